Source: an optimization exercise on an open RTL-to-GDS flow (aim: a short achievable clock period and few clock cycles). Production flows keep margins and buffers that such runs may drop.
The RTL was checked by simulation tests, not by an equivalence proof against the original design.
Order is by start time. A run may have started before the one above it ended, and the first run may already hold edits.
Some runs may be left out. An edit can pass the tests and still lose a function that they never use.
Power figures rest on the tool's default switching activity, not on a simulated workload.

==> design/flow/design.v <==
package rv_isa_pkg;
	typedef enum logic [6:0] {
		OP     = 7'b0110011,
		OP_IMM = 7'b0010011,
		LOAD   = 7'b0000011,
		STORE  = 7'b0100011,
		BRANCH = 7'b1100011,
		JAL    = 7'b1101111,
		JALR   = 7'b1100111,
		LUI    = 7'b0110111,
		AUIPC  = 7'b0010111
	} opcode_t;
	typedef struct packed {
		logic [6:0] funct7;
		logic [4:0] rs2;
		logic [4:0] rs1;
		logic [2:0] funct3;
		logic [4:0] rd;
		opcode_t    opcode;
	} r_fmt_t;
	typedef struct packed {
		logic [11:0] imm;
		logic [4:0]  rs1;
		logic [2:0]  funct3;
		logic [4:0]  rd;
		opcode_t     opcode;
	} i_fmt_t;
	typedef struct packed {
		logic [6:0] imm_hi;    
		logic [4:0] rs2;
		logic [4:0] rs1;
		logic [2:0] funct3;
		logic [4:0] imm_lo;    
		opcode_t    opcode;
	} s_fmt_t;
	typedef struct packed {
		logic       imm12;
		logic [5:0] imm10_5;
		logic [4:0] rs2;
		logic [4:0] rs1;
		logic [2:0] funct3;
		logic [3:0] imm4_1;
		logic       imm11;
		opcode_t    opcode;
	} b_fmt_t;
	typedef struct packed {
		logic       imm20;
		logic [9:0] imm10_1;
		logic       imm11;
		logic [7:0] imm19_12;
		logic [4:0] rd;
		opcode_t    opcode;
	} j_fmt_t;
	typedef struct packed {
		logic [19:0] imm31_12;
		logic [4:0]  rd;
		opcode_t     opcode;
	} u_fmt_t;
	typedef union packed {
		r_fmt_t r;
		i_fmt_t i;
		s_fmt_t s;
		b_fmt_t b;
		j_fmt_t j;
		u_fmt_t u;
	} inst_t;
	localparam logic [2:0] F3_ADD  = 3'b000;
	localparam logic [2:0] F3_SLL  = 3'b001;
	localparam logic [2:0] F3_SLT  = 3'b010;
	localparam logic [2:0] F3_SLTU = 3'b011;
	localparam logic [2:0] F3_XOR  = 3'b100;
	localparam logic [2:0] F3_SR   = 3'b101;    
	localparam logic [2:0] F3_OR   = 3'b110;
	localparam logic [2:0] F3_AND  = 3'b111;
	localparam logic [2:0] F3_LB   = 3'b000;
	localparam logic [2:0] F3_LH   = 3'b001;
	localparam logic [2:0] F3_LW   = 3'b010;
	localparam logic [2:0] F3_LBU  = 3'b100;
	localparam logic [2:0] F3_LHU  = 3'b101;
	localparam logic [2:0] F3_BEQ  = 3'b000;
	localparam logic [2:0] F3_BNE  = 3'b001;
	localparam logic [2:0] F3_BLT  = 3'b100;
	localparam logic [2:0] F3_BGE  = 3'b101;
	localparam logic [2:0] F3_BLTU = 3'b110;
	localparam logic [2:0] F3_BGEU = 3'b111;
endpackage
package core_pkg;
	localparam int XLEN  = 32;
	localparam int NREGS = 32;
	typedef logic [XLEN-1:0]          word_t;
	typedef logic [$clog2(NREGS)-1:0] reg_idx_t;
	typedef enum logic [3:0] {
		ALU_ADD,
		ALU_SUB,
		ALU_SLL,
		ALU_SLT,
		ALU_SLTU,
		ALU_XOR,
		ALU_SRL,
		ALU_SRA,
		ALU_OR,
		ALU_AND,
		ALU_PASS_B    
	} alu_op_t;
	typedef enum logic [2:0] {
		IMM_I,
		IMM_S,
		IMM_B,
		IMM_J,
		IMM_U
	} imm_sel_t;
	typedef enum logic [1:0] {
		WB_LOAD,
		WB_ALU,
		WB_PC4
	} wb_sel_t;
	typedef struct packed {
		logic     reg_we;
		logic     a_pc;       
		logic     b_imm;      
		alu_op_t  alu_op;
		imm_sel_t imm_sel;
		wb_sel_t  wb_sel;
		logic     mem_we;
		logic     is_branch;
		logic     is_jump;
	} ctrl_t;
	typedef struct packed {
		word_t addr;     
		word_t wdata;
		logic  we;
	} dmem_req_t;
endpackage
`timescale 1ns/10ps
module decoder (
	input  rv_isa_pkg::inst_t inst,
	output core_pkg::ctrl_t   ctrl
);
	logic alt_bit;    
	function automatic core_pkg::alu_op_t alu_dec(input logic [2:0] funct3, input logic alt);
		core_pkg::alu_op_t op;
		case (funct3)
			rv_isa_pkg::F3_ADD:  op = alt ? core_pkg::ALU_SUB : core_pkg::ALU_ADD;
			rv_isa_pkg::F3_SLL:  op = core_pkg::ALU_SLL;
			rv_isa_pkg::F3_SLT:  op = core_pkg::ALU_SLT;
			rv_isa_pkg::F3_SLTU: op = core_pkg::ALU_SLTU;
			rv_isa_pkg::F3_XOR:  op = core_pkg::ALU_XOR;
			rv_isa_pkg::F3_SR:   op = alt ? core_pkg::ALU_SRA : core_pkg::ALU_SRL;
			rv_isa_pkg::F3_OR:   op = core_pkg::ALU_OR;
			rv_isa_pkg::F3_AND:  op = core_pkg::ALU_AND;
			default:             op = core_pkg::ALU_ADD;
		endcase
		alu_dec = op;
	endfunction
	assign alt_bit = inst.r.funct7[5];
	always_comb begin
		ctrl = '0;    
		case (inst.r.opcode)
			rv_isa_pkg::OP: begin
				ctrl.reg_we = 1'b1;
				ctrl.wb_sel = core_pkg::WB_ALU;
				ctrl.alu_op = alu_dec(inst.r.funct3, alt_bit);
			end
			rv_isa_pkg::OP_IMM: begin
				ctrl.reg_we  = 1'b1;
				ctrl.b_imm   = 1'b1;
				ctrl.imm_sel = core_pkg::IMM_I;
				ctrl.wb_sel  = core_pkg::WB_ALU;
				ctrl.alu_op  = alu_dec(inst.i.funct3,
					alt_bit && (inst.i.funct3 == rv_isa_pkg::F3_SR));
			end
			rv_isa_pkg::LOAD: begin
				ctrl.reg_we  = 1'b1;
				ctrl.b_imm   = 1'b1;
				ctrl.imm_sel = core_pkg::IMM_I;
				ctrl.alu_op  = core_pkg::ALU_ADD;
				ctrl.wb_sel  = core_pkg::WB_LOAD;
			end
			rv_isa_pkg::STORE: begin
				ctrl.b_imm   = 1'b1;
				ctrl.imm_sel = core_pkg::IMM_S;
				ctrl.alu_op  = core_pkg::ALU_ADD;
				ctrl.mem_we  = (inst.s.funct3 == rv_isa_pkg::F3_LW);    
			end
			rv_isa_pkg::BRANCH: begin
				ctrl.a_pc      = 1'b1;
				ctrl.b_imm     = 1'b1;
				ctrl.imm_sel   = core_pkg::IMM_B;
				ctrl.alu_op    = core_pkg::ALU_ADD;    
				ctrl.is_branch = 1'b1;
			end
			rv_isa_pkg::JAL: begin
				ctrl.reg_we  = 1'b1;
				ctrl.a_pc    = 1'b1;
				ctrl.b_imm   = 1'b1;
				ctrl.imm_sel = core_pkg::IMM_J;
				ctrl.alu_op  = core_pkg::ALU_ADD;
				ctrl.wb_sel  = core_pkg::WB_PC4;
				ctrl.is_jump = 1'b1;
			end
			rv_isa_pkg::JALR: begin
				ctrl.reg_we  = 1'b1;
				ctrl.b_imm   = 1'b1;
				ctrl.imm_sel = core_pkg::IMM_I;
				ctrl.alu_op  = core_pkg::ALU_ADD;    
				ctrl.wb_sel  = core_pkg::WB_PC4;
				ctrl.is_jump = 1'b1;
			end
			rv_isa_pkg::LUI: begin
				ctrl.reg_we  = 1'b1;
				ctrl.b_imm   = 1'b1;
				ctrl.imm_sel = core_pkg::IMM_U;
				ctrl.alu_op  = core_pkg::ALU_PASS_B;
				ctrl.wb_sel  = core_pkg::WB_ALU;
			end
			rv_isa_pkg::AUIPC: begin
				ctrl.reg_we  = 1'b1;
				ctrl.a_pc    = 1'b1;
				ctrl.b_imm   = 1'b1;
				ctrl.imm_sel = core_pkg::IMM_U;
				ctrl.alu_op  = core_pkg::ALU_ADD;
				ctrl.wb_sel  = core_pkg::WB_ALU;
			end
			default: ctrl = '0;
		endcase
	end
endmodule
`timescale 1ns/10ps
module imm_gen (
	input  rv_isa_pkg::inst_t  inst,
	input  core_pkg::imm_sel_t imm_sel,
	output core_pkg::word_t    imm
);
	always_comb begin
		case (imm_sel)
			core_pkg::IMM_I:
				imm = {{20{inst.i.imm[11]}}, inst.i.imm};
			core_pkg::IMM_S:
				imm = {{20{inst.s.imm_hi[6]}}, inst.s.imm_hi, inst.s.imm_lo};
			core_pkg::IMM_B:    
				imm = {{19{inst.b.imm12}}, inst.b.imm12, inst.b.imm11,
					inst.b.imm10_5, inst.b.imm4_1, 1'b0};
			core_pkg::IMM_J:
				imm = {{11{inst.j.imm20}}, inst.j.imm20, inst.j.imm19_12,
					inst.j.imm11, inst.j.imm10_1, 1'b0};
			core_pkg::IMM_U:
				imm = {inst.u.imm31_12, 12'b0};
			default:
				imm = '0;
		endcase
	end
endmodule
`timescale 1ns/10ps
module alu (
	input  core_pkg::word_t   a,
	input  core_pkg::word_t   b,
	input  core_pkg::alu_op_t op,
	output core_pkg::word_t   result
);
	logic [4:0] shamt;
	assign shamt = b[4:0];    
	always_comb begin
		case (op)
			core_pkg::ALU_ADD:    result = a + b;
			core_pkg::ALU_SUB:    result = a - b;
			core_pkg::ALU_SLL:    result = a << shamt;
			core_pkg::ALU_SLT:    result = core_pkg::word_t'($signed(a) < $signed(b));
			core_pkg::ALU_SLTU:   result = core_pkg::word_t'(a < b);
			core_pkg::ALU_XOR:    result = a ^ b;
			core_pkg::ALU_SRL:    result = a >> shamt;
			core_pkg::ALU_SRA:    result = $signed(a) >>> shamt;
			core_pkg::ALU_OR:     result = a | b;
			core_pkg::ALU_AND:    result = a & b;
			core_pkg::ALU_PASS_B: result = b;
			default:              result = '0;
		endcase
	end
endmodule
`timescale 1ns/10ps
module regfile (
	input  logic                clk,
	input  logic                reset,
	input  core_pkg::reg_idx_t  rs1,
	input  core_pkg::reg_idx_t  rs2,
	input  core_pkg::reg_idx_t  rd,
	input  logic                we,
	input  core_pkg::word_t     wdata,
	output core_pkg::word_t     rs1_data,
	output core_pkg::word_t     rs2_data
);
	core_pkg::word_t regs [core_pkg::NREGS];
	always_ff @(posedge clk or posedge reset) begin
		if (reset) begin
			for (int i = 0; i < core_pkg::NREGS; i++) begin
				regs[i] <= '0;
			end
		end else if (we && (rd != '0)) begin
			regs[rd] <= wdata;    
		end
	end
	assign rs1_data = (rs1 == '0) ? '0 : regs[rs1];
	assign rs2_data = (rs2 == '0) ? '0 : regs[rs2];
endmodule
`timescale 1ns/10ps
module fetch_unit (
	input  logic              clk,
	input  logic              reset,
	input  rv_isa_pkg::inst_t inst,
	input  core_pkg::ctrl_t   ctrl,
	input  core_pkg::word_t   rs1_data,
	input  core_pkg::word_t   rs2_data,
	input  core_pkg::word_t   target,
	output core_pkg::word_t   pc,
	output core_pkg::word_t   pc4
);
	logic            eq;
	logic            lt;
	logic            ltu;
	logic            cond;
	logic            redirect;
	core_pkg::word_t next_pc;
	assign eq  = (rs1_data == rs2_data);
	assign lt  = ($signed(rs1_data) < $signed(rs2_data));
	assign ltu = (rs1_data < rs2_data);
	always_comb begin
		case (inst.b.funct3)
			rv_isa_pkg::F3_BEQ:  cond = eq;
			rv_isa_pkg::F3_BNE:  cond = !eq;
			rv_isa_pkg::F3_BLT:  cond = lt;
			rv_isa_pkg::F3_BGE:  cond = !lt;
			rv_isa_pkg::F3_BLTU: cond = ltu;
			rv_isa_pkg::F3_BGEU: cond = !ltu;
			default:             cond = 1'b0;
		endcase
	end
	assign redirect = ctrl.is_jump || (ctrl.is_branch && cond);
	assign pc4      = pc + 32'd4;
	assign next_pc  = redirect ? {target[31:1], 1'b0} : pc4;
	always_ff @(posedge clk or posedge reset) begin
		if (reset)
			pc <= '0;
		else
			pc <= next_pc;
	end
endmodule
`timescale 1ns/10ps
module lsu (
	input  rv_isa_pkg::inst_t   inst,
	input  core_pkg::ctrl_t     ctrl,
	input  core_pkg::word_t     addr,
	input  core_pkg::word_t     store_data,
	input  core_pkg::word_t     dmem_rdata,
	output core_pkg::dmem_req_t dmem_req,
	output core_pkg::word_t     load_data
);
	logic [7:0]  lane_b;
	logic [15:0] lane_h;
	assign dmem_req.addr  = addr;
	assign dmem_req.wdata = store_data;
	assign dmem_req.we    = ctrl.mem_we;
	assign lane_b = dmem_rdata[{addr[1:0], 3'b000} +: 8];
	assign lane_h = addr[1] ? dmem_rdata[31:16] : dmem_rdata[15:0];
	always_comb begin
		case (inst.i.funct3)
			rv_isa_pkg::F3_LB:  load_data = {{24{lane_b[7]}}, lane_b};
			rv_isa_pkg::F3_LH:  load_data = {{16{lane_h[15]}}, lane_h};
			rv_isa_pkg::F3_LW:  load_data = dmem_rdata;
			rv_isa_pkg::F3_LBU: load_data = {24'b0, lane_b};
			rv_isa_pkg::F3_LHU: load_data = {16'b0, lane_h};
			default:            load_data = '0;
		endcase
	end
endmodule
`timescale 1ns/10ps
module rv_core (
	input  logic                clk,
	input  logic                reset,
	output core_pkg::word_t     imem_addr,
	input  rv_isa_pkg::inst_t   imem_data,
	output core_pkg::dmem_req_t dmem_req,
	input  core_pkg::word_t     dmem_rdata
);
	core_pkg::ctrl_t ctrl;
	core_pkg::word_t imm;
	core_pkg::word_t rs1_data;
	core_pkg::word_t rs2_data;
	core_pkg::word_t alu_a;
	core_pkg::word_t alu_b;
	core_pkg::word_t alu_result;    
	core_pkg::word_t pc;
	core_pkg::word_t pc4;
	core_pkg::word_t load_data;
	core_pkg::word_t wb_data;
	assign imem_addr = pc;
	decoder u_decoder (
		.inst (imem_data),
		.ctrl (ctrl)
	);
	imm_gen u_imm_gen (
		.inst    (imem_data),
		.imm_sel (ctrl.imm_sel),
		.imm     (imm)
	);
	regfile u_regfile (
		.clk      (clk),
		.reset    (reset),
		.rs1      (imem_data.r.rs1),
		.rs2      (imem_data.r.rs2),
		.rd       (imem_data.r.rd),
		.we       (ctrl.reg_we),
		.wdata    (wb_data),
		.rs1_data (rs1_data),
		.rs2_data (rs2_data)
	);
	assign alu_a = ctrl.a_pc  ? pc  : rs1_data;
	assign alu_b = ctrl.b_imm ? imm : rs2_data;
	alu u_alu (
		.a      (alu_a),
		.b      (alu_b),
		.op     (ctrl.alu_op),
		.result (alu_result)
	);
	fetch_unit u_fetch (
		.clk      (clk),
		.reset    (reset),
		.inst     (imem_data),
		.ctrl     (ctrl),
		.rs1_data (rs1_data),
		.rs2_data (rs2_data),
		.target   (alu_result),
		.pc       (pc),
		.pc4      (pc4)
	);
	lsu u_lsu (
		.inst       (imem_data),
		.ctrl       (ctrl),
		.addr       (alu_result),
		.store_data (rs2_data),
		.dmem_rdata (dmem_rdata),
		.dmem_req   (dmem_req),
		.load_data  (load_data)
	);
	always_comb begin
		case (ctrl.wb_sel)
			core_pkg::WB_LOAD: wb_data = load_data;
			core_pkg::WB_ALU:  wb_data = alu_result;
			core_pkg::WB_PC4:  wb_data = pc4;    
			default:           wb_data = alu_result;
		endcase
	end
endmodule
==> design/flow/run.sh <==
#!/bin/bash
# synth_recipe.tcl (not shown) runs the flow's synth.tcl, then flattens the netlist and writes it again
# the make line also repeats each setting of config.mk as NAME=value (left out here)
make -C /OpenROAD-flow-scripts/flow DESIGN_CONFIG=/design/flow/config.mk WORK_HOME=/design/flow/orfs CLKGATE_MAP_FILE= SYNTH_SCRIPT=/design/flow/synth_recipe.tcl finish
==> design/flow/config.mk <==
export PLATFORM = sky130hd
export DESIGN_NAME = rv_core
export DESIGN_NICKNAME = rv_core
export VERILOG_FILES = /design/flow/design.v
export SDC_FILE = /design/flow/constraint.sdc
export NUM_CORES = 4
export LEC_CHECK = 0
export ABC_CLOCK_PERIOD_IN_PS = 6000
export CAP_MARGIN = 20
export CORE_MARGIN = 2
export CORE_UTILIZATION = 30
export SETUP_SLACK_MARGIN = 5
export SLEW_MARGIN = 20
export TNS_END_PERCENT = 10
==> design/flow/constraint.sdc <==
create_clock -name core_clock -period 11.0 [get_ports {clk}]
set_input_delay 2.2000 -clock core_clock [delete_from_list [all_inputs] [get_ports {clk}]]
set_output_delay 2.2000 -clock core_clock [all_outputs]
set_load 0.01 [all_outputs]
==> impl_metrics.json, run 1 <==
{
  "grt_pass1_wl_mm": 662,
  "ioPinCount": 163,
  "cts.sinks": 1023,
  "gp_congestion": 1.09,
  "cap_violations": 0,
  "rows": 173,
  "crit_required_ps": 8800,
  "yosysWarnings": 8,
  "cp_slowest_stage_delay_ps": 410,
  "drc_errors": 0,
  "dp_hpwl_mm": 354,
  "clockBufferDepth": 3,
  "grt_max_degree": 144,
  "layout.nets": 9055,
  "setup_viol": 0,
  "reg2reg_setup_slack_ps": 2670,
  "max_freq_ghz": 0.0965,
  "die_y_um": 477,
  "cts_hold_buf": 0,
  "drive_gt1_frac": 0.307,
  "placed_area_sq_um": 81400,
  "cts-root-buf": "clkbuf_16",
  "power_leakage_nw": 41.2,
  "synthesis.area_sq_um": 67000,
  "vias": 80800,
  "final_common_cell": "buf_4",
  "seq_area_frac_synth": 0.382,
  "tightest_slew_ps": 1240,
  "die_area_sq_um": 227000,
  "drt_first_pass_iters": 10,
  "start_util": 0.302,
  "design_area_sq_um": 92100,
  "cp_common_cell": "buf_4",
  "outcome": "finished clean",
  "tritoncts": "built",
  "port_buffers": 161,
  "gr-total-overflow": 0,
  "hold_viol": 0,
  "antenna_found_initial": 59,
  "rsz0062_at_grt": "yes",
  "area_delta_synth_final_pct": 37.5,
  "cp_slowest_cell": "a31oi_2",
  "period_share": 0.942,
  "insertion_delay_ps": 860,
  "avgRoutedWirePerCell_um": 41.9,
  "fp.dieW_um": 477,
  "slew_violations": 0,
  "hp-class": "register to register",
  "synth_edf_count": 0,
  "vdd_ir_drop_max_mv": 0.132,
  "viasPerCell": 6.75,
  "htreeDepth": 3,
  "grtUsageTotal": 0.420,
  "syn-instance-count": 7745,
  "numCtsBuffers": 117,
  "synth_flop_cell": "dfrtp_1",
  "critPathMaxFanout": 8,
  "cp-start-kind": "input pin",
  "core_sq_um": 222000,
  "synthArstFlopShare": 1.00,
  "syn_avg_cell_area_sq_um": 8.65,
  "path_clk_slew_ps": 70,
  "synth-seq-cells": 1023,
  "drt_iter0_drc": 15000,
  "fin_skew_ps": 118,
  "wl_mm": 501,
  "yosys.cell_types.count": 121,
  "worst_setup_path_end_kind": "primary output",
  "crit_type": "input pin to primary output",
  "p_per_area_nw_per_um2": 122,
  "fin_crit_ps": 10360,
  "fin_setup_tns_ps": 0,
  "relSlewSlack": 0.173,
  "ant_nets": 0,
  "grt_pass1_vias": 74300,
  "final_cell_mix": "buf_4, dfrtp_1, nand2_1",
  "arrival_ps": 8160
}
stage by stage:
step | worst slack (ps) | hold WS (ps) | util | instances | power (mW)
after global placement | -1050 | 485 | 0.366 | 11500 | 6.43
after global routing | 608 | 535 | 0.415 | 11900 | 11.4
after CTS | 752 | 509 | 0.405 | 11900 | 11.0
final | 638 | 513 | 0.415 | 12000 | 11.3
after detailed placement | -876 | 496 | 0.366 | 11500 | 6.44
after floorplan | -5300 | 453 | - | 7745 | 5.10
final cells by class:
class                           count  area (sq um)
Antenna cell                       39          97.6
Inverter                          163           623
Clock buffer                      154          3290
Timing Repair Buffer             1739         16600
Multi-Input combinational cell   5812         41200
Sequential cell                  1023         25600
Clock inverter                     65           983
Fill cell                       22000        130000
Tap cell                         2975          3720
worst max-delay path, delay by kind of cell:
kind / cells / cell delay (ps)
buffers and inverters: 12 / 2320
AO/OA/AOI/OAI: 8 / 2000
AND/OR/NAND/NOR: 6 / 1140
adder cells (fa/ha/maj): 1 / 290
XOR/XNOR: 1 / 180
state kept, by name (all words and copies together) (netlist names):
name and cells:
u_fetch.pc 31, u_regfile.regs 992
synth_stat cells (38+ instances only):
library cell  count  area share
o21ai_0         383       0.029
buf_2           159       0.012
a221oi_1         65      0.0085
a22oi_1         503       0.056
nor4_1           39      0.0036
o221ai_1         38      0.0050
dfrtp_1        1023        0.38
mux2i_1         133       0.020
o31ai_1          81      0.0091
and3_1          355       0.033
nor2_1          630       0.035
inv_1           146      0.0082
mux2_2          343       0.058
a31oi_1         133       0.012
nor3_1          133      0.0099
nand3_1         267       0.020
clkbuf_1        494       0.028
a2111oi_0       120       0.016
ha_1            131       0.024
o21ai_1         125      0.0093
nand4_1         133       0.012
a22o_1           46      0.0060
nand2_1         833       0.047
a21oi_1         434       0.032
o211ai_1         38      0.0043
a211oi_1        121       0.014
buf_1            47      0.0026
path summary, 6_finish.rpt:
check	startpoint	end	depth (start not counted)
max in group asynchronous	reset	u_regfile.regs[11][21]	4
max	imem_data[15]	dmem_req[49]	28
min in group asynchronous	reset	u_regfile.regs[8][19]	3
max reg2reg	u_regfile.regs[12][2]	u_regfile.regs[1][5]	44
min reg2reg	u_regfile.regs[1][16]	u_regfile.regs[1][16]	2
min	u_regfile.regs[1][16]	u_regfile.regs[1][16]	2
cell families after synthesis:
| kind of cell | after synthesis | synth area share |
|---|---|---|
| AOI/OAI and AO/OA | 2448 | 0.252 |
| buffers and inverters | 910 | 0.0576 |
| muxes | 490 | 0.0819 |
| other | 1 | 0.0000560 |
| xor gates and xnor gates | 51 | 0.00667 |
| and+or+nand+nor | 2689 | 0.195 |
| adders and majority gates | 133 | 0.0251 |
| DFF | 1023 | 0.382 |
metal layers:
metal,routed length (um),track usage,vias up
met4,42500,0.274,48
met3,73600,0.181,2094
met1,190000,0.532,39900
met2,195000,0.574,7446
met5,437,0.00420,-
li1,-,-,31300
report_power, final:
group	internal (mW)	leakage (nW)	switching, mW
logic	0.987	25.0	1.58
registers	3.92	14.1	0.302
clock network	2.55	2.05	1.91
timing repair:
| action | in CTS | in global routing |
|---|---|---|
| gates cloned | 9 | 12 |
| setup buffers | 174 | 56 |
| gates resized for setup | 625 | 309 |
| endpoints found under the setup margin | 1088 | 1088 |
| pin swaps | 181 | 186 |
| hold endpoints to repair | 0 | 0 |
Testbench counts, summed over its fixed seeds: cycles 38,141.
==> run 2, diff against run 1 <==
==> design/flow/design.v (replaced) <==
package rv_isa_pkg;
	typedef enum logic [6:0] {
		OP     = 7'b0110011,
		OP_IMM = 7'b0010011,
		LOAD   = 7'b0000011,
		STORE  = 7'b0100011,
		BRANCH = 7'b1100011,
		JAL    = 7'b1101111,
		JALR   = 7'b1100111,
		LUI    = 7'b0110111,
		AUIPC  = 7'b0010111
	} opcode_t;
	typedef struct packed {
		logic [6:0] funct7;
		logic [4:0] rs2;
		logic [4:0] rs1;
		logic [2:0] funct3;
		logic [4:0] rd;
		opcode_t    opcode;
	} r_fmt_t;
	typedef struct packed {
		logic [11:0] imm;
		logic [4:0]  rs1;
		logic [2:0]  funct3;
		logic [4:0]  rd;
		opcode_t     opcode;
	} i_fmt_t;
	typedef struct packed {
		logic [6:0] imm_hi;    
		logic [4:0] rs2;
		logic [4:0] rs1;
		logic [2:0] funct3;
		logic [4:0] imm_lo;    
		opcode_t    opcode;
	} s_fmt_t;
	typedef struct packed {
		logic       imm12;
		logic [5:0] imm10_5;
		logic [4:0] rs2;
		logic [4:0] rs1;
		logic [2:0] funct3;
		logic [3:0] imm4_1;
		logic       imm11;
		opcode_t    opcode;
	} b_fmt_t;
	typedef struct packed {
		logic       imm20;
		logic [9:0] imm10_1;
		logic       imm11;
		logic [7:0] imm19_12;
		logic [4:0] rd;
		opcode_t    opcode;
	} j_fmt_t;
	typedef struct packed {
		logic [19:0] imm31_12;
		logic [4:0]  rd;
		opcode_t     opcode;
	} u_fmt_t;
	typedef union packed {
		r_fmt_t r;
		i_fmt_t i;
		s_fmt_t s;
		b_fmt_t b;
		j_fmt_t j;
		u_fmt_t u;
	} inst_t;
	localparam logic [2:0] F3_ADD  = 3'b000;
	localparam logic [2:0] F3_SLL  = 3'b001;
	localparam logic [2:0] F3_SLT  = 3'b010;
	localparam logic [2:0] F3_SLTU = 3'b011;
	localparam logic [2:0] F3_XOR  = 3'b100;
	localparam logic [2:0] F3_SR   = 3'b101;    
	localparam logic [2:0] F3_OR   = 3'b110;
	localparam logic [2:0] F3_AND  = 3'b111;
	localparam logic [2:0] F3_LB   = 3'b000;
	localparam logic [2:0] F3_LH   = 3'b001;
	localparam logic [2:0] F3_LW   = 3'b010;
	localparam logic [2:0] F3_LBU  = 3'b100;
	localparam logic [2:0] F3_LHU  = 3'b101;
	localparam logic [2:0] F3_BEQ  = 3'b000;
	localparam logic [2:0] F3_BNE  = 3'b001;
	localparam logic [2:0] F3_BLT  = 3'b100;
	localparam logic [2:0] F3_BGE  = 3'b101;
	localparam logic [2:0] F3_BLTU = 3'b110;
	localparam logic [2:0] F3_BGEU = 3'b111;
endpackage
package core_pkg;
	localparam int XLEN  = 32;
	localparam int NREGS = 32;
	typedef logic [XLEN-1:0]          word_t;
	typedef logic [$clog2(NREGS)-1:0] reg_idx_t;
	typedef enum logic [3:0] {
		ALU_ADD,
		ALU_SUB,
		ALU_SLL,
		ALU_SLT,
		ALU_SLTU,
		ALU_XOR,
		ALU_SRL,
		ALU_SRA,
		ALU_OR,
		ALU_AND,
		ALU_PASS_B    
	} alu_op_t;
	typedef enum logic [2:0] {
		IMM_I,
		IMM_S,
		IMM_B,
		IMM_J,
		IMM_U
	} imm_sel_t;
	typedef enum logic [1:0] {
		WB_LOAD,
		WB_ALU,
		WB_PC4
	} wb_sel_t;
	typedef struct packed {
		logic     reg_we;
		logic     a_pc;       
		logic     b_imm;      
		alu_op_t  alu_op;
		imm_sel_t imm_sel;
		wb_sel_t  wb_sel;
		logic     mem_we;
		logic     is_branch;
		logic     is_jump;
	} ctrl_t;
	typedef struct packed {
		word_t addr;     
		word_t wdata;
		logic  we;
	} dmem_req_t;
endpackage
`timescale 1ns/10ps
module rv_core (
	input  logic        clk,
	input  logic        reset,
	output logic [31:0] imem_addr,
	input  logic [31:0] imem_data,
	output logic [64:0] dmem_req,
	input  logic [31:0] dmem_rdata
);
	localparam logic [6:0] OPC_OP     = 7'b0110011;
	localparam logic [6:0] OPC_OP_IMM = 7'b0010011;
	localparam logic [6:0] OPC_LOAD   = 7'b0000011;
	localparam logic [6:0] OPC_STORE  = 7'b0100011;
	localparam logic [6:0] OPC_BRANCH = 7'b1100011;
	localparam logic [6:0] OPC_JAL    = 7'b1101111;
	localparam logic [6:0] OPC_JALR   = 7'b1100111;
	localparam logic [6:0] OPC_LUI    = 7'b0110111;
	localparam logic [6:0] OPC_AUIPC  = 7'b0010111;
	logic [31:0] pc_f;
	localparam int NB = 8;
	logic [NB-1:0] btb_v;
	logic [31:1]   btb_tag [NB];
	logic [31:1]   btb_tgt [NB];
	logic [1:0]    btb_ctr [NB];
	logic [NB-1:0] btb_bwd;
	logic [2:0]    btb_lc [NB];
	logic [2:0]    btb_lt [NB];
	logic [NB-1:0] btb_lv;
	logic [NB-1:0] btb_ex;
	logic [$clog2(NB)-1:0] btb_ptr;
	logic          req_v;         
	logic [31:1]   req_tag;
	logic [31:1]   req_tgt;
	logic          req_bwd;
	logic [NB-1:0] req_inv;       
	logic          upd_v;         
	logic [NB-1:0] upd_vec;
	logic          upd_taken;
	logic        v_d;
	logic [31:0] ir_d;
	logic [31:0] pc_d;
	logic [31:0] sel1_d;         
	logic [31:0] sel2_d;         
	logic [NB-1:0] hvec_d;
	logic        hit_d, pred_d;
	logic [31:1] ptgt_d;
	logic        v_e;
	logic        regwe_e;        
	logic [4:0]  rd_e;
	logic        load_e;
	logic        memwe_e;
	logic        br_e;
	logic [5:0]  bt_e;           
	logic        jalr_e;
	logic        pred_e;         
	logic        hit_e;
	logic [NB-1:0] hvec_e;
	logic [31:0] pc_e;
	logic [31:1] ptgt_e;         
	logic        pre_sel_e;      
	logic [31:0] pre_e;
	logic [2:0]  f3_e;           
	logic [2:0]  lf3_e;          
	logic        sub_e;          
	logic        sra_e;
	logic [31:0] a_e;            
	logic [31:0] s_e;            
	logic [31:0] bx_e;           
	logic        fa_m, fa_w, fa_n;    
	logic        fb_m, fb_w, fb_n;    
	logic        fs_m, fs_w, fs_n;    
	logic [31:0] brt_e;          
	logic [31:0] pc4_e;
	logic        v_m;
	logic        regwe_m;
	logic [4:0]  rd_m;
	logic        load_m;
	logic [2:0]  f3_m;
	logic [31:0] res_m;
	logic [31:0] daddr_q;
	logic [31:0] dwdata_q;
	logic        dwe_q;
	logic        jalr_m;         
	logic        jpred_m;        
	logic [31:1] jptgt_m;
	logic [31:1] jt_m;           
	logic [31:0] pc_m;
	logic [NB-1:0] hvec_m;
	logic        v_w;
	logic        regwe_w;
	logic [4:0]  rd_w;
	logic [31:0] res_w;          
	logic [31:0] regs [32];      
	logic [31:1] rvalid;         
	assign imem_addr = pc_f;
	assign dmem_req  = {daddr_q, dwdata_q, dwe_q};
	logic [NB-1:0] hvec_f;
	logic [31:1]   ptgt_f;
	logic [1:0]    pctr_f;
	logic          pex_f;
	logic          hit_f, pred_f;
	logic [31:0]   sel1_f, sel2_f;
	logic          jal_f, bwd_f;      
	logic [31:0]   stgt_f;            
	always_comb begin
		ptgt_f = '0;
		pctr_f = '0;
		pex_f  = 1'b0;
		for (int i = 0; i < NB; i++) begin
			hvec_f[i] = btb_v[i] && (btb_tag[i] == pc_f[31:1]);
			if (hvec_f[i]) begin
				ptgt_f = ptgt_f | btb_tgt[i];
				pctr_f = pctr_f | btb_ctr[i];
				pex_f  = pex_f | btb_ex[i];
			end
		end
		hit_f = |hvec_f;
	end
	assign jal_f  = (imem_data[6:0] == OPC_JAL);
	assign bwd_f  = (imem_data[6:0] == OPC_BRANCH) && imem_data[31];
	assign stgt_f = pc_f + (jal_f
		? {{11{imem_data[31]}}, imem_data[31], imem_data[19:12], imem_data[20], imem_data[30:21], 1'b0}
		: {{19{imem_data[31]}}, imem_data[31], imem_data[7], imem_data[30:25], imem_data[11:8], 1'b0});
	assign pred_f = hit_f ? (pctr_f[1] && !pex_f) : (jal_f || bwd_f);
	always_comb begin
		for (int i = 0; i < 32; i++) begin
			sel1_f[i] = (i != 0) && (imem_data[19:15] == i[4:0]);
			sel2_f[i] = (i != 0) && (imem_data[24:20] == i[4:0]);
		end
	end
	logic wb_en;
	assign wb_en = v_w && regwe_w;
	logic [6:0] opc_d;
	logic [2:0] f3_d;
	logic [4:0] rs1_d, rs2_d, rd_d;
	logic is_op_d, is_opimm_d, is_load_d, is_store_d, is_br_d;
	logic is_jal_d, is_jalr_d, is_lui_d, is_auipc_d;
	logic use1_d, use2_d, regwe_d, bimm_d, sub_d;
	logic [31:0] imm_i_d, imm_s_d, imm_b_d, imm_j_d, imm_u_d;
	logic [31:0] rf1_d, rf2_d, rv1_d, rv2_d;
	logic [31:0] tgt_d;
	logic [31:0] pc4_d;
	assign opc_d = ir_d[6:0];
	assign f3_d  = ir_d[14:12];
	assign rd_d  = ir_d[11:7];
	assign rs1_d = ir_d[19:15];
	assign rs2_d = ir_d[24:20];
	assign is_op_d    = (opc_d == OPC_OP);
	assign is_opimm_d = (opc_d == OPC_OP_IMM);
	assign is_load_d  = (opc_d == OPC_LOAD);
	assign is_store_d = (opc_d == OPC_STORE);
	assign is_br_d    = (opc_d == OPC_BRANCH);
	assign is_jal_d   = (opc_d == OPC_JAL);
	assign is_jalr_d  = (opc_d == OPC_JALR);
	assign is_lui_d   = (opc_d == OPC_LUI);
	assign is_auipc_d = (opc_d == OPC_AUIPC);
	assign use1_d  = is_op_d || is_opimm_d || is_load_d || is_store_d || is_br_d || is_jalr_d;
	assign use2_d  = is_op_d || is_store_d || is_br_d;
	assign regwe_d = (is_op_d || is_opimm_d || is_load_d || is_jal_d || is_jalr_d
		|| is_lui_d || is_auipc_d) && (rd_d != 5'd0);
	assign bimm_d  = !(is_op_d || is_br_d);
	assign sub_d   = (is_op_d && f3_d == 3'b000 && ir_d[30])
		|| ((is_op_d || is_opimm_d) && (f3_d == 3'b010 || f3_d == 3'b011));
	assign imm_i_d = {{20{ir_d[31]}}, ir_d[31:20]};
	assign imm_s_d = {{20{ir_d[31]}}, ir_d[31:25], ir_d[11:7]};
	assign imm_b_d = {{19{ir_d[31]}}, ir_d[31], ir_d[7], ir_d[30:25], ir_d[11:8], 1'b0};
	assign imm_j_d = {{11{ir_d[31]}}, ir_d[31], ir_d[19:12], ir_d[20], ir_d[30:21], 1'b0};
	assign imm_u_d = {ir_d[31:12], 12'b0};
	always_comb begin
		rf1_d = '0;
		rf2_d = '0;
		for (int i = 1; i < 32; i++) begin
			rf1_d = rf1_d | ({32{sel1_d[i] && rvalid[i]}} & regs[i]);
			rf2_d = rf2_d | ({32{sel2_d[i] && rvalid[i]}} & regs[i]);
		end
		rv1_d = (wb_en && rd_w == rs1_d && rs1_d != 5'd0) ? res_w : rf1_d;
		rv2_d = (wb_en && rd_w == rs2_d && rs2_d != 5'd0) ? res_w : rf2_d;
	end
	assign tgt_d = pc_d + (is_jal_d ? imm_j_d : imm_b_d);
	assign pc4_d = pc_d + 32'd4;
	logic m1_e, m2_e, m1_m, m2_m;
	assign m1_e = v_e && regwe_e && (rd_e == rs1_d);
	assign m2_e = v_e && regwe_e && (rd_e == rs2_d);
	assign m1_m = v_m && regwe_m && (rd_m == rs1_d);
	assign m2_m = v_m && regwe_m && (rd_m == rs2_d);
	logic [31:0] a, b, b2, s;
	logic [32:0] sum;
	logic [31:0] alu, res_e, sra, sll, srl;
	logic        lt_a, ltu_a;
	logic        eq, lt, ltu, cond;
	logic        ex_redir;
	logic [31:0] ex_tgt;
	assign a  = ({32{fa_m}} & res_m) | ({32{fa_w}} & res_w) | ({32{fa_n}} & a_e);
	assign s  = ({32{fs_m}} & res_m) | ({32{fs_w}} & res_w) | ({32{fs_n}} & s_e);
	assign b2 = ({32{fb_m}} & (res_m ^ {32{sub_e}})) | ({32{fb_w}} & (res_w ^ {32{sub_e}}))
		| ({32{fb_n}} & bx_e);
	assign b  = b2;    
	logic [31:0] pg_g [6];
	logic [31:0] pg_p [6];
	logic [32:0] carry;
	assign pg_g[0] = (a & b2) | {31'b0, (a[0] ^ b2[0]) & sub_e};
	assign pg_p[0] = a ^ b2;
	for (genvar k = 0; k < 5; k++) begin : g_pfx
		for (genvar i = 0; i < 32; i++) begin : g_bit
			if (i >= (1 << k)) begin : g_op
				assign pg_g[k+1][i] = pg_g[k][i] | (pg_p[k][i] & pg_g[k][i - (1 << k)]);
				assign pg_p[k+1][i] = pg_p[k][i] & pg_p[k][i - (1 << k)];
			end else begin : g_pass
				assign pg_g[k+1][i] = pg_g[k][i];
				assign pg_p[k+1][i] = pg_p[k][i];
			end
		end
	end
	assign carry = {pg_g[5], sub_e};
	assign sum   = {carry[32], pg_p[0] ^ carry[31:0]};
	assign ltu_a = !sum[32];
	assign lt_a  = (a[31] == b2[31]) ? a[31] : sum[31];    
	assign sra   = $signed(a) >>> b[4:0];
	assign sll   = a << b[4:0];
	assign srl   = a >> b[4:0];
	always_comb begin
		case (f3_e)
			3'b000:  alu = sum[31:0];
			3'b001:  alu = sll;
			3'b010:  alu = {31'b0, lt_a};
			3'b011:  alu = {31'b0, ltu_a};
			3'b100:  alu = a ^ b;
			3'b101:  alu = sra_e ? sra : srl;
			3'b110:  alu = a | b;
			default: alu = a & b;
		endcase
	end
	assign res_e = pre_sel_e ? pre_e : alu;
	assign eq  = (a == s);
	assign lt  = ($signed(a) < $signed(s));
	assign ltu = (a < s);
	assign cond = |(bt_e & {!ltu, ltu, !lt, lt, !eq, eq});
	assign ex_redir = v_e && br_e && (cond != pred_e);
	assign ex_tgt   = pred_e ? pc4_e : brt_e;
	logic m_redir;
	assign m_redir = jalr_m && !(jpred_m && jptgt_m == jt_m);
	logic [1:0]  a10_m;
	logic [7:0]  lane_b;
	logic [15:0] lane_h;
	logic [31:0] load_val;
	assign a10_m = res_m[1:0];
	always_comb begin
		case (a10_m)
			2'd0: lane_b = dmem_rdata[7:0];
			2'd1: lane_b = dmem_rdata[15:8];
			2'd2: lane_b = dmem_rdata[23:16];
			default: lane_b = dmem_rdata[31:24];
		endcase
		lane_h = a10_m[1] ? dmem_rdata[31:16] : dmem_rdata[15:0];
		case (f3_m)
			3'b000:  load_val = {{24{lane_b[7]}}, lane_b};
			3'b001:  load_val = {{16{lane_h[15]}}, lane_h};
			3'b010:  load_val = dmem_rdata;
			3'b100:  load_val = {24'b0, lane_b};
			3'b101:  load_val = {16'b0, lane_h};
			default: load_val = 32'b0;
		endcase
	end
	logic stall;
	logic [31:0] pc_seq;         
	assign stall = v_d && v_e && load_e && regwe_e
		&& ((use1_d && rs1_d == rd_e) || (use2_d && rs2_d == rd_e));
	always_comb begin
		if (m_redir)
			pc_seq = {jt_m, 1'b0};
		else if (stall)
			pc_seq = pc_f;
		else if (pred_f)
			pc_seq = hit_f ? {ptgt_f, 1'b0} : stgt_f;
		else
			pc_seq = pc_f + 32'd4;
	end
	always_ff @(posedge clk or posedge reset) begin
		if (reset) begin
			pc_f   <= 32'b0;
			v_d    <= 1'b0;
			v_e    <= 1'b0;
			v_m    <= 1'b0;
			v_w    <= 1'b0;
			dwe_q  <= 1'b0;
			jalr_m <= 1'b0;
		end else begin
			pc_f   <= (ex_redir && !m_redir) ? ex_tgt : pc_seq;
			if (m_redir || ex_redir)
				v_d <= 1'b0;
			else if (!stall)
				v_d <= 1'b1;
			v_e    <= v_d && !m_redir && !ex_redir && !stall;
			v_m    <= v_e && !m_redir;
			dwe_q  <= v_e && memwe_e && !m_redir;
			jalr_m <= v_e && jalr_e && !m_redir;
			v_w    <= v_m;
		end
	end
	always_ff @(posedge clk) begin
		if (!stall) begin
			ir_d   <= imem_data;
			sel1_d <= sel1_f;
			sel2_d <= sel2_f;
			pc_d   <= pc_f;
			hvec_d <= hvec_f;
			hit_d  <= hit_f;
			pred_d <= pred_f;
			ptgt_d <= ptgt_f;
		end
		if (!stall) begin
			regwe_e   <= regwe_d;
			rd_e      <= rd_d;
			load_e    <= is_load_d;
			memwe_e   <= is_store_d && (f3_d == 3'b010);
			br_e      <= is_br_d;
			bt_e      <= {is_br_d && f3_d == 3'b111, is_br_d && f3_d == 3'b110,
			              is_br_d && f3_d == 3'b101, is_br_d && f3_d == 3'b100,
			              is_br_d && f3_d == 3'b001, is_br_d && f3_d == 3'b000};
			jalr_e    <= is_jalr_d;
			pred_e    <= pred_d;
			hit_e     <= hit_d;
			hvec_e    <= hvec_d;
			pc_e      <= pc_d;
			ptgt_e    <= ptgt_d;
			pre_sel_e <= is_lui_d || is_auipc_d || is_jal_d || is_jalr_d;
			pre_e     <= is_lui_d ? imm_u_d : is_auipc_d ? (pc_d + imm_u_d) : pc4_d;
			f3_e      <= (is_op_d || is_opimm_d) ? f3_d : 3'b000;
			lf3_e     <= f3_d;
			sub_e     <= sub_d;
			sra_e     <= ir_d[30];
			a_e       <= rv1_d;
			s_e       <= rv2_d;
			bx_e      <= (!bimm_d ? rv2_d : is_store_d ? imm_s_d : imm_i_d) ^ {32{sub_d}};
			fa_m      <= m1_e;
			fa_w      <= m1_m && !m1_e;
			fa_n      <= !m1_m && !m1_e;
			fb_m      <= m2_e && !bimm_d;
			fb_w      <= m2_m && !m2_e && !bimm_d;
			fb_n      <= !(m2_m || m2_e) || bimm_d;
			fs_m      <= m2_e;
			fs_w      <= m2_m && !m2_e;
			fs_n      <= !m2_m && !m2_e;
			brt_e     <= tgt_d;
			pc4_e     <= pc4_d;
		end
		regwe_m  <= regwe_e;
		rd_m     <= rd_e;
		load_m   <= load_e;
		f3_m     <= lf3_e;
		res_m    <= res_e;
		daddr_q  <= sum[31:0];
		dwdata_q <= s;
		jpred_m  <= pred_e;
		jptgt_m  <= ptgt_e;
		jt_m     <= sum[31:1];
		pc_m     <= pc_e;
		hvec_m   <= hvec_e;
		regwe_w <= regwe_m;
		rd_w    <= rd_m;
		res_w   <= load_m ? load_val : res_m;
	end
	logic e_alloc;
	assign e_alloc = v_e && br_e && !hit_e && cond;
	always_ff @(posedge clk or posedge reset) begin
		if (reset) begin
			req_v   <= 1'b0;
			upd_v   <= 1'b0;
			btb_v   <= '0;
			btb_ptr <= '0;
		end else begin
			req_v <= m_redir || e_alloc;
			upd_v <= v_e && br_e && hit_e;
			btb_v <= btb_v & ~req_inv;
			if (req_v) begin
				btb_v[btb_ptr] <= 1'b1;
				btb_ptr <= btb_ptr + 1'b1;
			end
		end
	end
	always_ff @(posedge clk) begin
		if (m_redir) begin
			req_tag <= pc_m[31:1];
			req_tgt <= jt_m;
			req_bwd <= 1'b0;
		end else begin
			req_tag <= pc_e[31:1];
			req_tgt <= brt_e[31:1];
			req_bwd <= brt_e[31:1] < pc_e[31:1];
		end
		req_inv   <= m_redir ? hvec_m : '0;
		upd_vec   <= hvec_e;
		upd_taken <= cond;
		if (upd_v) begin
			for (int i = 0; i < NB; i++) begin
				if (upd_vec[i]) begin
					if (upd_taken && btb_ctr[i] != 2'b11)
						btb_ctr[i] <= btb_ctr[i] + 1'b1;
					else if (!upd_taken && btb_ctr[i] != 2'b00)
						btb_ctr[i] <= btb_ctr[i] - 1'b1;
					if (upd_taken) begin
						btb_lc[i] <= btb_lc[i] + 3'd1;
						if (btb_lc[i] == 3'd7)
							btb_lv[i] <= 1'b0;
						btb_ex[i] <= btb_bwd[i] && btb_lv[i] && (btb_lc[i] != 3'd7)
							&& (btb_lc[i] + 3'd1 == btb_lt[i]);
					end else begin
						btb_lc[i] <= 3'd0;
						btb_lt[i] <= btb_lc[i];
						btb_lv[i] <= (btb_lc[i] != 3'd7);
						btb_ex[i] <= btb_bwd[i] && (btb_lc[i] == 3'd0);
					end
				end
			end
		end
		if (req_v) begin
			btb_tag[btb_ptr] <= req_tag;
			btb_tgt[btb_ptr] <= req_tgt;
			btb_ctr[btb_ptr] <= 2'b11;
			btb_bwd[btb_ptr] <= req_bwd;
			btb_lc[btb_ptr]  <= 3'd1;
			btb_lv[btb_ptr]  <= 1'b0;
			btb_ex[btb_ptr]  <= 1'b0;
		end
	end
	always_ff @(posedge clk or posedge reset) begin
		if (reset)
			rvalid <= '0;
		else if (wb_en)
			rvalid[rd_w] <= 1'b1;
	end
	always_ff @(posedge clk) begin
		if (wb_en)
			regs[rd_w] <= res_w;
	end
endmodule
==> design/flow/flow/run.sh (new file) <==
#!/bin/bash
# The standard layout (standard.sh), with stronger timing repair:
#  - sizing may change a cell's footprint (the platform default forbids it)
#  - port buffers are buf_4 cells (every port still gets its own buffer)
# All tool output stays in the ORFS logs under orfs/logs, and standard.log.
set -o pipefail
MARGIN=${MARGIN:-7}
TNS=${TNS:-100}
sed -E "s/SETUP_SLACK_MARGIN=[^ ]+/SETUP_SLACK_MARGIN=$MARGIN/; s/TNS_END_PERCENT=[^ ]+/TNS_END_PERCENT=$TNS/; s/^make -C ([^ ]+) /make -C \1 MATCH_CELL_FOOTPRINT=0 BUFFER_PORTS_ARGS='-buffer_cell sky130_fd_sc_hd__buf_4' /" standard.sh > my_standard.sh
bash my_standard.sh > standard.log 2>&1
==> design/flow/standard.sh (new file) <==
#!/bin/bash
# synth_recipe.tcl (not shown) runs the flow's synth.tcl, then flattens the netlist and writes it again
# the make line also repeats each setting of config.mk as NAME=value (left out here)
make -C /OpenROAD-flow-scripts/flow DESIGN_CONFIG=/design/flow/config.mk WORK_HOME=/design/flow/orfs CLKGATE_MAP_FILE= SYNTH_SCRIPT=/design/flow/synth_recipe.tcl "${@:-finish}"
--- a/design/flow/config.mk
+++ b/design/flow/config.mk
@@ -6,9 +6,9 @@
 export NUM_CORES = 4
 export LEC_CHECK = 0
-export ABC_CLOCK_PERIOD_IN_PS = 6000
+export ABC_CLOCK_PERIOD_IN_PS = 3000
 export CAP_MARGIN = 20
 export CORE_MARGIN = 2
-export CORE_UTILIZATION = 30
+export CORE_UTILIZATION = 35
 export SETUP_SLACK_MARGIN = 5
 export SLEW_MARGIN = 20
-export TNS_END_PERCENT = 10
+export TNS_END_PERCENT = 100
removed: design/flow/run.sh
==> run 2 against run 1 <==
Effect of this change: sequential cell count rose by 1385; first-iteration DRC count is 14% higher; critical path depth fell by 7; maximum frequency grew 100%; via count is 9.6% higher; final cell count grew 12%.
==> impl_metrics.json, run 2 <==
{
  "reg2reg_setup_slack_ps": 6180,
  "crit_required_ps": 11750,
  "critPathMaxFanout": 4,
  "gr-total-overflow": 0,
  "seq_area_frac_synth": 0.624,
  "final_common_cell": "edfxtp_1",
  "p_per_area_nw_per_um2": 210,
  "slew_violations": 0,
  "crit_type": "input pin to register",
  "max_freq_ghz": 0.196,
  "grt_max_degree": 158,
  "synthArstFlopShare": 0.0341,
  "hold_path_depth": 0,
  "syn_avg_cell_area_sq_um": 12.7,
  "avgRoutedWirePerCell_um": 37.1,
  "synthAdderAreaFrac": 0.0294,
  "fin_setup_tns_ps": 0,
  "clockBufferDepth": 4,
  "yosys.cell_types.count": 98,
  "timing.final.ws_setup_ps": 5900,
  "die_y_um": 564,
  "core_sq_um": 312000,
  "synth_top_area_share": 0.543,
  "synth_flop_cell": "edfxtp_1",
  "place_ws_ps": 4470,
  "cap_violations": 0,
  "dp_hpwl_mm": 297,
  "path_cells": "buf_8 -> nor2b_4 -> nand4_1 -> nor2_4 -> buf_12 -> mux2_4 -> ha_4 -> fa_2 -> a211oi_4 -> o21ai_2 -> a21oi_4 -> buf_6 -> a211oi_4 -> o311ai_4 -> o21ai_2 -> buf_4 -> a21oi_4 -> xor2_1 -> o21ai_1 -> a311oi_1 -> a21oi_1",
  "worst_hold_slack_ps": 302,
  "rsz0062_at_grt": "yes",
  "path_clk_slew_ps": 60,
  "fp.dieW_um": 564,
  "largest_register_ffs": 992,
  "layout.nets": 9320,
  "setup_viol": 0,
  "tritoncts": "built",
  "hold_viol": 0,
  "synth_edf_count": 1983,
  "vias": 88600,
  "drc_errors": 0,
  "vdd_ir_drop_max_mv": 0.136,
  "worstRegToRegCells": 19,
  "synthesis.area_sq_um": 110000,
  "yosysWarnings": 4,
  "synth_xor_area_frac": 0.0422,
  "rows": 205,
  "gp_congestion": 0.986,
  "yosys.cell_count.top_type": "edfxtp_1",
  "grt_pass1_vias": 82800,
  "tightest_slew_ps": 1360,
  "ant_nets": 0,
  "cp_slowest_stage_delay_ps": 370,
  "synth_area_leaders": "edfxtp_1, dfxtp_1, xnor2_1",
  "top_register": "regs",
  "cp_slowest_cell": "fa_2",
  "cts-root-buf": "clkbuf_16",
  "synth_largest_area_cell": "edfxtp_1",
  "arrival_ps": 5850,
  "cp-start-kind": "input pin",
  "synth_compound_area_frac": 0.170,
  "drive_gt1_frac": 0.184,
  "synthSimpleGateAreaFrac": 0.0868,
  "htreeDepth": 5,
  "period_share": 0.463,
  "dp.cells": 12600,
  "start_util": 0.352,
  "cts.sinks": 2408,
  "synth_comb_area_leader": "compound AO/OA/AOI/OAI gates",
  "grtUsageTotal": 0.298,
  "synthTopCellsByCount": "edfxtp_1, a22oi_1, xnor2_1",
  "drt_first_pass_iters": 14,
  "fin_cells": 13400,
  "viasPerCell": 6.62,
  "die_area_sq_um": 318000,
  "fin_crit_ps": 5100,
  "cts_hold_buf": 0,
  "antenna_found_initial": 43,
  "hp-class": "register to register",
  "numCtsBuffers": 265,
  "final_cell_mix": "edfxtp_1, buf_4, a22oi_1",
  "synth-seq-cells": 2408,
  "grt_pass1_wl_mm": 665,
  "synth.mux.area_fraction": 0.0163,
  "wl_mm": 497,
  "port_buffers": 162,
  "syn-instance-count": 8654,
  "fin_skew_ps": 94.9,
  "outcome": "finished clean",
  "relSlewSlack": 0.0869,
  "reg_top3": "regs x992, btb_tag x248, btb_tgt x248",
  "area_delta_synth_final_pct": 18.9,
  "worst_setup_path_end_kind": "register",
  "drt_iter0_drc": 17100,
  "ioPinCount": 163,
  "power_leakage_nw": 46.0,
  "insertion_delay_ps": 960
}
==> run 2: cell types whose count changed in the layout (fill, tap and decap cells not counted), sizes merged, moves of 262 or more <==
cell | before | now
buf | 1577 | 651
dfrtp | 1023 | 82
nand2 | 834 | 439
mux2 | 344 | 79
a22o | 46 | 319
edfxtp | 0 | 1983
a221oi | 65 | 327
dfxtp | 0 | 343
xnor2 | 30 | 450
==> run 2: worst paths after layout <==
| kind | from | to |
|---|---|---|
| max in group asynchronous | reset | pc_f[3] |
| hold reg to reg | hvec_e[6] | upd_vec[6] |
| min in group asynchronous | reset | rvalid[26] |
| setup / recovery | imem_data[4] | pc_f[27] |
| setup reg to reg | fa_m | pc_f[21] |
| hold / removal | hvec_e[6] | upd_vec[6] |
==> run 2: cells by family after synthesis <==
family,count (synthesis)
simple gates,1922
compound gates,2502
flops,2408
xor+xnor,529
fa+ha+maj,254
buf+inv,878
mux,161
==> run 2: stage by stage <==
| stage | total power, mW | utilization | area, sq um |
|---|---|---|---|
| 2_1_floorplan | 15.0 | - | 110000 |
| 6_report | 27.4 | 0.418 | 130000 |
| 4_1_cts | 27.0 | 0.413 | 129000 |
| 5_1_grt | 28.1 | 0.418 | 130000 |
| 3_5_place_dp | 17.4 | 0.373 | 116000 |
| 3_3_place_gp | 17.3 | 0.373 | 116000 |
==> run 2: layout make-up <==
| type | count | area [sq um] |
|---|---|---|
| timing repair buffer | 671 | 6040 |
| timing repair inverter | 5 | 58.8 |
| multi-input combinational | 5369 | 40500 |
| tap | 4140 | 5180 |
| antenna | 23 | 57.6 |
| clock inverter | 142 | 1600 |
| fill | 28600 | 181000 |
| sequential | 2408 | 68600 |
| inverter | 280 | 1180 |
| clock buffer | 343 | 7220 |
==> run 2: power by group <==
| group | switching [mW] | internal, mW |
|---|---|---|
| sequential | 1.24 | 11.1 |
| clock | 3.92 | 5.19 |
| combinational | 3.61 | 2.38 |
| total | 8.76 | 18.6 |
==> run 2: per-layer routing <==
metal	part of all wire	track usage	vias up
li1	-	-	34800
met1	0.35	0.357	43500
met2	0.43	0.447	7995
met3	0.14	0.109	2316
met4	0.086	0.200	35
met5	0.00079	0.00238	-
==> run 2: what timing repair did <==
item                       in CTS  in global routing
cloned                         19                  7
setup buffers                 194                 58
setup endpoints to repair     215                124
pin swaps                     159                149
gates resized for setup       446                201
==> run 2: worst max-delay path: cells and delay by family <==
| kind | cells | cell delay [ps] |
|---|---|---|
| fa+ha+maj | 2 | 530 |
| mux | 1 | 310 |
| simple gates | 3 | 390 |
| compound gates | 10 | 1720 |
| buf+inv | 4 | 500 |
| xor+xnor | 1 | 180 |
Testbench counts for the RTL of run 2, summed over its fixed seeds: cycles 41,207.
==> run 3, diff against run 2 <==
--- a/design/flow/design.v
+++ b/design/flow/design.v
@@ -133,4 +133,83 @@
 endpackage
 `timescale 1ns/10ps
+module pg_op (
+	input  logic gh,
+	input  logic ph,
+	input  logic gl,
+	input  logic pl,
+	output logic g,
+	output logic p
+);
+	assign g = gh | (ph & gl);
+	assign p = ph & pl;
+endmodule
+module g_op (
+	input  logic gh,
+	input  logic ph,
+	input  logic gl,
+	output logic g
+);
+	assign g = gh | (ph & gl);
+endmodule
+module ks_add32 (
+	input  logic [31:0] a,
+	input  logic [31:0] b,
+	input  logic        cin,
+	output logic [31:0] sum,
+	output logic        cout
+);
+	logic [31:0] gg [6];
+	logic [31:0] pp [6];
+	logic [31:0] p0;
+	assign p0 = a ^ b;
+	assign pp[0] = p0;
+	assign gg[0][31:1] = a[31:1] & b[31:1];
+	g_op u_g0 (.gh(a[0] & b[0]), .ph(p0[0]), .gl(cin), .g(gg[0][0]));
+	for (genvar k = 0; k < 5; k++) begin : g_lvl
+		for (genvar i = 0; i < 32; i++) begin : g_bit
+			if (i >= (1 << k)) begin : g_op_i
+				pg_op u_pg (
+					.gh(gg[k][i]), .ph(pp[k][i]),
+					.gl(gg[k][i - (1 << k)]), .pl(pp[k][i - (1 << k)]),
+					.g(gg[k+1][i]), .p(pp[k+1][i])
+				);
+			end else begin : g_pass
+				assign gg[k+1][i] = gg[k][i];
+				assign pp[k+1][i] = pp[k][i];
+			end
+		end
+	end
+	assign sum  = p0 ^ {gg[5][30:0], cin};
+	assign cout = gg[5][31];
+endmodule
+module ks_cout32 (
+	input  logic [31:0] a,
+	input  logic [31:0] b,
+	input  logic        cin,
+	output logic        cout
+);
+	logic [31:0] g1, p1;
+	logic [15:0] g2, p2;
+	logic [7:0]  g3, p3;
+	logic [3:0]  g4, p4;
+	logic [1:0]  g5, p5;
+	assign p1 = a ^ b;
+	assign g1[31:1] = a[31:1] & b[31:1];
+	g_op u_g0 (.gh(a[0] & b[0]), .ph(p1[0]), .gl(cin), .g(g1[0]));
+	for (genvar i = 0; i < 16; i++) begin : g_l2
+		pg_op u (.gh(g1[2*i+1]), .ph(p1[2*i+1]), .gl(g1[2*i]), .pl(p1[2*i]), .g(g2[i]), .p(p2[i]));
+	end
+	for (genvar i = 0; i < 8; i++) begin : g_l3
+		pg_op u (.gh(g2[2*i+1]), .ph(p2[2*i+1]), .gl(g2[2*i]), .pl(p2[2*i]), .g(g3[i]), .p(p3[i]));
+	end
+	for (genvar i = 0; i < 4; i++) begin : g_l4
+		pg_op u (.gh(g3[2*i+1]), .ph(p3[2*i+1]), .gl(g3[2*i]), .pl(p3[2*i]), .g(g4[i]), .p(p4[i]));
+	end
+	for (genvar i = 0; i < 2; i++) begin : g_l5
+		pg_op u (.gh(g4[2*i+1]), .ph(p4[2*i+1]), .gl(g4[2*i]), .pl(p4[2*i]), .g(g5[i]), .p(p5[i]));
+	end
+	g_op u_top (.gh(g5[1]), .ph(p5[1]), .gl(g5[0]), .g(cout));
+endmodule
+`timescale 1ns/10ps
 module rv_core (
 	input  logic        clk,
@@ -185,4 +264,5 @@
 	logic        br_e;
 	logic [5:0]  bt_e;           
+	logic        k1_e;           
 	logic        jalr_e;
 	logic        pred_e;         
@@ -192,4 +272,5 @@
 	logic [31:1] ptgt_e;         
 	logic        pre_sel_e;      
+	logic [7:0]  rs_e;           
 	logic [31:0] pre_e;
 	logic [2:0]  f3_e;           
@@ -235,5 +316,5 @@
 	logic [31:0]   sel1_f, sel2_f;
 	logic          jal_f, bwd_f;      
-	logic [31:0]   stgt_f;            
+	logic [31:0]   tj_f, tb_f;        
 	always_comb begin
 		ptgt_f = '0;
@@ -252,7 +333,10 @@
 	assign jal_f  = (imem_data[6:0] == OPC_JAL);
 	assign bwd_f  = (imem_data[6:0] == OPC_BRANCH) && imem_data[31];
-	assign stgt_f = pc_f + (jal_f
-		? {{11{imem_data[31]}}, imem_data[31], imem_data[19:12], imem_data[20], imem_data[30:21], 1'b0}
-		: {{19{imem_data[31]}}, imem_data[31], imem_data[7], imem_data[30:25], imem_data[11:8], 1'b0});
+	ks_add32 u_tj (.a(pc_f), .b({{11{imem_data[31]}}, imem_data[31], imem_data[19:12], imem_data[20],
+		imem_data[30:21], 1'b0}), .cin(1'b0), .sum(tj_f), .cout());
+	ks_add32 u_tb (.a(pc_f), .b({{19{imem_data[31]}}, imem_data[31], imem_data[7], imem_data[30:25],
+		imem_data[11:8], 1'b0}), .cin(1'b0), .sum(tb_f), .cout());
+	logic [31:0] pc4_f;
+	ks_add32 u_pc4f (.a(pc_f), .b(32'd4), .cin(1'b0), .sum(pc4_f), .cout());
 	assign pred_f = hit_f ? (pctr_f[1] && !pex_f) : (jal_f || bwd_f);
 	always_comb begin
@@ -269,5 +353,5 @@
 	logic is_op_d, is_opimm_d, is_load_d, is_store_d, is_br_d;
 	logic is_jal_d, is_jalr_d, is_lui_d, is_auipc_d;
-	logic use1_d, use2_d, regwe_d, bimm_d, sub_d;
+	logic use1_d, use2_d, regwe_d, bimm_d, sub_d, pre_sel_d;
 	logic [31:0] imm_i_d, imm_s_d, imm_b_d, imm_j_d, imm_u_d;
 	logic [31:0] rf1_d, rf2_d, rv1_d, rv2_d;
@@ -293,4 +377,5 @@
 		|| is_lui_d || is_auipc_d) && (rd_d != 5'd0);
 	assign bimm_d  = !(is_op_d || is_br_d);
+	assign pre_sel_d = is_lui_d || is_auipc_d || is_jal_d || is_jalr_d;
 	assign sub_d   = (is_op_d && f3_d == 3'b000 && ir_d[30])
 		|| ((is_op_d || is_opimm_d) && (f3_d == 3'b010 || f3_d == 3'b011));
@@ -310,6 +395,10 @@
 		rv2_d = (wb_en && rd_w == rs2_d && rs2_d != 5'd0) ? res_w : rf2_d;
 	end
-	assign tgt_d = pc_d + (is_jal_d ? imm_j_d : imm_b_d);
-	assign pc4_d = pc_d + 32'd4;
+	logic [31:0] tgtj_d, tgtb_d, auipc_d;
+	ks_add32 u_tgtj (.a(pc_d), .b(imm_j_d), .cin(1'b0), .sum(tgtj_d), .cout());
+	ks_add32 u_tgtb (.a(pc_d), .b(imm_b_d), .cin(1'b0), .sum(tgtb_d), .cout());
+	ks_add32 u_pc4d (.a(pc_d), .b(32'd4), .cin(1'b0), .sum(pc4_d), .cout());
+	ks_add32 u_auipc (.a(pc_d), .b(imm_u_d), .cin(1'b0), .sum(auipc_d), .cout());
+	assign tgt_d = is_jal_d ? tgtj_d : tgtb_d;
 	logic m1_e, m2_e, m1_m, m2_m;
 	assign m1_e = v_e && regwe_e && (rd_e == rs1_d);
@@ -329,22 +418,5 @@
 		| ({32{fb_n}} & bx_e);
 	assign b  = b2;    
-	logic [31:0] pg_g [6];
-	logic [31:0] pg_p [6];
-	logic [32:0] carry;
-	assign pg_g[0] = (a & b2) | {31'b0, (a[0] ^ b2[0]) & sub_e};
-	assign pg_p[0] = a ^ b2;
-	for (genvar k = 0; k < 5; k++) begin : g_pfx
-		for (genvar i = 0; i < 32; i++) begin : g_bit
-			if (i >= (1 << k)) begin : g_op
-				assign pg_g[k+1][i] = pg_g[k][i] | (pg_p[k][i] & pg_g[k][i - (1 << k)]);
-				assign pg_p[k+1][i] = pg_p[k][i] & pg_p[k][i - (1 << k)];
-			end else begin : g_pass
-				assign pg_g[k+1][i] = pg_g[k][i];
-				assign pg_p[k+1][i] = pg_p[k][i];
-			end
-		end
-	end
-	assign carry = {pg_g[5], sub_e};
-	assign sum   = {carry[32], pg_p[0] ^ carry[31:0]};
+	ks_add32 u_alu_add (.a(a), .b(b2), .cin(sub_e), .sum(sum[31:0]), .cout(sum[32]));
 	assign ltu_a = !sum[32];
 	assign lt_a  = (a[31] == b2[31]) ? a[31] : sum[31];    
@@ -352,22 +424,62 @@
 	assign sll   = a << b[4:0];
 	assign srl   = a >> b[4:0];
-	always_comb begin
-		case (f3_e)
-			3'b000:  alu = sum[31:0];
-			3'b001:  alu = sll;
-			3'b010:  alu = {31'b0, lt_a};
-			3'b011:  alu = {31'b0, ltu_a};
-			3'b100:  alu = a ^ b;
-			3'b101:  alu = sra_e ? sra : srl;
-			3'b110:  alu = a | b;
-			default: alu = a & b;
-		endcase
-	end
-	assign res_e = pre_sel_e ? pre_e : alu;
-	assign eq  = (a == s);
-	assign lt  = ($signed(a) < $signed(s));
-	assign ltu = (a < s);
+	assign res_e = ({32{rs_e[0]}} & sum[31:0])
+		| ({32{rs_e[1]}} & sll)
+		| ({32{rs_e[2]}} & {31'b0, lt_a})
+		| ({32{rs_e[3]}} & {31'b0, ltu_a})
+		| ({32{rs_e[4]}} & (a ^ b))
+		| ({32{rs_e[5] && sra_e}} & sra)
+		| ({32{rs_e[5] && !sra_e}} & srl)
+		| ({32{rs_e[6]}} & (a | b))
+		| ({32{rs_e[7]}} & (a & b))
+		| ({32{pre_sel_e}} & pre_e);
+	logic [8:0] c_e;             
+	logic eq_mw, eq_mn, eq_wn, eq_nm, eq_nw, eq_nn;
+	logic lt_mw, lt_mn, lt_wm, lt_wn, lt_nm, lt_nw, lt_nn;
+	logic lu_mw, lu_mn, lu_wm, lu_wn, lu_nm, lu_nw, lu_nn;
+	logic ge_mw, ge_mn, ge_wm, ge_wn, ge_nm, ge_nw, ge_nn;
+	logic geu_mw, geu_mn, geu_wm, geu_wn, geu_nm, geu_nw, geu_nn;
+	assign eq_mw = (res_m == res_w);
+	assign eq_mn = (res_m == s_e);
+	assign eq_wn = (res_w == s_e);
+	assign eq_nm = (a_e == res_m);
+	assign eq_nw = (a_e == res_w);
+	assign eq_nn = (a_e == s_e);
+	ks_cout32 u_lt_mw (.a({!res_m[31], res_m[30:0]}), .b({res_w[31], ~res_w[30:0]}), .cin(1'b1), .cout(ge_mw));
+	ks_cout32 u_lu_mw (.a(res_m), .b(~res_w), .cin(1'b1), .cout(geu_mw));
+	assign lt_mw = !ge_mw;
+	assign lu_mw = !geu_mw;
+	ks_cout32 u_lt_mn (.a({!res_m[31], res_m[30:0]}), .b({s_e[31], ~s_e[30:0]}), .cin(1'b1), .cout(ge_mn));
+	ks_cout32 u_lu_mn (.a(res_m), .b(~s_e), .cin(1'b1), .cout(geu_mn));
+	assign lt_mn = !ge_mn;
+	assign lu_mn = !geu_mn;
+	ks_cout32 u_lt_wm (.a({!res_w[31], res_w[30:0]}), .b({res_m[31], ~res_m[30:0]}), .cin(1'b1), .cout(ge_wm));
+	ks_cout32 u_lu_wm (.a(res_w), .b(~res_m), .cin(1'b1), .cout(geu_wm));
+	assign lt_wm = !ge_wm;
+	assign lu_wm = !geu_wm;
+	ks_cout32 u_lt_wn (.a({!res_w[31], res_w[30:0]}), .b({s_e[31], ~s_e[30:0]}), .cin(1'b1), .cout(ge_wn));
+	ks_cout32 u_lu_wn (.a(res_w), .b(~s_e), .cin(1'b1), .cout(geu_wn));
+	assign lt_wn = !ge_wn;
+	assign lu_wn = !geu_wn;
+	ks_cout32 u_lt_nm (.a({!a_e[31], a_e[30:0]}), .b({res_m[31], ~res_m[30:0]}), .cin(1'b1), .cout(ge_nm));
+	ks_cout32 u_lu_nm (.a(a_e), .b(~res_m), .cin(1'b1), .cout(geu_nm));
+	assign lt_nm = !ge_nm;
+	assign lu_nm = !geu_nm;
+	ks_cout32 u_lt_nw (.a({!a_e[31], a_e[30:0]}), .b({res_w[31], ~res_w[30:0]}), .cin(1'b1), .cout(ge_nw));
+	ks_cout32 u_lu_nw (.a(a_e), .b(~res_w), .cin(1'b1), .cout(geu_nw));
+	assign lt_nw = !ge_nw;
+	assign lu_nw = !geu_nw;
+	ks_cout32 u_lt_nn (.a({!a_e[31], a_e[30:0]}), .b({s_e[31], ~s_e[30:0]}), .cin(1'b1), .cout(ge_nn));
+	ks_cout32 u_lu_nn (.a(a_e), .b(~s_e), .cin(1'b1), .cout(geu_nn));
+	assign lt_nn = !ge_nn;
+	assign lu_nn = !geu_nn;
+	assign eq  = c_e[8] | (c_e[7] & eq_mw) | (c_e[6] & eq_mn) | (c_e[5] & eq_mw) | c_e[4]
+		| (c_e[3] & eq_wn) | (c_e[2] & eq_nm) | (c_e[1] & eq_nw) | (c_e[0] & eq_nn);
+	assign lt  = (c_e[7] & lt_mw) | (c_e[6] & lt_mn) | (c_e[5] & lt_wm)
+		| (c_e[3] & lt_wn) | (c_e[2] & lt_nm) | (c_e[1] & lt_nw) | (c_e[0] & lt_nn);
+	assign ltu = (c_e[7] & lu_mw) | (c_e[6] & lu_mn) | (c_e[5] & lu_wm)
+		| (c_e[3] & lu_wn) | (c_e[2] & lu_nm) | (c_e[1] & lu_nw) | (c_e[0] & lu_nn);
 	assign cond = |(bt_e & {!ltu, ltu, !lt, lt, !eq, eq});
-	assign ex_redir = v_e && br_e && (cond != pred_e);
+	assign ex_redir = v_e && br_e && !k1_e && (cond != pred_e);
 	assign ex_tgt   = pred_e ? pc4_e : brt_e;
 	logic m_redir;
@@ -397,4 +509,5 @@
 	logic stall;
 	logic [31:0] pc_seq;         
+	logic        s_tj, s_tb;     
 	assign stall = v_d && v_e && load_e && regwe_e
 		&& ((use1_d && rs1_d == rd_e) || (use2_d && rs2_d == rd_e));
@@ -404,9 +517,11 @@
 		else if (stall)
 			pc_seq = pc_f;
-		else if (pred_f)
-			pc_seq = hit_f ? {ptgt_f, 1'b0} : stgt_f;
+		else if (hit_f && pred_f)
+			pc_seq = {ptgt_f, 1'b0};
 		else
-			pc_seq = pc_f + 32'd4;
+			pc_seq = pc4_f;
 	end
+	assign s_tj = !m_redir && !stall && !hit_f && jal_f;
+	assign s_tb = !m_redir && !stall && !hit_f && bwd_f;
 	always_ff @(posedge clk or posedge reset) begin
 		if (reset) begin
@@ -419,5 +534,6 @@
 			jalr_m <= 1'b0;
 		end else begin
-			pc_f   <= (ex_redir && !m_redir) ? ex_tgt : pc_seq;
+			pc_f   <= (ex_redir && !m_redir) ? ex_tgt
+				: (({32{s_tj}} & tj_f) | ({32{s_tb}} & tb_f) | ({32{!s_tj && !s_tb}} & pc_seq));
 			if (m_redir || ex_redir)
 				v_d <= 1'b0;
@@ -442,5 +558,5 @@
 			ptgt_d <= ptgt_f;
 		end
-		if (!stall) begin
+		begin
 			regwe_e   <= regwe_d;
 			rd_e      <= rd_d;
@@ -452,4 +568,5 @@
 			              is_br_d && f3_d == 3'b001, is_br_d && f3_d == 3'b000};
 			jalr_e    <= is_jalr_d;
+			k1_e      <= (imm_b_d == 32'd4);
 			pred_e    <= pred_d;
 			hit_e     <= hit_d;
@@ -457,7 +574,9 @@
 			pc_e      <= pc_d;
 			ptgt_e    <= ptgt_d;
-			pre_sel_e <= is_lui_d || is_auipc_d || is_jal_d || is_jalr_d;
-			pre_e     <= is_lui_d ? imm_u_d : is_auipc_d ? (pc_d + imm_u_d) : pc4_d;
+			pre_sel_e <= pre_sel_d;
+			pre_e     <= is_lui_d ? imm_u_d : is_auipc_d ? auipc_d : pc4_d;
 			f3_e      <= (is_op_d || is_opimm_d) ? f3_d : 3'b000;
+			for (int i = 0; i < 8; i++)
+				rs_e[i] <= pre_sel_d ? 1'b0 : ((is_op_d || is_opimm_d) ? (f3_d == i[2:0]) : (i == 0));
 			lf3_e     <= f3_d;
 			sub_e     <= sub_d;
@@ -475,4 +594,9 @@
 			fs_w      <= m2_m && !m2_e;
 			fs_n      <= !m2_m && !m2_e;
+			c_e       <= {m1_e && m2_e, m1_e && !m2_e && m2_m, m1_e && !m2_e && !m2_m,
+			              !m1_e && m1_m && m2_e, !m1_e && m1_m && !m2_e && m2_m,
+			              !m1_e && m1_m && !m2_e && !m2_m,
+			              !m1_e && !m1_m && m2_e, !m1_e && !m1_m && !m2_e && m2_m,
+			              !m1_e && !m1_m && !m2_e && !m2_m};
 			brt_e     <= tgt_d;
 			pc4_e     <= pc4_d;
--- a/design/flow/config.mk
+++ b/design/flow/config.mk
@@ -12,3 +12,4 @@
 export SETUP_SLACK_MARGIN = 5
 export SLEW_MARGIN = 20
+export SYNTH_HIERARCHICAL = 1
 export TNS_END_PERCENT = 100
==> run 3 against run 2 <==
Effect of this change: critical path type is now register to register; final cell count grew 30%; critical path depth fell by 10; sequential share of layout area fell by 9.4 points; highest routed layer unchanged; combinational power grew 89%; hold slack lost 1.4 ps.
==> impl_metrics.json, run 3 <==
{
  "outcome": "finished clean",
  "ioPinCount": 163,
  "drc_errors": 0,
  "placed_area_sq_um": 142000,
  "critPathMaxFanout": 32,
  "use_met1": 0.400,
  "drt_iter0_drc": 19800,
  "htreeDepth": 5,
  "cp_common_cell": "mux2i_1",
  "rsz0062_at_grt": "yes",
  "cts-root-buf": "clkbuf_16",
  "drive_gt1_frac": 0.116,
  "hp-class": "register to register",
  "viasPerCell": 6.38,
  "vias": 111000,
  "place_ws_ps": 5870,
  "yosysWarnings": 13,
  "worst_hold_slack_ps": 301,
  "ant_nets": 0,
  "die_area_sq_um": 385000,
  "rows": 226,
  "fin_setup_tns_ps": 0,
  "gr-total-overflow": 0,
  "final_common_cell": "edfxtp_1",
  "design_area_sq_um": 153000,
  "p_per_area_nw_per_um2": 217,
  "wl_mm": 616,
  "vdd_ir_drop_max_mv": 0.178,
  "path_clk_slew_ps": 60,
  "top_register": "regs",
  "final_cell_mix": "edfxtp_1, a21o_1, and2_1",
  "hold_viol": 0,
  "timing.final.ws_setup_ps": 6940,
  "numCtsBuffers": 274,
  "avgRoutedWirePerCell_um": 35.5,
  "syn_avg_cell_area_sq_um": 11.3,
  "cp-start-kind": "register",
  "gp_congestion": 1.00,
  "cp_slowest_cell": "nand2_1",
  "largest_register_ffs": 992,
  "synthesis.area_sq_um": 133000,
  "fp.dieW_um": 621,
  "worst_setup_path_end_kind": "register",
  "cap_violations": 0,
  "period_share": 0.369,
  "grtUsageTotal": 0.306,
  "die_y_um": 621,
  "core_sq_um": 379000,
  "antenna_found_initial": 71,
  "path_cells": "buf_4 -> a22oi_1 -> nand2_1 -> inv_1 -> a21oi_2 -> nor3_1 -> a21o_1 -> mux2i_1 -> mux2i_1 -> o21a_1 -> o221ai_1",
  "reg_top3": "regs x992, btb_tag x248, btb_tgt x248",
  "cts.sinks": 2425,
  "relSlewSlack": 0.137,
  "slew_violations": 0,
  "fin_skew_ps": 120,
  "cts_hold_buf": 0,
  "dp_hpwl_mm": 398,
  "use_met3": 0.0924,
  "cp_slowest_stage_delay_ps": 540,
  "grt_max_degree": 82,
  "area_delta_synth_final_pct": 14.9,
  "setup_viol": 0,
  "drt_first_pass_iters": 13,
  "port_buffers": 162,
  "fin_crit_ps": 4060,
  "fin_cells": 17400,
  "met2_usage": 0.441,
  "insertion_delay_ps": 970,
  "grt_pass1_vias": 104000,
  "arrival_ps": 4850,
  "max_freq_ghz": 0.246,
  "top_usage_layer": "met2",
  "tritoncts": "built",
  "dp.cells": 16800,
  "layout.nets": 13000,
  "clockBufferDepth": 4,
  "n_fill_cell": 36200,
  "power_leakage_nw": 65.0,
  "syn-instance-count": 11800,
  "grt_pass1_wl_mm": 831,
  "tightest_slew_ps": 1290,
  "start_util": 0.351,
  "crit_required_ps": 11790,
  "crit_type": "register to register"
}
[run 3: path summary, 6_finish.rpt]
kind	from	to	slack, ps	cells past startpoint
max reg2reg	fa_m	res_m[0]	6940	11
max in group asynchronous	reset	pc_f[3]	8080	4
min	ptgt_e[24]	jptgt_m[24]	300	0
min in group asynchronous	reset	dwe_q	1390	3
max	fa_m	res_m[0]	6940	11
min reg2reg	ptgt_e[24]	jptgt_m[24]	300	0
[run 3: area by class of cell]
class	count	area, sq um	share of cell area
antenna	28	70.1	0.000458
timing repair inverter	2	15.0	0.0000982
clock buffer	369	7550	0.0494
sequential	2425	66000	0.432
timing repair buffer	592	5490	0.0359
tap	5016	6280	0.0410
inverter	389	1540	0.0101
multi-input combinational	8409	64400	0.421
clock inverter	129	1580	0.0103
[run 3: repair_timing]
item,4_1_cts,5_1_grt
hold endpoints to repair,0,0
setup buffers,30,28
cloned,6,13
endpoints found under the setup margin,146,73
pin swaps,5,21
gates resized for setup,233,135
[run 3: per-stage QoR]
stage               total power, mW  utilization
floorplan                      18.3            -
global placement               23.0        0.374
detailed placement             22.9        0.374
CTS                            32.5        0.401
global route                   34.1        0.404
finish                         33.3        0.404
[run 3: worst max-delay path: cells and delay by family (launching register included)]
family	cells	cell delay, ps
buffers and inverters	2	790
DFF	1	300
and+or+nand+nor	2	630
AOI/OAI and AO/OA	5	1410
muxes	2	790
[run 3: where the power goes]
part	switching (mW)	internal [mW]	leakage, nW
Clock	4.01	5.49	4.44
Sequential	1.53	10.9	22.1
Combinational	6.97	4.38	38.5
[run 3: per-layer routing]
layer | wire length [um] | vias up
met3 | 84100 | 2209
li1 | - | 45500
met5 | 249 | -
met1 | 233000 | 54200
met2 | 250000 | 8895
met4 | 48600 | 30
Testbench counts for the RTL of run 3, summed over its fixed seeds: cycles 41,087.
==> run 4, diff against run 3 <==
--- a/design/flow/design.v
+++ b/design/flow/design.v
@@ -211,4 +211,23 @@
 	g_op u_top (.gh(g5[1]), .ph(p5[1]), .gl(g5[0]), .g(cout));
 endmodule
+module fwd3 (
+	input  logic        sm,
+	input  logic        sw,
+	input  logic        sn,
+	input  logic [31:0] xm,
+	input  logic [31:0] xw,
+	input  logic [31:0] xn,
+	output logic [31:0] y
+);
+	assign y = ({32{sm}} & xm) | ({32{sw}} & xw) | ({32{sn}} & xn);
+endmodule
+module res_sel (
+	input  logic [31:0] sum,
+	input  logic        sel_sum,
+	input  logic [31:0] rest,
+	output logic [31:0] y
+);
+	assign y = ({32{sel_sum}} & sum) | rest;
+endmodule
 `timescale 1ns/10ps
 module rv_core (
@@ -254,4 +273,8 @@
 	logic [31:0] sel1_d;         
 	logic [31:0] sel2_d;         
+	logic [31:0] sel1v_d;        
+	logic [31:0] sel2v_d;        
+	logic        byp1_d;         
+	logic        byp2_d;
 	logic [NB-1:0] hvec_d;
 	logic        hit_d, pred_d;
@@ -280,4 +303,5 @@
 	logic [31:0] a_e;            
 	logic [31:0] s_e;            
+	logic [31:0] s_n_e;          
 	logic [31:0] bx_e;           
 	logic        fa_m, fa_w, fa_n;    
@@ -292,4 +316,5 @@
 	logic [2:0]  f3_m;
 	logic [31:0] res_m;
+	logic [31:0] res_m_n;        
 	logic [31:0] daddr_q;
 	logic [31:0] dwdata_q;
@@ -305,7 +330,9 @@
 	logic [4:0]  rd_w;
 	logic [31:0] res_w;          
+	logic [31:0] res_w_n;        
 	logic [31:0] regs [32];      
 	logic [31:1] rvalid;         
-	assign imem_addr = pc_f;
+	logic [31:0] ia_q;
+	assign imem_addr = ia_q;
 	assign dmem_req  = {daddr_q, dwdata_q, dwe_q};
 	logic [NB-1:0] hvec_f;
@@ -348,4 +375,14 @@
 	logic wb_en;
 	assign wb_en = v_w && regwe_w;
+	logic [31:0] rvalid_n, wm_n, dec1_n, dec2_n, rvalid32;
+	assign rvalid32 = {rvalid, 1'b0};
+	always_comb begin
+		for (int i = 0; i < 32; i++) begin
+			rvalid_n[i] = (i != 0) && (rvalid32[i] || (wb_en && rd_w == i[4:0]));
+			wm_n[i]     = v_m && regwe_m && (rd_m == i[4:0]);
+		end
+	end
+	assign dec1_n = stall ? sel1_d : sel1_f;
+	assign dec2_n = stall ? sel2_d : sel2_f;
 	logic [6:0] opc_d;
 	logic [2:0] f3_d;
@@ -386,12 +423,12 @@
 	assign imm_u_d = {ir_d[31:12], 12'b0};
 	always_comb begin
-		rf1_d = '0;
-		rf2_d = '0;
+		rf1_d = {32{byp1_d}} & res_w;
+		rf2_d = {32{byp2_d}} & res_w;
 		for (int i = 1; i < 32; i++) begin
-			rf1_d = rf1_d | ({32{sel1_d[i] && rvalid[i]}} & regs[i]);
-			rf2_d = rf2_d | ({32{sel2_d[i] && rvalid[i]}} & regs[i]);
+			rf1_d = rf1_d | ({32{sel1v_d[i]}} & regs[i]);
+			rf2_d = rf2_d | ({32{sel2v_d[i]}} & regs[i]);
 		end
-		rv1_d = (wb_en && rd_w == rs1_d && rs1_d != 5'd0) ? res_w : rf1_d;
-		rv2_d = (wb_en && rd_w == rs2_d && rs2_d != 5'd0) ? res_w : rf2_d;
+		rv1_d = rf1_d;
+		rv2_d = rf2_d;
 	end
 	logic [31:0] tgtj_d, tgtb_d, auipc_d;
@@ -413,17 +450,24 @@
 	logic        ex_redir;
 	logic [31:0] ex_tgt;
-	assign a  = ({32{fa_m}} & res_m) | ({32{fa_w}} & res_w) | ({32{fa_n}} & a_e);
-	assign s  = ({32{fs_m}} & res_m) | ({32{fs_w}} & res_w) | ({32{fs_n}} & s_e);
-	assign b2 = ({32{fb_m}} & (res_m ^ {32{sub_e}})) | ({32{fb_w}} & (res_w ^ {32{sub_e}}))
-		| ({32{fb_n}} & bx_e);
-	assign b  = b2;    
-	ks_add32 u_alu_add (.a(a), .b(b2), .cin(sub_e), .sum(sum[31:0]), .cout(sum[32]));
+	logic [31:0] a_ad, b_ad;
+	fwd3 u_fa  (.sm(fa_m), .sw(fa_w), .sn(fa_n), .xm(res_m), .xw(res_w), .xn(a_e), .y(a));
+	fwd3 u_fs  (.sm(fs_m), .sw(fs_w), .sn(fs_n), .xm(res_m), .xw(res_w), .xn(s_e), .y(s));
+	fwd3 u_fb  (.sm(fb_m), .sw(fb_w), .sn(fb_n), .xm(res_m), .xw(res_w), .xn(bx_e), .y(b));
+	fwd3 u_fa2 (.sm(fa_m), .sw(fa_w), .sn(fa_n), .xm(res_m), .xw(res_w), .xn(a_e), .y(a_ad));
+	fwd3 u_fb2 (.sm(fb_m), .sw(fb_w), .sn(fb_n), .xm(res_m ^ {32{sub_e}}), .xw(res_w ^ {32{sub_e}}),
+		.xn(bx_e), .y(b_ad));
+	assign b2 = b_ad;
+	logic [31:0] a_sh, b_sh;
+	fwd3 u_fa3 (.sm(fa_m), .sw(fa_w), .sn(fa_n), .xm(res_m), .xw(res_w), .xn(a_e), .y(a_sh));
+	fwd3 u_fb3 (.sm(fb_m), .sw(fb_w), .sn(fb_n), .xm(res_m), .xw(res_w), .xn(bx_e), .y(b_sh));
+	ks_add32 u_alu_add (.a(a_ad), .b(b_ad), .cin(sub_e), .sum(sum[31:0]), .cout(sum[32]));
 	assign ltu_a = !sum[32];
 	assign lt_a  = (a[31] == b2[31]) ? a[31] : sum[31];    
-	assign sra   = $signed(a) >>> b[4:0];
-	assign sll   = a << b[4:0];
-	assign srl   = a >> b[4:0];
-	assign res_e = ({32{rs_e[0]}} & sum[31:0])
-		| ({32{rs_e[1]}} & sll)
+	assign sra   = $signed(a_sh) >>> b_sh[4:0];
+	assign sll   = a_sh << b_sh[4:0];
+	assign srl   = a_sh >> b_sh[4:0];
+	logic [31:0] res_rest;
+	res_sel u_res (.sum(sum[31:0]), .sel_sum(rs_e[0]), .rest(res_rest), .y(res_e));
+	assign res_rest = ({32{rs_e[1]}} & sll)
 		| ({32{rs_e[2]}} & {31'b0, lt_a})
 		| ({32{rs_e[3]}} & {31'b0, ltu_a})
@@ -446,30 +490,30 @@
 	assign eq_nw = (a_e == res_w);
 	assign eq_nn = (a_e == s_e);
-	ks_cout32 u_lt_mw (.a({!res_m[31], res_m[30:0]}), .b({res_w[31], ~res_w[30:0]}), .cin(1'b1), .cout(ge_mw));
-	ks_cout32 u_lu_mw (.a(res_m), .b(~res_w), .cin(1'b1), .cout(geu_mw));
+	ks_cout32 u_lt_mw (.a({!res_m[31], res_m[30:0]}), .b({res_w[31], res_w_n[30:0]}), .cin(1'b1), .cout(ge_mw));
+	ks_cout32 u_lu_mw (.a(res_m), .b(res_w_n), .cin(1'b1), .cout(geu_mw));
 	assign lt_mw = !ge_mw;
 	assign lu_mw = !geu_mw;
-	ks_cout32 u_lt_mn (.a({!res_m[31], res_m[30:0]}), .b({s_e[31], ~s_e[30:0]}), .cin(1'b1), .cout(ge_mn));
-	ks_cout32 u_lu_mn (.a(res_m), .b(~s_e), .cin(1'b1), .cout(geu_mn));
+	ks_cout32 u_lt_mn (.a({!res_m[31], res_m[30:0]}), .b({s_e[31], s_n_e[30:0]}), .cin(1'b1), .cout(ge_mn));
+	ks_cout32 u_lu_mn (.a(res_m), .b(s_n_e), .cin(1'b1), .cout(geu_mn));
 	assign lt_mn = !ge_mn;
 	assign lu_mn = !geu_mn;
-	ks_cout32 u_lt_wm (.a({!res_w[31], res_w[30:0]}), .b({res_m[31], ~res_m[30:0]}), .cin(1'b1), .cout(ge_wm));
-	ks_cout32 u_lu_wm (.a(res_w), .b(~res_m), .cin(1'b1), .cout(geu_wm));
+	ks_cout32 u_lt_wm (.a({!res_w[31], res_w[30:0]}), .b({res_m[31], res_m_n[30:0]}), .cin(1'b1), .cout(ge_wm));
+	ks_cout32 u_lu_wm (.a(res_w), .b(res_m_n), .cin(1'b1), .cout(geu_wm));
 	assign lt_wm = !ge_wm;
 	assign lu_wm = !geu_wm;
-	ks_cout32 u_lt_wn (.a({!res_w[31], res_w[30:0]}), .b({s_e[31], ~s_e[30:0]}), .cin(1'b1), .cout(ge_wn));
-	ks_cout32 u_lu_wn (.a(res_w), .b(~s_e), .cin(1'b1), .cout(geu_wn));
+	ks_cout32 u_lt_wn (.a({!res_w[31], res_w[30:0]}), .b({s_e[31], s_n_e[30:0]}), .cin(1'b1), .cout(ge_wn));
+	ks_cout32 u_lu_wn (.a(res_w), .b(s_n_e), .cin(1'b1), .cout(geu_wn));
 	assign lt_wn = !ge_wn;
 	assign lu_wn = !geu_wn;
-	ks_cout32 u_lt_nm (.a({!a_e[31], a_e[30:0]}), .b({res_m[31], ~res_m[30:0]}), .cin(1'b1), .cout(ge_nm));
-	ks_cout32 u_lu_nm (.a(a_e), .b(~res_m), .cin(1'b1), .cout(geu_nm));
+	ks_cout32 u_lt_nm (.a({!a_e[31], a_e[30:0]}), .b({res_m[31], res_m_n[30:0]}), .cin(1'b1), .cout(ge_nm));
+	ks_cout32 u_lu_nm (.a(a_e), .b(res_m_n), .cin(1'b1), .cout(geu_nm));
 	assign lt_nm = !ge_nm;
 	assign lu_nm = !geu_nm;
-	ks_cout32 u_lt_nw (.a({!a_e[31], a_e[30:0]}), .b({res_w[31], ~res_w[30:0]}), .cin(1'b1), .cout(ge_nw));
-	ks_cout32 u_lu_nw (.a(a_e), .b(~res_w), .cin(1'b1), .cout(geu_nw));
+	ks_cout32 u_lt_nw (.a({!a_e[31], a_e[30:0]}), .b({res_w[31], res_w_n[30:0]}), .cin(1'b1), .cout(ge_nw));
+	ks_cout32 u_lu_nw (.a(a_e), .b(res_w_n), .cin(1'b1), .cout(geu_nw));
 	assign lt_nw = !ge_nw;
 	assign lu_nw = !geu_nw;
-	ks_cout32 u_lt_nn (.a({!a_e[31], a_e[30:0]}), .b({s_e[31], ~s_e[30:0]}), .cin(1'b1), .cout(ge_nn));
-	ks_cout32 u_lu_nn (.a(a_e), .b(~s_e), .cin(1'b1), .cout(geu_nn));
+	ks_cout32 u_lt_nn (.a({!a_e[31], a_e[30:0]}), .b({s_e[31], s_n_e[30:0]}), .cin(1'b1), .cout(ge_nn));
+	ks_cout32 u_lu_nn (.a(a_e), .b(s_n_e), .cin(1'b1), .cout(geu_nn));
 	assign lt_nn = !ge_nn;
 	assign lu_nn = !geu_nn;
@@ -509,4 +553,5 @@
 	logic stall;
 	logic [31:0] pc_seq;         
+	logic [31:0] pc_next;
 	logic        s_tj, s_tb;     
 	assign stall = v_d && v_e && load_e && regwe_e
@@ -524,4 +569,6 @@
 	assign s_tj = !m_redir && !stall && !hit_f && jal_f;
 	assign s_tb = !m_redir && !stall && !hit_f && bwd_f;
+	assign pc_next = (ex_redir && !m_redir) ? ex_tgt
+		: (({32{s_tj}} & tj_f) | ({32{s_tb}} & tb_f) | ({32{!s_tj && !s_tb}} & pc_seq));
 	always_ff @(posedge clk or posedge reset) begin
 		if (reset) begin
@@ -534,6 +581,5 @@
 			jalr_m <= 1'b0;
 		end else begin
-			pc_f   <= (ex_redir && !m_redir) ? ex_tgt
-				: (({32{s_tj}} & tj_f) | ({32{s_tb}} & tb_f) | ({32{!s_tj && !s_tb}} & pc_seq));
+			pc_f   <= pc_next;
 			if (m_redir || ex_redir)
 				v_d <= 1'b0;
@@ -548,4 +594,9 @@
 	end
 	always_ff @(posedge clk) begin
+		ia_q <= reset ? 32'b0 : pc_next;
+		sel1v_d <= dec1_n & rvalid_n & ~wm_n;
+		sel2v_d <= dec2_n & rvalid_n & ~wm_n;
+		byp1_d  <= |(dec1_n & wm_n);
+		byp2_d  <= |(dec2_n & wm_n);
 		if (!stall) begin
 			ir_d   <= imem_data;
@@ -584,4 +635,5 @@
 			a_e       <= rv1_d;
 			s_e       <= rv2_d;
+			s_n_e     <= ~rv2_d;
 			bx_e      <= (!bimm_d ? rv2_d : is_store_d ? imm_s_d : imm_i_d) ^ {32{sub_d}};
 			fa_m      <= m1_e;
@@ -607,9 +659,11 @@
 		f3_m     <= lf3_e;
 		res_m    <= res_e;
+		res_m_n  <= ~res_e;
 		daddr_q  <= sum[31:0];
 		dwdata_q <= s;
 		jpred_m  <= pred_e;
 		jptgt_m  <= ptgt_e;
-		jt_m     <= sum[31:1];
+		if (jalr_e)
+			jt_m <= sum[31:1];
 		pc_m     <= pc_e;
 		hvec_m   <= hvec_e;
@@ -617,4 +671,5 @@
 		rd_w    <= rd_m;
 		res_w   <= load_m ? load_val : res_m;
+		res_w_n <= ~(load_m ? load_val : res_m);
 	end
 	logic e_alloc;
--- a/design/flow/flow/run.sh
+++ b/design/flow/flow/run.sh
@@ -5,5 +5,5 @@
 # All tool output stays in the ORFS logs under orfs/logs, and standard.log.
 set -o pipefail
-MARGIN=${MARGIN:-7}
+MARGIN=${MARGIN:-7.5}
 TNS=${TNS:-100}
 sed -E "s/SETUP_SLACK_MARGIN=[^ ]+/SETUP_SLACK_MARGIN=$MARGIN/; s/TNS_END_PERCENT=[^ ]+/TNS_END_PERCENT=$TNS/; s/^make -C ([^ ]+) /make -C \1 MATCH_CELL_FOOTPRINT=0 BUFFER_PORTS_ARGS='-buffer_cell sky130_fd_sc_hd__buf_4' /" standard.sh > my_standard.sh
==> run 4 against run 3 <==
Effect of this change: die area grew 5.9%; sequential share of layout area shrank 0.90 points; via count grew 6.8%; sequential power grew 19%; synthesized cell count grew 4.9%; combinational power grew 43%; non-clock buffer count grew 127; critical path depth grew 6; final cell count grew 6.3%; count of clock-buffer cells in the layout grew 2.
==> impl_metrics.json, run 4 <==
{
  "path_clk_slew_ps": 60,
  "fin_skew_ps": 125,
  "port_buffers": 162,
  "clockBufferDepth": 4,
  "cp-endpoint": "ia_q[26]",
  "final_common_cell": "edfxtp_1",
  "yosysWarnings": 13,
  "numCtsBuffers": 293,
  "power_frac_comb": 0.395,
  "dr_wl_met2_mm": 266,
  "power_leakage_nw": 71.4,
  "drive_gt1_frac": 0.166,
  "ant_nets": 0,
  "htreeDepth": 5,
  "critical_path.startpoint": "a_e[0]",
  "reg_top3": "regs x992, btb_tag x248, btb_tgt x248",
  "r2r_start": "a_e[0]",
  "cap_violations": 0,
  "layout.nets": 13800,
  "dp.cells": 17600,
  "switching_power_mw": 16.2,
  "hp-class": "register to register",
  "pwr-share-clk": 0.249,
  "drt_iter0_drc": 22600,
  "slew_violations": 0,
  "cts.sinks": 2650,
  "period_share": 0.393,
  "path_cells": "buf_6 -> ha_1 -> a21o_1 -> a21o_1 -> a21o_1 -> a21o_1 -> a21o_1 -> a21o_1 -> o2111ai_2 -> nor3_2 -> nand4b_1 -> buf_6 -> or4_4 -> a211o_4 -> and2_4 -> clkbuf_16 -> a211oi_2",
  "drc_errors": 0,
  "cts-root-buf": "clkbuf_16",
  "insertion_delay_ps": 1020,
  "grtUsageTotal": 0.305,
  "fin_cells": 18500,
  "vias": 118000,
  "tightest_slew_ps": 1320,
  "dp_hpwl_mm": 412,
  "grt_pass1_vias": 111000,
  "r2r-end": "ia_q[26]",
  "cp-start-kind": "register",
  "fin_setup_tns_ps": 0,
  "fin_crit_ps": 4330,
  "core_sq_um": 402000,
  "rows": 233,
  "reg2reg_setup_slack_ps": 6670,
  "area_delta_synth_final_pct": 18.5,
  "syn_avg_cell_area_sq_um": 11.4,
  "wl_mm": 654,
  "synthesis.area_sq_um": 141000,
  "crit_required_ps": 11860,
  "die_area_sq_um": 408000,
  "arrival_ps": 5190,
  "p_seq_frac": 0.357,
  "max_freq_ghz": 0.231,
  "top_layer_used": "met5",
  "gp_congestion": 0.982,
  "avgRoutedWirePerCell_um": 35.4,
  "hold_viol": 0,
  "largest_register_ffs": 992,
  "relSlewSlack": 0.119,
  "die_y_um": 639,
  "grt_max_degree": 97,
  "drt_first_pass_iters": 14,
  "setup_viol": 0,
  "gr-total-overflow": 0,
  "tritoncts": "built",
  "cp_common_cell": "a21o_1",
  "intPower_mw": 24.9,
  "ioPinCount": 163,
  "p_per_area_nw_per_um2": 246,
  "vdd_ir_drop_max_mv": 0.206,
  "syn-instance-count": 12400,
  "viasPerCell": 6.41,
  "outcome": "finished clean",
  "rsz0062_at_grt": "yes",
  "worstRegToRegCells": 17,
  "top_register": "regs",
  "crit_type": "register to register",
  "fin_util": 0.416,
  "final_cell_mix": "edfxtp_1, a21o_1, and2_1",
  "routed-wl-met3_mm": 92.8,
  "grt_pass1_wl_mm": 879,
  "worst_setup_path_end_kind": "register",
  "cp_slowest_stage_delay_ps": 490,
  "antenna_found_initial": 60,
  "sw_frac_of_total": 0.394,
  "start_util": 0.351,
  "fp.dieW_um": 639,
  "cp_slowest_cell": "or4_4",
  "critPathMaxFanout": 8,
  "wl_met1_mm": 246
}
## run 4: repair_timing
item                                    in CTS  in global routing
pin swaps                                   97                149
hold buffers                                 0                  0
setup buffers                              152                 97
gates resized for setup                    673                315
cloned                                      26                  8
endpoints found under the setup margin     460                362
## run 4: critical path: cells and delay by family, from the launching register on
family / cells / cell delay, ps
compound gates: 9 / 2030
fa+ha+maj: 1 / 270
buf+inv: 3 / 510
flops: 1 / 380
simple gates: 4 / 990
## run 4: metal layers
metal / GRT usage / vias to the layer above
met5: 0.000236 / -
met4: 0.183 / 16
met3: 0.104 / 2285
met2: 0.437 / 9771
met1: 0.394 / 58000
li1: - / 48200
## run 4: cell type report
class | instances | area (sq um)
Antenna cell | 54 | 135
Inverter | 558 | 2130
Clock buffer | 371 | 8080
Clock inverter | 163 | 1780
Timing Repair Buffer | 719 | 7590
Multi-Input combinational cell | 8652 | 70100
Fill cell | 37700 | 235000
Sequential cell | 2650 | 70600
Tap cell | 5287 | 6620
## run 4: worst min-delay path by stage
| stage | from | to | slack, ps | cells past startpoint |
|---|---|---|---|---|
| floorplan | lf3_e[0] | f3_m[0] | 310 | 0 |
| global placement | ptgt_e[4] | jptgt_m[4] | 310 | 0 |
| detailed placement | ptgt_e[1] | jptgt_m[1] | 310 | 0 |
| CTS | ptgt_e[15] | jptgt_m[15] | 310 | 0 |
| global route | ptgt_e[15] | jptgt_m[15] | 310 | 0 |
| finish | ptgt_e[15] | jptgt_m[15] | 320 | 0 |
## run 4: power groups by stage
stage / registers [mW] / logic (mW) / clock network [mW]
floorplan: 13.7 / 9.12 / 0
global placement: 14.8 / 14.0 / 0
detailed placement: 14.8 / 14.0 / 0
CTS: 14.6 / 15.1 / 10.2
global route: 14.6 / 17.1 / 10.6
finish: 14.7 / 16.2 / 10.2
## run 4: through the flow
step                total power [mW]  instance area [sq um]  worst slack (ps)  hold slack (ps)
finish                          41.1                 167000              6670              317
global route                    42.3                 167000              6590              311
CTS                             39.9                 165000              6710              312
detailed placement              28.9                 150000              5350              312
global placement                28.9                 150000              5090              310
floorplan                       22.8                 143000              7080              310
Testbench counts for the RTL of run 4, summed over its fixed seeds: cycles 41,087.

[port drivers added, routing unchanged]
No port has a modelled driver above. Below, the same layouts with a new extraction and two added sets of constraints.
Step 1: set_driving_cell puts a clkbuf_16 on clk and a buf_2 on each other input, an assumption about the parent block.
Step 2 adds t to the input delays and takes it off the output delays; t is the mean of the earliest and latest rising clock arrival at the registers after step 1. Input paths then give back, and output paths get back, about the clock's delay inside the block.
a / b / c = ideal ports / drivers / drivers and shift; a / b = the first two.
run	shift t [ns]	setup slack, ns	worst setup path after step 2	latest minus earliest clock arrival (ns)	worst data-port slew with drivers (ns)
run 1	0.896	0.638 / 0.582 / 0.219	input to register	0.118 / 0.119	0.07
run 2	1.010	5.904 / 5.971 / 4.960	input to register	0.105 / 0.105	0.16
run 3	1.030	6.939 / 6.901 / 6.072	input to register	0.129 / 0.129	0.13
run 4	1.055	6.674 / 6.674 / 5.997	input to register	0.128 / 0.128	0.24
After both steps setup and hold are still met in every run listed. The setup slack of run 2, which loses most, moves by +0.067 ns with the drivers and by -0.944 ns with both steps.
